This design comes from an exercise in tuning for small area, a short achievable clock period and few clock cycles per item on the open sky130 flow, not from production work.
In this exercise RTL edits were held to simulation tests only and were not proved equivalent to the original.
Runs are listed by start time; runs that overlapped did not see each other's results, and the first one shown may already differ from the original design.
Some runs may be left out. An edit can pass the tests and still lose a function that they never use.
Power is estimated from default activity; no workload was simulated.

**flow/run.sh**
```bash
#!/bin/bash
# synth_recipe.tcl (not shown) runs the flow's synth.tcl, then flattens the netlist and writes it again
# the make line also repeats each setting of config.mk as NAME=value (left out here)
make -C /OpenROAD-flow-scripts/flow DESIGN_CONFIG=/design/flow/config.mk WORK_HOME=/design/flow/orfs CLKGATE_MAP_FILE= SYNTH_SCRIPT=/design/flow/synth_recipe.tcl finish
```
**flow/config.mk**
```make
export PLATFORM = sky130hd
export DESIGN_NAME = rv_alu_md
export DESIGN_NICKNAME = rv_alu_md
export VERILOG_FILES = /design/flow/design.v
export SDC_FILE = /design/flow/constraint.sdc
export NUM_CORES = 4
export LEC_CHECK = 0
export CAP_MARGIN = 20
export CORE_MARGIN = 2
export CORE_UTILIZATION = 40
export PLACE_DENSITY = 0.6
export SLEW_MARGIN = 20
```
**flow/constraint.sdc**
```tcl
create_clock -name core_clock -period 7.0 [get_ports {clk_in}]
set_input_delay 1.4000 -clock core_clock [delete_from_list [all_inputs] [get_ports {clk_in}]]
set_output_delay 1.4000 -clock core_clock [all_outputs]
set_load 0.01 [all_outputs]
```
**flow/design.v**
```verilog
module rv_alu_md #(
  parameter int unsigned XLEN = 32,
  parameter int unsigned SHW  = $clog2(XLEN)
) (
  input  logic            clk_in,
  input  logic            rst_in,
  input  logic            flush_in,
  input  logic            valid_in,
  output logic            ready_out,
  input  logic [XLEN-1:0] op_1_in,
  input  logic [XLEN-1:0] op_2_in,
  input  logic [2:0]      funct3_in,
  input  logic            funct7_5_in,
  input  logic            m_ext_in,
  output logic            valid_out,
  input  logic            ready_in,
  output logic [XLEN-1:0] result_out,
  output logic            busy_out
);
  typedef enum logic [1:0] {StIdle, StMul, StDiv, StDone} state_e;
  state_e              state_q;
  logic                valid_q;
  logic [XLEN-1:0]     result_q;
  logic [2*XLEN-1:0]   acc_q;    
  logic [2*XLEN-1:0]   sh_q;     
  logic [XLEN-1:0]     bits_q;   
  logic [SHW-1:0]      cnt_q;
  logic                s2_q, hi_q, rem_q, qneg_q, rneg_q;
  logic                accept, last;
  logic [SHW-1:0]      shamt;
  logic [XLEN-1:0]     alu_res;
  logic                m_s1, m_s2, d_signed, a_neg, b_neg, div_zero, div_ovf;
  logic [XLEN-1:0]     a_mag, b_mag, special_res;
  logic [2*XLEN-1:0]   addend, mul_acc;
  logic [XLEN:0]       trial, rem_n;
  logic                div_ge;
  logic [XLEN-1:0]     quo_n, rem_lo, div_res;
  assign ready_out  = !flush_in && ((state_q == StIdle) || (state_q == StDone && ready_in));
  assign accept     = valid_in && ready_out;
  assign valid_out  = valid_q;
  assign result_out = result_q;
  assign busy_out   = (state_q == StMul) || (state_q == StDiv);
  assign last       = (cnt_q == SHW'(XLEN - 1));
  assign shamt      = op_2_in[SHW-1:0];
  always_comb begin
    alu_res = '0;
    case (funct3_in)
      3'b000: alu_res = funct7_5_in ? op_1_in - op_2_in : op_1_in + op_2_in;
      3'b001: alu_res = op_1_in << shamt;
      3'b010: alu_res = {{(XLEN-1){1'b0}}, $signed(op_1_in) < $signed(op_2_in)};
      3'b011: alu_res = {{(XLEN-1){1'b0}}, op_1_in < op_2_in};
      3'b100: alu_res = op_1_in ^ op_2_in;
      3'b101: begin
        if (funct7_5_in) alu_res = $signed(op_1_in) >>> shamt;
        else             alu_res = op_1_in >> shamt;
      end
      3'b110: alu_res = op_1_in | op_2_in;
      default: alu_res = op_1_in & op_2_in;
    endcase
  end
  always_comb begin
    m_s1        = (funct3_in[1:0] == 2'b01) || (funct3_in[1:0] == 2'b10);
    m_s2        = (funct3_in[1:0] == 2'b01);
    d_signed    = !funct3_in[0];
    a_neg       = d_signed && op_1_in[XLEN-1];
    b_neg       = d_signed && op_2_in[XLEN-1];
    a_mag       = a_neg ? -op_1_in : op_1_in;
    b_mag       = b_neg ? -op_2_in : op_2_in;
    div_zero    = (op_2_in == '0);
    div_ovf     = d_signed && (op_1_in == {1'b1, {(XLEN-1){1'b0}}}) && (&op_2_in);
    special_res = div_zero ? (funct3_in[1] ? op_1_in : '1) : (funct3_in[1] ? '0 : op_1_in);
  end
  always_comb begin
    addend  = bits_q[0] ? sh_q : '0;
    mul_acc = (last && s2_q) ? acc_q - addend : acc_q + addend;
  end
  always_comb begin
    trial   = {acc_q[XLEN-1:0], bits_q[XLEN-1]};
    div_ge  = trial >= {1'b0, sh_q[XLEN-1:0]};
    rem_n   = div_ge ? trial - {1'b0, sh_q[XLEN-1:0]} : trial;
    quo_n   = {bits_q[XLEN-2:0], div_ge};
    rem_lo  = rem_n[XLEN-1:0];
    div_res = rem_q ? (rneg_q ? -rem_lo : rem_lo) : (qneg_q ? -quo_n : quo_n);
  end
  always_ff @(posedge clk_in or posedge rst_in) begin
    if (rst_in) begin
      state_q  <= StIdle;
      valid_q  <= 1'b0;
      result_q <= '0;
      acc_q    <= '0;
      sh_q     <= '0;
      bits_q   <= '0;
      cnt_q    <= '0;
      s2_q     <= 1'b0;
      hi_q     <= 1'b0;
      rem_q    <= 1'b0;
      qneg_q   <= 1'b0;
      rneg_q   <= 1'b0;
    end else if (flush_in) begin
      state_q <= StIdle;
      valid_q <= 1'b0;
    end else if (accept) begin
      cnt_q   <= '0;
      valid_q <= 1'b0;
      if (!m_ext_in) begin
        result_q <= alu_res;
        valid_q  <= 1'b1;
        state_q  <= StDone;
      end else if (!funct3_in[2]) begin
        acc_q   <= '0;
        sh_q    <= {{XLEN{m_s1 && op_1_in[XLEN-1]}}, op_1_in};
        bits_q  <= op_2_in;
        s2_q    <= m_s2;
        hi_q    <= (funct3_in[1:0] != 2'b00);
        state_q <= StMul;
      end else if (div_zero || div_ovf) begin
        result_q <= special_res;
        valid_q  <= 1'b1;
        state_q  <= StDone;
      end else begin
        acc_q   <= '0;
        sh_q    <= {{XLEN{1'b0}}, b_mag};
        bits_q  <= a_mag;
        rem_q   <= funct3_in[1];
        qneg_q  <= a_neg ^ b_neg;
        rneg_q  <= a_neg;
        state_q <= StDiv;
      end
    end else begin
      case (state_q)
        StMul: begin
          acc_q  <= mul_acc;
          sh_q   <= sh_q << 1;
          bits_q <= bits_q >> 1;
          cnt_q  <= cnt_q + SHW'(1);
          if (last) begin
            result_q <= hi_q ? mul_acc[2*XLEN-1:XLEN] : mul_acc[XLEN-1:0];
            valid_q  <= 1'b1;
            state_q  <= StDone;
          end
        end
        StDiv: begin
          acc_q  <= {{(XLEN-1){1'b0}}, rem_n};
          bits_q <= quo_n;
          cnt_q  <= cnt_q + SHW'(1);
          if (last) begin
            result_q <= div_res;
            valid_q  <= 1'b1;
            state_q  <= StDone;
          end
        end
        StDone: begin
          if (ready_in) begin
            valid_q <= 1'b0;
            state_q <= StIdle;
          end
        end
        default: ;
      endcase
    end
  end
endmodule
```
==> results.txt, run 1 <==
- Syn Nets: 4454
- Largest net degree at the start of global routing: 85
- Top-count cell post-synth: nor2_1
- Pleak: 0.01383 µW
- Clock Tree Root: clkbuf_16
- Crit path arrival time: 6.90 ns
- Tmin final: 6.430 ns
- Via/cell ratio: 6.592
- Area delta synth->final: 11.22%
- Clock sink count: 205
- Die Y: 277.4 µm
- Routed wire per std cell: 28.63 µm
- Ys async rst share: 100.0%
- Initial antenna violation count: 6
- Syn Inst Count: 4168
- Number of synthesized flops with an enable pin: 0
- Drt total wl: 146.9 mm
- Net count reported at finish: 4423
- Number of DRC markers in iteration 0: 4764
- Max incr delay on CP: 0.60 ns
- Number of library cell types mapped by synthesis: 95
- Rel. slew slack: 23.41%
- TritonRoute pass-1 iters: 6
- CP dominant cell by count: nor2_1
- Final Slew Violations: 0
- Crit Path Class: flip-flop to flip-flop
- Max-cap violations: 0
- CTS buffer count: 28
- Routed vias: 33830
- Slowest cell on crit path: or4_1
- Cell Area, Synth: 29890 µm²
- Commonest cells in the synthesized netlist: 479 x nor2_1, 450 x nand2_1, 414 x a21oi_1, 347 x o21ai_0, 264 x clkbuf_1
- Endpoints failing setup: 0
- CTS HTree Levels: 1
- FF/Latch Area: 5131 µm²
- Sequential-to-total area share from yosys stat: 17.16%
- First-pass GRT wire length: 214.4 mm
- RSZ-0062 raised after global routing: no
- Die area: 76940 µm²
- Post-CTS resize count: 0
- Worst min-delay path class: flip-flop to flip-flop
- Power Density: 432.9 nW/µm²
- Final Hold Vio Count: 0
- Yosys warnings: 1
- Largest area contributor in the netlist: dfrtp_1
- Outcome: timing/DRC/antenna clean
- Least-Margin Pin Slew: 1.145 ns
- Clk buf depth: 3
- Total gr overflow: 0
- Fraction of layout cells with a size suffix above 1: 8.343%
- Fmax achieved: 0.1555 GHz
- Clock latency (worst-skew pair): 0.60 ns
- Main synth FF type: dfrtp_1
- Initial Util: 40.29%
- Buffers on Ports: 108
- Vias in the first global route: 31270
- VDD IR max: 0.0002742 V
- GP Congestion: 1.036
- Core area: 74200 µm²
- Total GRT Usage: 36.68%
- # fillers: 7603
- Period utilisation layout: 91.86%
- Post-route DRC: 0
- Post-CTS Setup Inserts: 0
- Yosys top cell area share: 17.16%
- Core Util, Final: 44.81%
- Multi-input logic area: 22920 µm²
- Critical Path End Type: flip-flop
- Area contributors post-synth: dfrtp_1 17%, ha_1 8.7%, a21oi_1 6.9%
- Setup TNS: 0 ns
- # IOs: 109
- CTS tree: done
- Final clock skew: 0.03437 ns
- # hold bufs at CTS: 0
- Average cell area after synthesis: 7.172 µm²
- Detail Route Antenna Nets: 0
- FF+latch count, synth: 205
- Max Fanout on Critical Path: 8
- Die X: 277.4 µm
- Reg clk slew, reported paths: 0.07 ns
- Crit start category: flip-flop
- Dpl hpwl: 114.7 mm
- WP data required: 7.47 ns
- Num rows: 100
## final timing paths
| path | startpoint | end | slack [ns] | cells after the start |
|---|---|---|---|---|
| worst max-delay path | sh_q[2]$_DFFE_PP0P_ | result_q[26]$_DFFE_PP0P_ | 0.57 | 25 |
| worst min-delay path | acc_q[62]$_DFFE_PP0P_ | acc_q[62]$_DFFE_PP0P_ | 0.48 | 2 |
| worst max register to register | sh_q[2]$_DFFE_PP0P_ | result_q[26]$_DFFE_PP0P_ | 0.57 | 25 |
| worst min register to register | acc_q[62]$_DFFE_PP0P_ | acc_q[62]$_DFFE_PP0P_ | 0.48 | 2 |
| max in group asynchronous | rst_in | acc_q[33]$_DFFE_PP0P_ | 4.62 | 3 |
| min in group asynchronous | rst_in | cnt_q[4]$_DFFE_PP0P_ | 1.22 | 2 |
## power breakdown
part | switching, µW | internal [µW] | total, µW
registers | 707 | 1660 | 2370
logic | 6750 | 3580 | 10300
clock network | 650 | 1040 | 1690
total | 8110 | 6280 | 14400
## logic make-up (layout without fill, tap and decap cells)
logic type | after synthesis | after routing | share of synthesized area [%]
flip-flops | 205 | 205 | 17.16
AND/OR/NAND/NOR | 1349 | 1349 | 20.12
multiplexers | 168 | 168 | 7.952
adder cells (fa/ha/maj) | 218 | 218 | 9.175
buffers and inverters | 498 | 489 | 6.362
other | 0 | 3 | 0
AO/OA/AOI/OAI | 1467 | 1467 | 31.53
XOR/XNOR | 263 | 263 | 7.706
## cells in the final DEF, fill, tap and decap left out, types with 17 or more instances in the layout
| master | netlist | routed |
|---|---|---|
| o211ai_1 | 65 | 65 |
| xnor2_1 | 176 | 176 |
| nand2_1 | 450 | 449 |
| clkdlybuf4s50_1 | 0 | 101 |
| a311oi_1 | 17 | 17 |
| a31oi_1 | 66 | 66 |
| buf_4 | 1 | 158 |
| nor4_1 | 35 | 33 |
| xor2_1 | 87 | 87 |
| and3_1 | 20 | 20 |
| nand3_1 | 74 | 74 |
| o21ai_0 | 347 | 347 |
| a21oi_1 | 414 | 412 |
| mux4_2 | 54 | 54 |
| o41ai_1 | 17 | 17 |
| o31ai_1 | 24 | 24 |
| o221ai_1 | 33 | 33 |
| nor2b_1 | 21 | 21 |
| a211oi_1 | 103 | 103 |
| a22o_1 | 26 | 26 |
| mux2i_1 | 98 | 98 |
| o21bai_1 | 23 | 23 |
| clkbuf_16 | 0 | 28 |
| ha_1 | 208 | 207 |
| o22ai_1 | 30 | 30 |
| o21a_1 | 19 | 19 |
| nand2b_1 | 32 | 32 |
| or3_1 | 33 | 33 |
| nor2_1 | 479 | 477 |
| nand4_1 | 42 | 42 |
| and2_1 | 19 | 17 |
| inv_1 | 166 | 165 |
| nor3_1 | 83 | 83 |
| a221oi_1 | 30 | 30 |
| dfrtp_1 | 205 | 204 |
| a21o_1 | 77 | 77 |
## through the flow
step | std cells | cell area (µm²) | setup slack [ns] | hold slack [ns] | total power (µW)
floorplan | 4168 | 29890 | 0.004227 | 0.4453 | 8725
global placement | 5076 | 32170 | 0.4276 | 0.4636 | 12360
detailed placement | 5076 | 32170 | 0.4538 | 0.4689 | 12320
CTS | 5128 | 33240 | 0.6725 | 0.4809 | 14070
global route | 5129 | 33240 | 0.1388 | 0.5134 | 15200
finish | 5131 | 33250 | 0.5697 | 0.4798 | 14390
## layer usage
layer	GRT usage (%)	share of wire (%)
met5	0	0.020
met4	17.14	5.5
met3	6.527	10
met2	56.84	43
met1	49.42	41
## worst max-delay path, delay by kind of cell, from the launching register on
family          cells  cell delay (ns)
fa+ha+maj           1             0.46
xor+xnor            2             0.33
simple gates       16             3.60
compound gates      5             1.29
flops               1             0.41
buf+inv             1             0.22
## layout make-up
class / count / area share [%]
multi-input cells: 3465 / 68.94
diodes: 3 / 0.02258
inverters: 172 / 1.964
clock inverters: 17 / 0.8957
clock buffers: 35 / 2.307
well taps: 969 / 3.647
repair buffers: 265 / 6.789
flip-flops and latches: 205 / 15.43
## state kept, by name, indices dropped and copies added, names as in the netlist
signal    flops
rem_q         1
valid_q       1
result_q     32
state_q       2
hi_q          1
acc_q        64
bits_q       32
rneg_q        1
sh_q         64
s2_q          1
cnt_q         5
qneg_q        1
Testbench counts, summed over its fixed seeds: cycles 40,104, items 2,400.
==> run 2: changes to the inputs <==
==> flow/design.v (replaced) <==
module rv_alu_md #(
  parameter int unsigned XLEN = 32,
  parameter int unsigned SHW  = $clog2(XLEN)
) (
  input  logic            clk_in,
  input  logic            rst_in,
  input  logic            flush_in,
  input  logic            valid_in,
  output logic            ready_out,
  input  logic [XLEN-1:0] op_1_in,
  input  logic [XLEN-1:0] op_2_in,
  input  logic [2:0]      funct3_in,
  input  logic            funct7_5_in,
  input  logic            m_ext_in,
  output logic            valid_out,
  input  logic            ready_in,
  output logic [XLEN-1:0] result_out,
  output logic            busy_out
);
  localparam logic [1:0] XIdle = 2'd0, XHold = 2'd1, XMul = 2'd2, XDiv = 2'd3;
  localparam logic [63:0] MulK = 64'h0 - 64'h0000_0002_0000_0000 - 64'h0000_0008_0000_0000
                                 - 64'h0000_0020_0000_0000 - 64'h0000_0080_0000_0000
                                 - 64'h0000_0200_0000_0000;
  logic        i_valid;
  logic [31:0] i_a, i_b;
  logic [2:0]  i_f3;
  logic        i_f75, i_m;
  logic        i_swap;      
  logic [1:0]  i_tm;        
  logic [5:0]  i_lsa, i_lsb;  
  logic [1:0]  x_st;
  logic        x_fin;       
  logic        x_mh;        
  logic        p_valid;
  logic [31:0] p_x, p_y;    
  logic        o_valid;
  logic [31:0] o_res;
  logic [63:0] acc_s, acc_c;
  logic [33:0] mcx;
  logic [32:0] mc;            
  assign mc = mcx[32:0];
  logic [31:0] mp;            
  logic [4:0]  bo, bt, bn;    
  logic [1:0]  idx;           
  logic        hi;            
  logic        qneg, rneg;
  logic [31:0] dr, dq;
  logic [33:0] dd;
  logic [35:0] dd3;
  logic [4:0]  cnt;
  assign dr  = acc_s[31:0];
  assign dq  = acc_s[63:32];
  assign dd  = mcx;
  assign dd3 = acc_c[35:0];
  assign cnt = mp[4:0];
  logic o_free, p_free, p_move, x_free, accept, x_load, x_done, x_move;
  assign o_free     = !o_valid || ready_in;
  assign p_move     = p_valid && o_free;
  assign p_free     = !p_valid || o_free;
  assign x_free     = (x_st == XIdle) || (x_fin && p_free);
  assign ready_out  = !flush_in && (!i_valid || x_free);
  assign accept     = valid_in && ready_out;
  assign x_load     = i_valid && x_free;
  assign x_done     = (x_st != XIdle) && x_fin;
  assign x_move     = x_done && p_free;
  assign valid_out  = o_valid;
  assign result_out = o_res;
  assign busy_out   = (i_valid || (x_st != XIdle) || p_valid) && !o_valid;
  logic [31:0] sh_in, sh_out, sh_rev, alu_x, alu_y;
  logic        sub, slt, ltu, sll, fill;
  assign sub  = i_f75 && (i_f3 == 3'b000);
  assign ltu  = i_a < i_b;
  assign slt  = (i_a[31] ^ i_b[31]) ? i_a[31] : ltu;
  assign sll  = !i_f3[2];
  assign fill = i_f75 && i_a[31] && !sll;
  always_comb for (int i = 0; i < 32; i++) sh_in[i] = sll ? i_a[31-i] : i_a[i];
  logic signed [32:0] sh_t;
  assign sh_t   = $signed({fill, sh_in}) >>> i_b[4:0];
  assign sh_out = sh_t[31:0];
  always_comb for (int i = 0; i < 32; i++) sh_rev[i] = sh_out[31-i];
  always_comb begin
    alu_y = '0;
    case (i_f3)
      3'b000: begin
        alu_x = i_a;
        alu_y = sub ? -i_b : i_b;
      end
      3'b001:  alu_x = sh_rev;
      3'b010:  alu_x = {31'b0, slt};
      3'b011:  alu_x = {31'b0, ltu};
      3'b100:  alu_x = i_a ^ i_b;
      3'b101:  alu_x = sh_out;
      3'b110:  alu_x = i_a | i_b;
      default: alu_x = i_a & i_b;
    endcase
  end
  logic        ms_a, ms_b, swap;
  logic [32:0] va, vb;
  function automatic logic [1:0] top_byte(input logic [32:0] v);
    logic [31:0] x;
    x = v[31:0] ^ {32{v[32]}};
    if (|x[31:24])      top_byte = 2'd3;
    else if (|x[23:16]) top_byte = 2'd2;
    else if (|x[15:8])  top_byte = 2'd1;
    else                top_byte = 2'd0;
  endfunction
  logic        p_ms_a, p_ms_b;
  logic [1:0]  p_ta, p_tb;
  assign p_ms_a = (funct3_in[1:0] == 2'b01) || (funct3_in[1:0] == 2'b10);
  assign p_ms_b = (funct3_in[1:0] == 2'b01);
  assign p_ta   = top_byte({p_ms_a && op_1_in[31], op_1_in});
  assign p_tb   = top_byte({p_ms_b && op_2_in[31], op_2_in});
  assign ms_a = (i_f3[1:0] == 2'b01) || (i_f3[1:0] == 2'b10);
  assign ms_b = (i_f3[1:0] == 2'b01);
  assign va   = {ms_a && i_a[31], i_a};
  assign vb   = {ms_b && i_b[31], i_b};
  assign swap = i_swap;
  logic [32:0] mpv;
  logic [1:0]  tm;
  logic [7:0]  top_chunk;
  assign mpv = swap ? va : vb;
  assign tm  = i_tm;
  always_comb begin
    case (tm)
      2'd0: top_chunk = mpv[7:0];
      2'd1: top_chunk = mpv[15:8];
      2'd2: top_chunk = mpv[23:16];
      default: top_chunk = mpv[31:24];
    endcase
  end
  function automatic logic [5:0] clz32(input logic [31:0] v);
    logic [15:0] z1, c1;
    logic [7:0]  z2;
    logic [15:0] c2;
    logic [3:0]  z3;
    logic [11:0] c3;
    logic [1:0]  z4;
    logic [7:0]  c4;
    for (int g = 0; g < 16; g++) begin
      z1[g] = !(v[2*g+1] || v[2*g]);
      c1[g] = !v[2*g+1];
    end
    for (int g = 0; g < 8; g++) begin
      z2[g] = z1[2*g+1] && z1[2*g];
      c2[2*g +: 2] = z1[2*g+1] ? {1'b1, c1[2*g]} : {1'b0, c1[2*g+1]};
    end
    for (int g = 0; g < 4; g++) begin
      z3[g] = z2[2*g+1] && z2[2*g];
      c3[3*g +: 3] = z2[2*g+1] ? {1'b1, c2[4*g +: 2]} : {1'b0, c2[4*g+2 +: 2]};
    end
    for (int g = 0; g < 2; g++) begin
      z4[g] = z3[2*g+1] && z3[2*g];
      c4[4*g +: 4] = z3[2*g+1] ? {1'b1, c3[6*g +: 3]} : {1'b0, c3[6*g+3 +: 3]};
    end
    if (z4[1] && z4[0]) clz32 = 6'd32;
    else clz32 = z4[1] ? {2'b01, c4[3:0]} : {2'b00, c4[7:4]};
  endfunction
  logic        p_a_neg, p_b_neg;
  assign p_a_neg    = !funct3_in[0] && op_1_in[31];
  assign p_b_neg    = !funct3_in[0] && op_2_in[31];
  logic        d_signed, a_neg, b_neg, bz;
  logic [31:0] a_x, b_x, a_mag, b_mag;
  logic [5:0]  sp;
  logic [4:0]  iters_m1;
  logic [33:0] b3;
  assign d_signed = !i_f3[0];
  assign a_neg    = d_signed && i_a[31];
  assign b_neg    = d_signed && i_b[31];
  assign a_x      = i_a ^ {32{a_neg}};
  assign b_x      = i_b ^ {32{b_neg}};
  assign a_mag    = a_x + {31'b0, a_neg};
  assign b_mag    = b_x + {31'b0, b_neg};
  assign b3       = {2'b0, b_x} + {1'b0, b_x, 1'b0} + {32'b0, b_neg, b_neg};
  assign bz       = (i_b == '0);
  logic [6:0]  s_up;
  assign s_up     = {1'b0, i_lsb} - {1'b0, i_lsa} + {6'b0, a_neg};
  assign iters_m1 = s_up[6] ? 5'd0 : s_up[5:1];
  assign sp       = {iters_m1, 1'b0};
  logic [7:0]  chunk;
  logic [63:0] row [8];
  logic [63:0] acc_s_n, acc_c_n;
  always_comb begin
    case (idx)
      2'd1: chunk = mp[7:0];
      2'd2: chunk = mp[15:8];
      default: chunk = mp[23:16];
    endcase
  end
  function automatic logic [14:0] booth(input logic [8:0] d9);
    logic [10:0] d;
    logic        x2, x1, x0;
    d = {d9[8], d9, 1'b0};
    for (int k = 0; k < 5; k++) begin
      x2 = d[2*k+2];
      x1 = d[2*k+1];
      x0 = d[2*k];
      booth[k]      = x1 ^ x0;
      booth[5 + k]  = (x2 && !x1 && !x0) || (!x2 && x1 && x0);
      booth[10 + k] = x2 && !(x1 && x0);
    end
  endfunction
  function automatic logic [127:0] csa(input logic [63:0] a, input logic [63:0] b,
                                       input logic [63:0] c);
    logic [63:0] s, k;
    s = a ^ b ^ c;
    k = (a & b) | (a & c) | (b & c);
    csa = {k[62:0], 1'b0, s};
  endfunction
  always_comb begin
    logic [127:0] t0, t1, u0, u1, v0, w0;
    logic [33:0]  m2, sel;
    m2 = {mc[32], mc};
    for (int k = 0; k < 5; k++) begin
      sel    = (bo[k] ? m2 : 34'b0) | (bt[k] ? {m2[32:0], 1'b0} : 34'b0);
      sel    = sel ^ {34{bn[k]}};
      row[k] = 64'({!sel[33], sel[32:0]}) << (2*k);
    end
    row[5] = {acc_s[55:0], 1'b0, bn[3], 1'b0, bn[2], 1'b0, bn[1], 1'b0, bn[0]};
    row[6] = {acc_c[55:0], 8'b0};
    row[7] = MulK | (64'(bn[4]) << 8);    
    t0 = csa(row[5], row[6], row[7]);
    t1 = csa(row[0], row[1], row[2]);
    u0 = csa(t0[63:0], t0[127:64], row[3]);
    u1 = csa(t1[63:0], t1[127:64], row[4]);
    v0 = csa(u0[63:0], u0[127:64], u1[63:0]);
    w0 = csa(v0[63:0], v0[127:64], u1[127:64]);
    acc_s_n = w0[63:0];
    acc_c_n = w0[127:64];
  end
  logic [32:0] lo_sum;
  logic [31:0] hi_c;
  assign lo_sum = {1'b0, acc_s[31:0]} + {1'b0, acc_c[31:0]};
  assign hi_c   = acc_c[63:32] + {31'b0, lo_sum[32]};
  logic [36:0] df1, df2, df3;
  logic [31:0] r_n, q_n;
  logic [1:0]  qd;
  assign df1 = {5'b0, dr} - {3'b0, dd};
  assign df2 = {5'b0, dr} - {2'b0, dd, 1'b0};
  assign df3 = {5'b0, dr} - {1'b0, dd3};
  always_comb begin
    if (!df3[36])      begin qd = 2'd3; r_n = df3[31:0]; end
    else if (!df2[36]) begin qd = 2'd2; r_n = df2[31:0]; end
    else if (!df1[36]) begin qd = 2'd1; r_n = df1[31:0]; end
    else               begin qd = 2'd0; r_n = dr;        end
  end
  assign q_n = {dq[29:0], qd};
  logic [31:0] d_mag, n_x, n_y;
  logic        d_neg;
  always_comb begin
    d_mag = hi ? r_n : q_n;
    d_neg = hi ? rneg : qneg;
    if (x_mh) begin
      n_x = acc_s[63:32];
      n_y = hi_c;
    end else begin
      case (x_st)
        XHold: begin
          n_x = acc_s[31:0];
          n_y = acc_c[31:0];
        end
        XMul: begin
          n_x = acc_s_n[31:0];
          n_y = acc_c_n[31:0];
        end
        default: begin
          n_x = d_mag ^ {32{d_neg}};
          n_y = {31'b0, d_neg};
        end
      endcase
    end
  end
  always_ff @(posedge clk_in or posedge rst_in) begin
    if (rst_in) begin
      i_valid <= 1'b0;
      x_st    <= XIdle;
      x_fin   <= 1'b0;
      x_mh    <= 1'b0;
      p_valid <= 1'b0;
      o_valid <= 1'b0;
    end else if (flush_in) begin
      i_valid <= 1'b0;
      x_st    <= XIdle;
      x_fin   <= 1'b0;
      x_mh    <= 1'b0;
      p_valid <= 1'b0;
      o_valid <= 1'b0;
    end else begin
      if (p_move)        o_valid <= 1'b1;
      else if (ready_in) o_valid <= 1'b0;
      if (x_move)        p_valid <= 1'b1;
      else if (p_move)   p_valid <= 1'b0;
      if (accept)      i_valid <= 1'b1;
      else if (x_load) i_valid <= 1'b0;
      if (x_load) begin
        x_mh <= 1'b0;
        if (!i_m || (i_f3[2] && bz)) begin
          x_st  <= XHold;
          x_fin <= 1'b1;
        end else if (!i_f3[2]) begin
          x_st  <= XMul;
          x_fin <= (tm == 2'd0) && (i_f3[1:0] == 2'b00);
        end else begin
          x_st  <= XDiv;
          x_fin <= (iters_m1 == 5'd0);
        end
      end else if (x_move) begin
        x_st  <= XIdle;
        x_fin <= 1'b0;
        x_mh  <= 1'b0;
      end else if (!x_fin) begin
        case (x_st)
          XMul: begin
            x_fin <= (idx == 2'd0) || ((idx == 2'd1) && !hi);
            x_mh  <= (idx == 2'd0);   
          end
          XDiv: x_fin <= (cnt == 5'd1);
          default: ;
        endcase
      end
    end
  end
  always_ff @(posedge clk_in) begin
    if (accept) begin
      i_a   <= op_1_in;
      i_b   <= op_2_in;
      i_f3  <= funct3_in;
      i_f75 <= funct7_5_in;
      i_m   <= m_ext_in;
      i_swap     <= p_ta < p_tb;
      i_tm       <= (p_ta < p_tb) ? p_ta : p_tb;
      i_lsa      <= clz32(op_1_in ^ {32{p_a_neg}});
      i_lsb      <= clz32(op_2_in ^ {32{p_b_neg}});
    end
    if (x_move) begin
      p_x <= n_x;
      p_y <= n_y;
    end
    if (p_move) o_res <= p_x + p_y;
    if (x_load) begin
      if (!i_m) begin
        acc_s <= {32'b0, alu_x};
        acc_c <= {32'b0, alu_y};
      end else if (!i_f3[2]) begin
        acc_s <= '0;
        acc_c <= '0;
      end else if (bz) begin
        acc_s <= {32'b0, i_f3[1] ? i_a : 32'hFFFF_FFFF};
        acc_c <= '0;
      end else begin
        acc_s <= {32'b0, a_mag};
        acc_c <= {28'b0, {2'b0, b3} << sp};
      end
      if (i_f3[2]) mcx <= {2'b0, b_mag} << sp;
      else         mcx <= {1'b0, swap ? vb : va};
      mp    <= i_f3[2] ? {27'b0, iters_m1} : mpv[31:0];
      {bn, bt, bo} <= booth({mpv[32], top_chunk});
      idx   <= tm;
      hi    <= i_f3[2] ? i_f3[1] : (i_f3[1:0] != 2'b00);
      qneg  <= a_neg ^ b_neg;
      rneg  <= a_neg;
    end else if (!x_fin) begin
      case (x_st)
        XMul: begin
          acc_s <= acc_s_n;
          acc_c <= acc_c_n;
          idx   <= idx - 2'd1;
          {bn, bt, bo} <= booth({1'b0, chunk});
        end
        XDiv: begin
          acc_s   <= {q_n, r_n};
          acc_c[35:0] <= dd3 >> 2;
          mcx     <= dd >> 2;
          mp[4:0] <= cnt - 5'd1;
        end
        default: ;
      endcase
    end
  end
endmodule
--- a/flow/config.mk
+++ b/flow/config.mk
@@ -11,2 +11,3 @@
 export PLACE_DENSITY = 0.6
+export SETUP_SLACK_MARGIN = 2.3
 export SLEW_MARGIN = 20
==> run 2 against run 1 <==
Effect of this change: the layout now fails its checks (max-capacitance violations, max-slew violations); sequential cell count up 187; routed wire length increased by 83%; sequential share of layout area up 3.8 points; critical path type unchanged; sequential power grew 87%; highest routed layer unchanged; synthesized area rose by 74%; synthesized cell count increased by 51%; total power rose by 110%; critical endpoint is now p_y[24]$_DFFE_PP_; maximum frequency up 31%.
==> results.txt, run 2 <==
- Sw Pwr: 17560 µW (+120%)
- Rel. slew slack: -12.18% (-36 points)
- Die Y: 365.0 µm (+32%)
- Initial antenna violation count: 18 (+12)
- Max Fanout on Critical Path: 5 (-3)
- Average cell area after synthesis: 8.258 µm² (+15%)
- Switching share of power: 57.17% (+0.83 points)
- Ys async rst share: 1.786% (-98 points)
- Largest net degree at the start of global routing: 85 (unchanged)
- Detail Route Antenna Nets: 0 (unchanged)
- Dpl hpwl: 206.9 mm (+80%)
- Least-Margin Pin Slew: 1.665 ns (+0.5205 ns)
- Yosys top cell area share: 20.56% (+3.4 points)
- Setup TNS: 0 ns (unchanged)
- Fmax achieved: 0.2032 GHz (+31%)
- VDD IR max: 0.0006270 V (+130%)
- GP Congestion: 1.099 (+6.1%)
- Total gr overflow: 0 (unchanged)
- Compound-Gate Fraction of Synth Area: 24.01% (-7.5 points)
- Pleak: 0.02419 µW (+75%)
- Critical Path End Type: flip-flop
- # fillers: 12870 (+69%)
- Max-cap violations: 1 (+1)
- Main synth FF type: edfxtp_1
- Sequential-to-total area share from yosys stat: 21.97% (+4.8 points)
- Period utilisation layout: 70.30% (-22 points)
- Final clock skew: 0.08654 ns (+0.05217 ns)
- Worst min-delay path class: flip-flop to flip-flop
- Clock Tree Root: clkbuf_16
- Final Hold Vio Count: 0 (unchanged)
- Main combinational cell family by area after synthesis: compound AO/OA/AOI/OAI gates
- Cell Area, Synth: 52140 µm² (+74%)
- P_int: 13150 µW (+110%)
- Biggest regs: acc_c (64), acc_s (64), mcx (34)
- Clock sink count: 392 (+91%)
- Crit Path Class: flip-flop to flip-flop
- Most common cell after layout, fill and taps aside: nand2_1
- Net count reported at finish: 7075 (+60%)
- Mux cell area share after synthesis: 6.679% (-1.3 points)
- # IOs: 109 (unchanged)
- Post-synthesis adder-cell area fraction: 18.04% (+8.9 points)
- Most frequent cells in the layout: 566 x nand2_1, 502 x inv_1, 482 x a21oi_1, 447 x ha_1, 418 x nor2_1
- Syn Nets: 7034 (+58%)
- Initial Util: 40.27% (about the same)
- Final Slew Violations: 6 (+6)
- Buffers on Ports: 108 (unchanged)
- Comb power frac: 76.2% (+4.4 points)
- Die area: 133300 µm² (+73%)
- WP data required: 7.43 ns (-0.04 ns)
- DP Worst Slack: 0.8230 ns (+0.3692 ns)
- Via/cell ratio: 6.590 (about the same)
- Clock power share: 9.3% (-2.4 points)
- Endpoints failing setup: 0 (unchanged)
- Area contributors post-synth: edfxtp_1 21%, ha_1 11%, fa_1 6.8%
- Crit start category: flip-flop
- FF+latch count, synth: 392 (+91%)
- RSZ-0062 raised after global routing: yes
- Drt total wl: 268.2 mm (+83%)
- Outcome: complete, but fails checks
- Fraction of layout cells with a size suffix above 1: 12.21% (+3.9 points)
- Tmin final: 4.921 ns (-1.509 ns)
- Clk buf depth: 3 (unchanged)
- TritonRoute pass-1 iters: 10 (+4)
- Final instance area: 59580 µm² (+79%)
- Num rows: 132 (+32%)
- Die X: 365.0 µm (+32%)
- Largest area contributor in the netlist: edfxtp_1
- Routed vias: 53690 (+59%)
- Commonest cells in the synthesized netlist: 573 x nand2_1, 510 x inv_1, 496 x a21oi_1, 470 x ha_1, 431 x nor2_1
- Routed wire per std cell: 32.92 µm (+15%)
- CTS HTree Levels: 2 (+1)
- Number of synthesized flops with an enable pin: 357 (+357)
- DP Area: 55060 µm² (+71%)
- CTS buffer count: 52 (+86%)
- Crit path arrival time: 5.35 ns (-1.55 ns)
- Simple-gate area share of the yosys netlist: 14.54% (-5.6 points)
- CTS tree: done
- Power Density: 515.4 nW/µm² (+19%)
- Flop pwr share: 14.5% (-2.0 points)
- Syn Inst Count: 6314 (+51%)
- Clock latency (worst-skew pair): 0.72 ns (+0.12 ns)
- Xor and xnor fraction of the mapped netlist area: 7.406% (-0.30 points)
- Multi-input logic area: 38100 µm² (+66%)
- First-pass GRT wire length: 376.8 mm (+76%)
- FF/Latch Area: 11460 µm² (+120%)
- Number of library cell types mapped by synthesis: 109 (+15%)
- Area delta synth->final: 14.27%
- Number of DRC markers in iteration 0: 7963 (+67%)
- Top-count cell post-synth: nand2_1
- Vias in the first global route: 50180 (+60%)
- SO Faults: max-capacitance violations, max-slew violations
- Final WS setup: 2.079 ns (+1.509 ns)
- Total GRT Usage: 39.27% (+2.6 points)
- Core area: 129500 µm² (+75%)
- Reg clk slew, reported paths: 0.07 ns (about the same)
- Post-route DRC: 0 (unchanged)
- Yosys warnings: 2 (+1)
## run 2: area by class of cell
type                            instances  share of cell area, %
Multi-Input combinational cell       4926                  63.95
Sequential cell                       392                  19.23
Timing Repair Buffer                  457                  6.779
Tap cell                             1742                  3.658
Inverter                              525                  3.358
Clock buffer                           62                  2.264
Clock inverter                         35                 0.7140
Antenna cell                            8                0.03360
Timing Repair inverter                  1               0.008400
## run 2: path summary, 6_finish.rpt
check / from / end / slack [ns] / depth (start not counted)
min reg2reg: acc_c[53]$_SDFFE_PP0P_ / acc_c[53]$_SDFFE_PP0P_ / 0.46 / 2
max: acc_c[3]$_DFFE_PP_ / p_y[24]$_DFFE_PP_ / 2.08 / 22
min in group asynchronous: rst_in / p_valid$_DFFE_PP0P_ / 1.02 / 2
max in group asynchronous: rst_in / x_mh$_DFFE_PP0P_ / 5.65 / 2
max reg2reg: acc_c[3]$_DFFE_PP_ / p_y[24]$_DFFE_PP_ / 2.08 / 22
min: acc_c[53]$_SDFFE_PP0P_ / acc_c[53]$_SDFFE_PP0P_ / 0.46 / 2
## run 2: logic make-up after synthesis
kind of cell               count (synthesis)
AOI/OAI and AO/OA                       1904
and+or+nand+nor                         1642
buffers and inverters                   1000
adders and majority gates                646
xor gates and xnor gates                 440
DFF                                      392
muxes                                    290
## run 2: critical path, cell delays in order (launching register included)
cell and delay [ns]:
edfxtp_1 0.46, clkinvlp_4 0.16, ha_4 0.24, nor2_4 0.12
o21ai_2 0.08, a211oi_2 0.26, o21ai_2 0.10, a211oi_2 0.24
o21ai_2 0.08, a211oi_2 0.25, o211ai_1 0.21, a21oi_2 0.26
o31ai_4 0.11, a31oi_4 0.32, ha_4 0.20, ha_4 0.14
nand2_4 0.06, nor2_4 0.16, and4_4 0.30, nand2_4 0.07
xnor2_2 0.18, a222oi_1 0.47, inv_1 0.16
## run 2: per-layer routing
| layer | global-route usage (%) | part of all wire [%] | vias to the layer above |
|---|---|---|---|
| met5 | 0 | 0.022 | - |
| met4 | 28.27 | 9.1 | 12 |
| met3 | 10.27 | 11 | 938 |
| met2 | 58.59 | 42 | 3654 |
| met1 | 49.07 | 37 | 26040 |
| li1 | - | - | 23050 |
## run 2: power by group through the flow
stage	Sequential [µW]	Clock, µW	Combinational (µW)
floorplan	3960	0	11800
global placement	4590	0	21100
detailed placement	4590	0	21100
CTS	4440	2890	21800
global route	4430	2980	24300
finish	4440	2870	23400
## run 2: metrics by stage
step           cells  util (%)  hold slack [ns]  power, µW
6_report        8148     46.01           0.4631      30710
5_1_grt         8142     46.00           0.4873      31760
4_1_cts         8050     44.96           0.4610      29150
3_5_place_dp    7862     42.52           0.4524      25710
3_3_place_gp    7862     42.52           0.4453      25720
2_1_floorplan   6314         -           0.4363      15770
## run 2: timing repair
item,in CTS,in global routing
endpoints found under the setup margin,162,140
gates cloned,5,1
pin swaps,35,54
gates resized for setup,124,153
hold buffers,0,0
setup buffers,86,88
Testbench counts for the RTL of run 2, summed over its fixed seeds: cycles 4,970, items 2,400.
==> run 3: changes to the inputs <==
--- a/flow/design.v
+++ b/flow/design.v
@@ -35,2 +35,3 @@
   logic [31:0] p_x, p_y;    
+  logic        p_c;
   logic        o_valid;
@@ -48,3 +49,2 @@
   logic [33:0] dd;
-  logic [35:0] dd3;
   logic [4:0]  cnt;
@@ -53,3 +53,2 @@
   assign dd  = mcx;
-  assign dd3 = acc_c[35:0];
   assign cnt = mp[4:0];
@@ -67,2 +66,4 @@
   assign result_out = o_res;
+  logic [32:0] p_sum;
+  assign p_sum = {p_x, 1'b1} + {p_y, p_c};
   assign busy_out   = (i_valid || (x_st != XIdle) || p_valid) && !o_valid;
@@ -85,3 +86,3 @@
         alu_x = i_a;
-        alu_y = sub ? -i_b : i_b;
+        alu_y = i_b ^ {32{sub}};    
       end
@@ -164,3 +165,2 @@
   logic [4:0]  iters_m1;
-  logic [33:0] b3;
   assign d_signed = !i_f3[0];
@@ -172,3 +172,2 @@
   assign b_mag    = b_x + {31'b0, b_neg};
-  assign b3       = {2'b0, b_x} + {1'b0, b_x, 1'b0} + {32'b0, b_neg, b_neg};
   assign bz       = (i_b == '0);
@@ -230,5 +229,3 @@
   logic [32:0] lo_sum;
-  logic [31:0] hi_c;
   assign lo_sum = {1'b0, acc_s[31:0]} + {1'b0, acc_c[31:0]};
-  assign hi_c   = acc_c[63:32] + {31'b0, lo_sum[32]};
   logic [36:0] df1, df2, df3;
@@ -238,3 +235,11 @@
   assign df2 = {5'b0, dr} - {2'b0, dd, 1'b0};
-  assign df3 = {5'b0, dr} - {1'b0, dd3};
+  logic [36:0] d3x, d3y, d3z, d3s, d3c;
+  logic [37:0] d3t;
+  assign d3x = {5'b0, dr};
+  assign d3y = ~{3'b0, dd};
+  assign d3z = ~{2'b0, dd, 1'b0};
+  assign d3s = d3x ^ d3y ^ d3z;
+  assign d3c = {(d3x[35:0] & d3y[35:0]) | (d3x[35:0] & d3z[35:0]) | (d3y[35:0] & d3z[35:0]), 1'b1};
+  assign d3t = {d3s, 1'b1} + {d3c, 1'b1};
+  assign df3 = d3t[37:1];
   always_comb begin
@@ -247,3 +252,3 @@
   logic [31:0] d_mag, n_x, n_y;
-  logic        d_neg;
+  logic        d_neg, n_c;
   always_comb begin
@@ -253,3 +258,4 @@
       n_x = acc_s[63:32];
-      n_y = hi_c;
+      n_y = acc_c[63:32];
+      n_c = lo_sum[32];
     end else begin
@@ -259,2 +265,3 @@
           n_y = acc_c[31:0];
+          n_c = acc_c[32];
         end
@@ -263,2 +270,3 @@
           n_y = acc_c_n[31:0];
+          n_c = 1'b0;
         end
@@ -266,3 +274,4 @@
           n_x = d_mag ^ {32{d_neg}};
-          n_y = {31'b0, d_neg};
+          n_y = '0;
+          n_c = d_neg;
         end
@@ -336,4 +345,5 @@
       p_y <= n_y;
+      p_c <= n_c;
     end
-    if (p_move) o_res <= p_x + p_y;
+    if (p_move) o_res <= p_sum[32:1];
     if (x_load) begin
@@ -341,3 +351,3 @@
         acc_s <= {32'b0, alu_x};
-        acc_c <= {32'b0, alu_y};
+        acc_c <= {31'b0, sub, alu_y};
       end else if (!i_f3[2]) begin
@@ -350,3 +360,2 @@
         acc_s <= {32'b0, a_mag};
-        acc_c <= {28'b0, {2'b0, b3} << sp};
       end
@@ -370,3 +379,2 @@
           acc_s   <= {q_n, r_n};
-          acc_c[35:0] <= dd3 >> 2;
           mcx     <= dd >> 2;
==> run 3 against run 2 <==
Effect of this change: now clean on timing, DRC and antenna; cell count decreased by 11%; synthesized cell count decreased by 11%; worst hold slack improved by 0.070 ns; critical path depth fell by 5; total power is 7.1% lower; sequential cell count up 1; via count is 13% lower; global-route usage down 1.9 points; combinational power fell by 9.8%; count of clock-buffer cells in the layout is 4 lower; sequential share of layout area is 2.5 points higher; critical path type unchanged; critical endpoint is now acc_s[16]$_DFFE_PP_; largest cell class unchanged.
==> results.txt, run 3 <==
- CTS tree: done
- Commonest cells in the synthesized netlist: 517 x nand2_1, 484 x inv_1, 412 x a21oi_1, 411 x ha_1, 386 x edfxtp_1
- Core area: 119500 µm² (-7.7%)
- Crit path from: acc_s[1]$_DFFE_PP_
- Crit Path Class: flip-flop to flip-flop
- Total gr overflow: 0 (unchanged)
- Placed Instances: 7049 (-10%)
- Hold path startpoint: acc_c[56]$_SDFFCE_PP0P_
- Worst min-delay path class: flip-flop to flip-flop
- VDD IR max: 0.0006209 V (-0.97%)
- Average cell area after synthesis: 8.578 µm² (+3.9%)
- Largest area contributor in the netlist: edfxtp_1
- Non-Filler Instances: 7274 (-11%)
- DP Area: 50770 µm² (-7.8%)
- Period utilisation layout: 67.38% (-2.9 points)
- Reg clk slew, reported paths: 0.06 ns (about the same)
- Die area: 122800 µm² (-7.8%)
- Final Hold Vio Count: 0 (unchanged)
- Largest net degree at the start of global routing: 90 (+5.9%)
- CTS HTree Levels: 2 (unchanged)
- Post-route DRC: 0 (unchanged)
- Multi-input logic area: 33470 µm² (-12%)
- # fillers: 11870 (-7.8%)
- Critical Path End Type: flip-flop
- Drt total wl: 234.3 mm (-13%)
- Endpoints failing setup: 0 (unchanged)
- Max-cap violations: 0 (-1)
- Clk buf depth: 3 (unchanged)
- Net count reported at finish: 6307 (-11%)
- Routed vias: 46920 (-13%)
- Routed wire per std cell: 32.21 µm (-2.2%)
- Syn Inst Count: 5597 (-11%)
- Clock sink count: 393 (+0.26%)
- Detail Route Antenna Nets: 0 (unchanged)
- CTS buffer count: 52 (unchanged)
- Number of synthesized flops with an enable pin: 386 (+8.1%)
- Area delta synth->final: 12.99%
- Xor and xnor fraction of the mapped netlist area: 6.822% (-0.58 points)
- Mux cell area share after synthesis: 6.246% (-0.43 points)
- Crit start category: flip-flop
- Final Slew Violations: 0 (-6)
- TritonRoute pass-1 iters: 9 (-1)
- Clock Tree Root: clkbuf_16
- Rel. slew slack: 24.46% (+37 points)
- Buffers on Ports: 108 (unchanged)
- Yosys warnings: 2 (unchanged)
- Syn Nets: 6288 (-11%)
- Dpl hpwl: 180.4 mm (-13%)
- Final clock skew: 0.04651 ns (-0.04003 ns)
- Sequential-to-total area share from yosys stat: 24.51% (+2.5 points)
- Ys async rst share: 1.781% (-0.0045 points)
- Initial Util: 40.18% (-0.086 points)
- Number of DRC markers in iteration 0: 6340 (-20%)
- Outcome: timing/DRC/antenna clean
- Simple-gate area share of the yosys netlist: 13.47% (-1.1 points)
- # hold bufs at CTS: 0 (unchanged)
- Max Fanout on Critical Path: 7 (+2)
- Die X: 350.5 µm (-4.0%)
- Area contributors post-synth: edfxtp_1 24%, ha_1 11%, fa_1 8.6%
- Post-synthesis adder-cell area fraction: 19.30% (+1.3 points)
- Main synth FF type: edfxtp_1
- WP data required: 7.39 ns (-0.04 ns)
- Cell Area, Synth: 48010 µm² (-7.9%)
- RSZ-0062 raised after global routing: yes
- First-pass GRT wire length: 328.4 mm (-13%)
- Pleak: 0.02177 µW (-10%)
- Setup TNS: 0 ns (unchanged)
- Biggest regs: acc_c (64), acc_s (64), mcx (34)
- Final instance area: 54250 µm² (-8.9%)
- Most common cell after layout, fill and taps aside: nand2_1
- Top-count cell post-synth: nand2_1
- Number of library cell types mapped by synthesis: 89 (-18%)
- Final hold slack: 0.5331 ns (+0.06999 ns)
- Crit path arrival time: 5.11 ns (-0.24 ns)
- Most frequent cells in the layout: 512 x nand2_1, 460 x inv_1, 400 x ha_1, 398 x a21oi_1, 386 x edfxtp_1
- Die Y: 350.5 µm (-4.0%)
- Via/cell ratio: 6.451 (-2.1%)
- Tmin final: 4.716 ns (-0.2048 ns)
- Fraction of layout cells with a size suffix above 1: 10.70% (-1.5 points)
- FF/Latch Area: 11770 µm² (+2.7%)
- Fmax achieved: 0.2120 GHz (+4.3%)
- Total GRT Usage: 37.34% (-1.9 points)
- Num rows: 127 (-3.8%)
- Compound-Gate Fraction of Synth Area: 22.49% (-1.5 points)
- R2R Path Start: acc_s[1]$_DFFE_PP_
- Initial antenna violation count: 19 (+1)
- Yosys top cell area share: 24.14% (+3.6 points)
- Power Density: 526.0 nW/µm² (+2.1%)
- FF+latch count, synth: 393 (+0.26%)
- # IOs: 109 (unchanged)
- Least-Margin Pin Slew: 1.132 ns (-0.5333 ns)
- Main combinational cell family by area after synthesis: compound AO/OA/AOI/OAI gates
- Vias in the first global route: 43900 (-13%)
- GP Congestion: 1.094 (-0.51%)
- Clock latency (worst-skew pair): 0.68 ns (-0.04 ns)
[run 3: cell count changes after synthesis, sizes merged, moves of 30 or more]
cell / previous run / this run
a21oi: 498 / 412
a222oi: 52 / 18
xnor2: 232 / 195
mux2i: 214 / 159
buf: 117 / 72
nor2: 432 / 351
a211oi: 77 / 42
nand3: 153 / 111
ha: 470 / 411
fa: 176 / 206
nand2: 573 / 517
[run 3: where the power goes]
group	leakage (µW)	internal [µW]	switching [µW]
clock	0.000878	1740	1210
combinational	0.0172	7500	13700
sequential	0.00371	3710	731
total	0.0218	12900	15600
[run 3: layout make-up]
class	count	share of cell area (%)
flip-flops and latches	393	21.69
multi-input cells	4296	61.70
clock inverters	36	0.9064
inverters	495	3.515
well taps	1612	3.718
clock buffers	58	2.440
repair buffers	378	5.999
diodes	6	0.02768
[run 3: per-stage QoR]
stage | power (µW) | utilization (%) | setup WS [ns]
2_1_floorplan | 15280 | - | 2.330
3_3_place_gp | 24100 | 42.48 | 0.4103
3_5_place_dp | 24090 | 42.49 | 0.7769
4_1_cts | 27500 | 44.86 | 2.266
5_1_grt | 29640 | 45.39 | 2.127
6_report | 28540 | 45.40 | 2.284
[run 3: worst paths after layout]
| path | to | slack, ns | cells past startpoint |
|---|---|---|---|
| max in group asynchronous | x_mh$_DFFE_PP0P_ | 5.63 | 2 |
| hold / removal | p_y[24]$_DFFE_PP_ | 0.53 | 2 |
| min in group asynchronous | x_st[0]$_DFFE_PP0P_ | 1.05 | 2 |
| hold reg to reg | p_y[24]$_DFFE_PP_ | 0.53 | 2 |
| setup reg to reg | acc_s[16]$_DFFE_PP_ | 2.28 | 17 |
| setup / recovery | acc_s[16]$_DFFE_PP_ | 2.28 | 17 |
[run 3: timing repair]
action | 4_1_cts | 5_1_grt
gates cloned | 0 | 1
pin swaps | 6 | 13
gates resized for setup | 76 | 71
setup buffers | 83 | 41
endpoints found under the setup margin | 103 | 80
[run 3: logic make-up after synthesis]
logic type               after synthesis
flip-flops                           393
AO/OA/AOI/OAI                       1657
multiplexers                         236
AND/OR/NAND/NOR                     1411
XOR/XNOR                             374
buffers and inverters                909
adder cells (fa/ha/maj)              617
[run 3: per-layer routing]
metal  routed length (µm)  vias to the layer above  share of wire [%]  GRT usage, %
met5                  149                        -              0.064             0
met4                20690                       18                8.8         26.02
met3                23060                      789                9.8         7.905
met2               102700                     3017                 44         58.31
met1                87690                    22800                 37         46.03
li1                     -                    20300                  -             -
[run 3: worst max-delay path, cell delays in order, from the launching register on]
cell and delay [ns]:
edfxtp_1 0.42, inv_1 0.15, ha_1 0.20, inv_1 0.06
fa_1 0.41, a21o_1 0.22, a221oi_4 0.38, o211ai_1 0.25
a31oi_2 0.33, o31a_1 0.28, buf_4 0.17, o21ai_4 0.09
buf_4 0.19, a21oi_1 0.10, o21ai_0 0.23, a22oi_2 0.49
o21ai_0 0.22, o21a_1 0.21
Testbench counts for the RTL of run 3, summed over its fixed seeds: cycles 4,970, items 2,400.
==> run 4: changes to the inputs <==
--- a/flow/design.v
+++ b/flow/design.v
@@ -35,3 +35,3 @@
   logic [31:0] p_x, p_y;    
-  logic        p_c;
+  logic        p_c, p_inv;
   logic        o_valid;
@@ -67,3 +67,3 @@
   logic [32:0] p_sum;
-  assign p_sum = {p_x, 1'b1} + {p_y, p_c};
+  assign p_sum = {p_x ^ {32{p_inv}}, 1'b1} + {p_y, p_c};
   assign busy_out   = (i_valid || (x_st != XIdle) || p_valid) && !o_valid;
@@ -244,38 +244,26 @@
   assign df3 = d3t[37:1];
-  always_comb begin
-    if (!df3[36])      begin qd = 2'd3; r_n = df3[31:0]; end
-    else if (!df2[36]) begin qd = 2'd2; r_n = df2[31:0]; end
-    else if (!df1[36]) begin qd = 2'd1; r_n = df1[31:0]; end
-    else               begin qd = 2'd0; r_n = dr;        end
-  end
+  logic q3, q2, q1, q0;
+  assign q3  = !df3[36];
+  assign q2  = !df2[36] && df3[36];
+  assign q1  = !df1[36] && df2[36];
+  assign q0  = df1[36];
+  assign qd  = {!df2[36], q3 || q1};
+  assign r_n = ({32{q3}} & df3[31:0]) | ({32{q2}} & df2[31:0]) | ({32{q1}} & df1[31:0]) |
+               ({32{q0}} & dr);
   assign q_n = {dq[29:0], qd};
-  logic [31:0] d_mag, n_x, n_y;
-  logic        d_neg, n_c;
-  always_comb begin
-    d_mag = hi ? r_n : q_n;
-    d_neg = hi ? rneg : qneg;
-    if (x_mh) begin
-      n_x = acc_s[63:32];
-      n_y = acc_c[63:32];
-      n_c = lo_sum[32];
-    end else begin
-      case (x_st)
-        XHold: begin
-          n_x = acc_s[31:0];
-          n_y = acc_c[31:0];
-          n_c = acc_c[32];
-        end
-        XMul: begin
-          n_x = acc_s_n[31:0];
-          n_y = acc_c_n[31:0];
-          n_c = 1'b0;
-        end
-        default: begin
-          n_x = d_mag ^ {32{d_neg}};
-          n_y = '0;
-          n_c = d_neg;
-        end
-      endcase
-    end
-  end
+  logic [31:0] n_x, n_y;
+  logic        d_neg, n_c, n_inv;
+  logic sel_mh, sel_hold, sel_mul, sel_dr, sel_dq;
+  assign sel_mh   = x_mh;
+  assign sel_hold = (x_st == XHold);
+  assign sel_mul  = (x_st == XMul) && !x_mh;
+  assign sel_dr   = (x_st == XDiv) && hi;
+  assign sel_dq   = (x_st == XDiv) && !hi;
+  assign d_neg    = hi ? rneg : qneg;
+  assign n_x = ({32{sel_mh}} & acc_s[63:32]) | ({32{sel_hold}} & acc_s[31:0]) |
+               ({32{sel_mul}} & acc_s_n[31:0]) | ({32{sel_dr}} & r_n) | ({32{sel_dq}} & q_n);
+  assign n_y = ({32{sel_mh}} & acc_c[63:32]) | ({32{sel_hold}} & acc_c[31:0]) |
+               ({32{sel_mul}} & acc_c_n[31:0]);
+  assign n_c = (sel_mh && lo_sum[32]) || (sel_hold && acc_c[32]) || (x_st == XDiv && d_neg);
+  assign n_inv = (x_st == XDiv) && d_neg;
   always_ff @(posedge clk_in or posedge rst_in) begin
@@ -346,2 +334,3 @@
       p_c <= n_c;
+      p_inv <= n_inv;
     end
--- a/flow/config.mk
+++ b/flow/config.mk
@@ -7,3 +7,3 @@
 export LEC_CHECK = 0
-export CAP_MARGIN = 20
+export CAP_MARGIN = 40
 export CORE_MARGIN = 2
@@ -11,3 +11,3 @@
 export PLACE_DENSITY = 0.6
-export SETUP_SLACK_MARGIN = 2.3
-export SLEW_MARGIN = 20
+export SETUP_SLACK_MARGIN = 2.8
+export SLEW_MARGIN = 40
==> run 4 against run 3 <==
Effect of this change: highest routed layer unchanged; largest cell class unchanged; non-clock buffer count is 99 higher; critical path depth increased by 1; combinational power up 6%; largest power group unchanged; still clean on timing, DRC and antenna.
==> results.txt, run 4 <==
- Main combinational cell family by area after synthesis: compound AO/OA/AOI/OAI gates
- Initial Util: 40.25% (+0.066 points)
- RSZ-0062 raised after global routing: yes
- Clk buf depth: 3 (unchanged)
- Net count reported at finish: 6247 (-0.95%)
- Commonest cells in the synthesized netlist: 501 x nand2_1, 492 x inv_1, 406 x ha_1, 387 x edfxtp_1, 352 x o21ai_0
- Number of library cell types mapped by synthesis: 95 (+6.7%)
- Setup TNS: 0 ns (unchanged)
- Yosys warnings: 2 (unchanged)
- Xor and xnor fraction of the mapped netlist area: 7.558% (+0.74 points)
- WP data required: 7.41 ns (+0.02 ns)
- Period utilisation layout: 64.72% (-2.7 points)
- Hold Crit Endpoint: o_valid$_DFFE_PP0P_
- CTS HTree Levels: 2 (unchanged)
- Fmax achieved: 0.2207 GHz (+4.1%)
- Number of DRC markers in iteration 0: 6816 (+7.5%)
- Largest area contributor in the netlist: edfxtp_1
- Most frequent cells in the layout: 489 x nand2_1, 457 x inv_1, 394 x ha_1, 387 x edfxtp_1, 327 x a21oi_1
- CTS tree: done
- Pleak: 0.02259 µW (+3.8%)
- Yosys top cell area share: 24.52% (+0.38 points)
- Post-synthesis adder-cell area fraction: 19.42% (+0.12 points)
- Largest net degree at the start of global routing: 103 (+14%)
- Endpoints failing setup: 0 (unchanged)
- Routed vias: 46970 (+0.10%)
- Non-Filler Instances: 7144 (-1.8%)
- Num rows: 126 (-0.79%)
- Sequential-to-total area share from yosys stat: 24.89% (+0.38 points)
- # IOs: 109 (unchanged)
- Post-route DRC: 0 (unchanged)
- Via/cell ratio: 6.574 (+1.9%)
- Die Y: 348.2 µm (-0.64%)
- Max-cap violations: 0 (unchanged)
- Dpl hpwl: 177.4 mm (-1.6%)
- # hold bufs at CTS: 0 (unchanged)
- Final Slew Violations: 0 (unchanged)
- Simple-gate area share of the yosys netlist: 13.23% (-0.24 points)
- Max incr delay on CP: 0.50 ns (about the same)
- Reg clk slew, reported paths: 0.06 ns (about the same)
- Detail Route Antenna Nets: 0 (unchanged)
- Area delta synth->final: 17.61%
- FF+latch count, synth: 394 (+0.25%)
- Worst-case reg-to-reg path depth: 18 (+1)
- CTS buffer count: 52 (unchanged)
- Placed Instances: 6824 (-3.2%)
- Average cell area after synthesis: 8.730 µm² (+1.8%)
- Clock Tree Root: clkbuf_16
- Final Hold Vio Count: 0 (unchanged)
- GP Congestion: 1.085 (-0.81%)
- Hold path startpoint: p_valid$_DFFE_PP0P_
- Final clock skew: 0.03755 ns (-0.008956 ns)
- Most common cell after layout, fill and taps aside: nand2_1
- Max Fanout on Critical Path: 2 (-5)
- Buffers on Ports: 108 (unchanged)
- Tmin final: 4.530 ns (-0.1859 ns)
- Power Density: 531.9 nW/µm² (+1.1%)
- FF-to-FF End: p_x[27]$_DFFE_PP_
- Crit Path Class: flip-flop to flip-flop
- Buffers and inverters on the worst path: 5 (+1)
- VDD IR max: 0.0007184 V (+16%)
- Routed wire per std cell: 33.02 µm (+2.5%)
- Area contributors post-synth: edfxtp_1 25%, ha_1 11%, fa_1 8.7%
- Critical Path End Type: flip-flop
- Crit path cell chain: inv_2 > fa_1 > inv_1 > ha_2 > inv_2 > fa_2 > a211o_1 > a21oi_4 > nor4_2 > or4_4 > buf_4 > buf_6 > a41o_4 > o21ai_4 > o21ba_4 > xnor2_2 > o211ai_1 > a221o_1
- Cell Area, Synth: 47400 µm² (-1.3%)
- Worst min-delay path class: flip-flop to flip-flop
- Drt total wl: 235.9 mm (+0.68%)
- Syn Inst Count: 5429 (-3.0%)
- Mux cell area share after synthesis: 5.578% (-0.67 points)
- Main synth FF type: edfxtp_1
- Die area: 121300 µm² (-1.3%)
- Family with the most delay on the worst path: compound AO/OA/AOI/OAI gates
- CP dominant cell by count: inv_2
- R2R Path Start: mcx[0]$_DFFE_PP_
- First-pass GRT wire length: 329.8 mm (+0.43%)
- Fraction of layout cells with a size suffix above 1: 15.58% (+4.9 points)
- Crit start category: flip-flop
- Compound-Gate Fraction of Synth Area: 22.13% (-0.36 points)
- Syn Nets: 6115 (-2.8%)
- Outcome: timing/DRC/antenna clean
- Initial antenna violation count: 9 (-10)
- Hold depth: 2 (unchanged)
- Top-count cell post-synth: nand2_1
- TritonRoute pass-1 iters: 10 (+1)
- Number of synthesized flops with an enable pin: 387 (+0.26%)
- Biggest regs: acc_c (64), acc_s (64), mcx (34)
- Least-Margin Pin Slew: 0.9631 ns (-0.1687 ns)
- Total GRT Usage: 37.81% (+0.47 points)
- Die X: 348.2 µm (-0.64%)
- Ys async rst share: 1.777% (-0.0045 points)
- Crit path arrival time: 4.94 ns (-0.17 ns)
- Flop-to-flop setup slack: 2.47 ns (+0.19 ns)
- Rel. slew slack: 35.79% (+11 points)
- Core area: 117800 µm² (-1.4%)
- Clock sink count: 394 (+0.25%)
- Vias in the first global route: 44400 (+1.1%)
- Total gr overflow: 0 (unchanged)
- Clock latency (worst-skew pair): 0.68 ns (about the same)
- Slowest cell on crit path: or4_4
-- run 4: changes by cell type after synthesis, moves of 37 or more --
cell	change
nor2_1	-53
xor2_1	+39
a21oi_1	-68
a222oi_1	+65
mux2i_1	-37
a22oi_1	-48
-- run 4: area by class of cell --
class / count / area, µm²
Tap cell: 1536 / 1922
Timing Repair Buffer: 477 / 4425
Multi-Input combinational cell: 4137 / 33950
Inverter: 499 / 1944
Clock inverter: 35 / 360.3
Clock buffer: 61 / 1335
Sequential cell: 394 / 11800
Fill cell: 11370 / 62020
Antenna cell: 5 / 12.51
-- run 4: power breakdown --
| group | switching, µW | internal (µW) | leakage, µW |
|---|---|---|---|
| combinational | 13700 | 8540 | 0.0181 |
| sequential | 890 | 3740 | 0.00372 |
| clock | 1200 | 1560 | 0.000810 |
| total | 15800 | 13800 | 0.0226 |
-- run 4: cell families after synthesis --
family | count (synthesis)
compound gates | 1567
xor+xnor | 409
fa+ha+maj | 612
buf+inv | 901
flops | 394
mux | 200
simple gates | 1346
-- run 4: per-layer routing --
| metal | GRT usage (%) | up-vias | wire length, µm |
|---|---|---|---|
| met5 | 0 | - | 78 |
| met2 | 56.44 | 3262 | 99470 |
| met3 | 8.772 | 901 | 25650 |
| met1 | 46.61 | 22750 | 86400 |
| li1 | - | 20040 | - |
| met4 | 30.81 | 10 | 24260 |
-- run 4: worst max path at each step --
stage	endpoint	cells past startpoint	slack, ns	start
after CTS	p_x[19]$_DFFE_PP_	16	2.48	mcx[0]$_DFFE_PP_
after detailed placement	acc_s[10]$_DFFE_PP_	14	1.08	mcx[14]$_DFFE_PP_
after floorplan	acc_s[0]$_DFFE_PP_	8	2.09	ready_in
after global placement	p_x[10]$_DFFE_PP_	14	1.23	mcx[14]$_DFFE_PP_
final	p_x[27]$_DFFE_PP_	18	2.47	mcx[0]$_DFFE_PP_
after global routing	p_x[19]$_DFFE_PP_	16	2.36	mcx[1]$_DFFE_PP_
-- run 4: stage by stage --
step,cell area [µm²],total power (µW),setup slack [ns],hold slack (ns),utilization [%]
2_1_floorplan,47480,15020,2.089,0.5228,-
3_3_place_gp,50190,23790,1.228,0.5703,42.62
3_5_place_dp,50310,23790,1.080,0.5668,42.72
4_1_cts,53880,27790,2.481,0.5981,45.75
5_1_grt,55730,30870,2.364,0.6358,47.32
6_report,55740,29650,2.470,0.5968,47.34
-- run 4: repair_timing --
action,4_1_cts,5_1_grt
setup buffers,122,83
resized for setup,197,247
setup endpoints to repair,191,159
pin swaps,58,174
endpoints found under the hold margin,0,0
gates cloned,3,6
-- run 4: tightest hold or removal path: cells and delay by family, from the launching register on --
| family | cells | cell delay, ns |
|---|---|---|
| and+or+nand+nor | 2 | 0.15 |
| DFF | 1 | 0.41 |
Testbench counts for the RTL of run 4, summed over its fixed seeds: cycles 4,970, items 2,400.
==> run 5: changes to the inputs <==
--- a/flow/design.v
+++ b/flow/design.v
@@ -22,3 +22,3 @@
                                  - 64'h0000_0020_0000_0000 - 64'h0000_0080_0000_0000
-                                 - 64'h0000_0200_0000_0000;
+                                 - 64'h0000_0200_0000_0000 - 64'h0000_0800_0000_0000;
   logic        i_valid;
@@ -43,3 +43,3 @@
   logic [31:0] mp;            
-  logic [4:0]  bo, bt, bn;    
+  logic [5:0]  bo, bt, bn;    
   logic [1:0]  idx;           
@@ -99,9 +99,8 @@
   logic [32:0] va, vb;
-  function automatic logic [1:0] top_byte(input logic [32:0] v);
+  function automatic logic [1:0] top_grp(input logic [32:0] v);
     logic [31:0] x;
     x = v[31:0] ^ {32{v[32]}};
-    if (|x[31:24])      top_byte = 2'd3;
-    else if (|x[23:16]) top_byte = 2'd2;
-    else if (|x[15:8])  top_byte = 2'd1;
-    else                top_byte = 2'd0;
+    if (|x[31:22])      top_grp = 2'd2;
+    else if (|x[21:11]) top_grp = 2'd1;
+    else                top_grp = 2'd0;
   endfunction
@@ -111,4 +110,4 @@
   assign p_ms_b = (funct3_in[1:0] == 2'b01);
-  assign p_ta   = top_byte({p_ms_a && op_1_in[31], op_1_in});
-  assign p_tb   = top_byte({p_ms_b && op_2_in[31], op_2_in});
+  assign p_ta   = top_grp({p_ms_a && op_1_in[31], op_1_in});
+  assign p_tb   = top_grp({p_ms_b && op_2_in[31], op_2_in});
   assign ms_a = (i_f3[1:0] == 2'b01) || (i_f3[1:0] == 2'b10);
@@ -120,3 +119,3 @@
   logic [1:0]  tm;
-  logic [7:0]  top_chunk;
+  logic [10:0] top_chunk;
   assign mpv = swap ? va : vb;
@@ -125,6 +124,5 @@
     case (tm)
-      2'd0: top_chunk = mpv[7:0];
-      2'd1: top_chunk = mpv[15:8];
-      2'd2: top_chunk = mpv[23:16];
-      default: top_chunk = mpv[31:24];
+      2'd0: top_chunk = mpv[10:0];
+      2'd1: top_chunk = mpv[21:11];
+      default: top_chunk = mpv[32:22];
     endcase
@@ -177,4 +175,4 @@
   assign sp       = {iters_m1, 1'b0};
-  logic [7:0]  chunk;
-  logic [63:0] row [8];
+  logic [10:0] chunk;
+  logic [63:0] row [9];
   logic [63:0] acc_s_n, acc_c_n;
@@ -182,12 +180,11 @@
     case (idx)
-      2'd1: chunk = mp[7:0];
-      2'd2: chunk = mp[15:8];
-      default: chunk = mp[23:16];
+      2'd1: chunk = mp[10:0];
+      default: chunk = mp[21:11];
     endcase
   end
-  function automatic logic [14:0] booth(input logic [8:0] d9);
-    logic [10:0] d;
+  function automatic logic [17:0] booth(input logic [11:0] d12);
+    logic [13:0] d;
     logic        x2, x1, x0;
-    d = {d9[8], d9, 1'b0};
-    for (int k = 0; k < 5; k++) begin
+    d = {d12[11], d12, 1'b0};
+    for (int k = 0; k < 6; k++) begin
       x2 = d[2*k+2];
@@ -196,4 +193,4 @@
       booth[k]      = x1 ^ x0;
-      booth[5 + k]  = (x2 && !x1 && !x0) || (!x2 && x1 && x0);
-      booth[10 + k] = x2 && !(x1 && x0);
+      booth[6 + k]  = (x2 && !x1 && !x0) || (!x2 && x1 && x0);
+      booth[12 + k] = x2 && !(x1 && x0);
     end
@@ -208,6 +205,6 @@
   always_comb begin
-    logic [127:0] t0, t1, u0, u1, v0, w0;
+    logic [127:0] t0, t1, t2, u0, u1, v0, w0;
     logic [33:0]  m2, sel;
     m2 = {mc[32], mc};
-    for (int k = 0; k < 5; k++) begin
+    for (int k = 0; k < 6; k++) begin
       sel    = (bo[k] ? m2 : 34'b0) | (bt[k] ? {m2[32:0], 1'b0} : 34'b0);
@@ -216,9 +213,11 @@
     end
-    row[5] = {acc_s[55:0], 1'b0, bn[3], 1'b0, bn[2], 1'b0, bn[1], 1'b0, bn[0]};
-    row[6] = {acc_c[55:0], 8'b0};
-    row[7] = MulK | (64'(bn[4]) << 8);    
-    t0 = csa(row[5], row[6], row[7]);
+    row[6] = {acc_s[52:0], bn[5], 1'b0, bn[4], 1'b0, bn[3], 1'b0, bn[2], 1'b0, bn[1], 1'b0,
+              bn[0]};
+    row[7] = {acc_c[52:0], 11'b0};
+    row[8] = MulK;
+    t0 = csa(row[6], row[7], row[8]);
     t1 = csa(row[0], row[1], row[2]);
-    u0 = csa(t0[63:0], t0[127:64], row[3]);
-    u1 = csa(t1[63:0], t1[127:64], row[4]);
+    t2 = csa(row[3], row[4], row[5]);
+    u0 = csa(t0[63:0], t0[127:64], t1[63:0]);
+    u1 = csa(t1[127:64], t2[63:0], t2[127:64]);
     v0 = csa(u0[63:0], u0[127:64], u1[63:0]);
@@ -353,3 +352,3 @@
       mp    <= i_f3[2] ? {27'b0, iters_m1} : mpv[31:0];
-      {bn, bt, bo} <= booth({mpv[32], top_chunk});
+      {bn, bt, bo} <= booth({mpv[32], top_chunk});    
       idx   <= tm;
--- a/flow/config.mk
+++ b/flow/config.mk
@@ -7,3 +7,3 @@
 export LEC_CHECK = 0
-export CAP_MARGIN = 40
+export CAP_MARGIN = 30
 export CORE_MARGIN = 2
@@ -12,2 +12,2 @@
 export SETUP_SLACK_MARGIN = 2.8
-export SLEW_MARGIN = 40
+export SLEW_MARGIN = 30
==> run 5 against run 4 <==
Effect of this change: clock skew down 0.011 ns; setup slack better by 0.23 ns; sequential share of layout area down 0.81 points; first-iteration DRC count up 4.0%; total power up 9.2%; synthesized cell count up 4.2%; sequential power down 3%; via count up 4.6%; worst hold slack worse by 0.040 ns; maximum frequency up 5.4%; largest power group unchanged.
==> results.txt, run 5 <==
- Core Util, Final: 47.80% (+0.46 points)
- FF/Latch Area: 11860 µm² (+0.49%)
- VDD IR max: 0.001087 V (+51%)
- Clk buf depth: 3 (unchanged)
- Setup TNS: 0 ns (unchanged)
- Die X: 354.8 µm (+1.9%)
- Commonest cells in the synthesized netlist: 498 x inv_1, 488 x nand2_1, 411 x ha_1, 389 x edfxtp_1, 388 x a21oi_1
- Endpoints failing setup: 0 (unchanged)
- Core area: 121900 µm² (+3.5%)
- Hold path startpoint: p_valid$_DFFE_PP0P_
- Largest area contributor in the netlist: edfxtp_1
- GP Congestion: 1.065 (-1.8%)
- Clock sink count: 396 (+0.51%)
- Max incr delay on CP: 0.64 ns (+0.14 ns)
- Total gr overflow: 0 (unchanged)
- Crit path cell chain: buf_8 > a22oi_1 > xor2_1 > fa_2 > fa_1 > fa_1 > inv_2 > fa_2 > a222oi_1 > inv_1
- Average cell area after synthesis: 8.697 µm² (-0.38%)
- Max Fanout on Critical Path: 6 (+4)
- WP data required: 7.38 ns (-0.03 ns)
- Vias in the first global route: 45960 (+3.5%)
- Via/cell ratio: 6.564 (-0.15%)
- Critical Path End Type: flip-flop
- # fillers: 11630 (+2.3%)
- RSZ-0062 raised after global routing: yes
- Least-Margin Pin Slew: 1.085 ns (+0.1220 ns)
- Number of DRC markers in iteration 0: 7086 (+4.0%)
- R2R Path Start: mcx[27]$_DFFE_PP_
- Slowest cell on crit path: a222oi_1
- CTS HTree Levels: 2 (unchanged)
- TritonRoute pass-1 iters: 10 (unchanged)
- Max-cap violations: 0 (unchanged)
- Syn Nets: 6382 (+4.4%)
- Outcome: timing/DRC/antenna clean
- Clock latency (worst-skew pair): 0.66 ns (-0.02 ns)
- Area contributors post-synth: edfxtp_1 24%, ha_1 10%, fa_1 9.7%
- Period utilisation layout: 61.41% (-3.3 points)
- Drt total wl: 244.2 mm (+3.5%)
- Cell Area, Synth: 49210 µm² (+3.8%)
- Largest net degree at the start of global routing: 94 (-8.7%)
- Placed Instances: 7120 (+4.3%)
- Non-Filler Instances: 7485 (+4.8%)
- Pleak: 0.02339 µW (+3.6%)
- Most frequent cells in the layout: 479 x nand2_1, 461 x inv_1, 389 x edfxtp_1, 381 x ha_1, 362 x a21oi_1
- Family with the most delay on the worst path: adder cells
- Number of synthesized flops with an enable pin: 389 (+0.52%)
- Area delta synth->final: 18.38%
- Total power: 32380 µW (+9.2%)
- Net count reported at finish: 6541 (+4.7%)
- Multi-input logic area: 35770 µm² (+5.4%)
- Buffers and inverters on the worst path: 3 (-2)
- Die Y: 354.8 µm (+1.9%)
- First-pass GRT wire length: 339.5 mm (+2.9%)
- Worst-case reg-to-reg path depth: 10 (-8)
- Reg clk slew, reported paths: 0.07 ns (about the same)
- Fmax achieved: 0.2326 GHz (+5.4%)
- Flop-to-flop setup slack: 2.70 ns (+0.23 ns)
- FF-to-FF End: p_y[31]$_DFFE_PP_
- Post-route DRC: 0 (unchanged)
- Total GRT Usage: 37.48% (-0.33 points)
- Biggest regs: acc_c (64), acc_s (64), mcx (34)
- Crit path arrival time: 4.68 ns (-0.26 ns)
- Die area: 125800 µm² (+3.8%)
- Top-count cell post-synth: inv_1
- Final hold slack: 0.5572 ns (-0.03959 ns)
- Final Hold Vio Count: 0 (unchanged)
- Main synth FF type: edfxtp_1
- Sequential-to-total area share from yosys stat: 24.09% (-0.79 points)
- Hold depth: 2 (unchanged)
- Final clock skew: 0.02608 ns (-0.01147 ns)
- # IOs: 109 (unchanged)
- Most common cell after layout, fill and taps aside: nand2_1
- Routed vias: 49140 (+4.6%)
- Yosys top cell area share: 23.74% (-0.78 points)
- Tmin final: 4.299 ns (-0.2315 ns)
- Worst min-delay path class: flip-flop to flip-flop
- Routed wire per std cell: 32.63 µm (-1.2%)
- Yosys warnings: 2 (unchanged)
- Number of library cell types mapped by synthesis: 92 (-3.2%)
- Power Density: 555.9 nW/µm² (+4.5%)
- Final Slew Violations: 0 (unchanged)
- Hold Crit Endpoint: o_valid$_DFFE_PP0P_
- Num rows: 128 (+1.6%)
- CTS tree: done
- Crit Path Class: flip-flop to flip-flop
- Ys async rst share: 1.768% (-0.0090 points)
- CTS buffer count: 50 (-3.8%)
- Initial antenna violation count: 6 (-3)
- Detail Route Antenna Nets: 0 (unchanged)
- Crit start category: flip-flop
- Clock Tree Root: clkbuf_16
- Dpl hpwl: 183.1 mm (+3.2%)
- Rel. slew slack: 27.39% (-8.4 points)
- Initial Util: 40.38% (+0.13 points)
- Fraction of layout cells with a size suffix above 1: 16.44% (+0.86 points)
- Buffers on Ports: 108 (unchanged)
- FF+latch count, synth: 396 (+0.51%)
- Syn Inst Count: 5658 (+4.2%)
[run 5: changes by cell type after synthesis, sizes merged, moves of 29 or more]
cell   change
a21oi     +44
a22oi     +63
fa        +33
nor2      +43
nor3      +39
o31ai     +29
xor2      +38
[run 5: per-layer routing]
metal	routed length (µm)	up-vias	share of wire [%]	global-route usage, %
met5	61	-	0.025	0
met4	22240	8	9.1	26.76
met3	27870	785	11	9.244
met2	105000	3399	43	57.27
met1	89040	24050	36	46.23
li1	-	20890	-	-
[run 5: logic make-up after synthesis]
family	Yosys count	share of synthesized area, %
compound gates	1664	22.60
xor+xnor	435	7.770
fa+ha+maj	650	20.17
buf+inv	931	7.198
flops	396	24.09
mux	178	4.879
simple gates	1404	13.29
[run 5: power breakdown]
part,internal [µW],switching [µW],total [µW]
Clock,1580,1170,2750
Sequential,3780,696,4470
Combinational,9080,16100,25200
Total,14400,17900,32400
[run 5: how the worst max path moves through the flow]
stage               slack [ns]  cells past startpoint              start                  end
finish                    2.70                     10  mcx[27]$_DFFE_PP_    p_y[31]$_DFFE_PP_
global route              2.63                     16  mcx[27]$_DFFE_PP_   acc_s[2]$_DFFE_PP_
CTS                       2.76                     14  mcx[20]$_DFFE_PP_   acc_s[2]$_DFFE_PP_
detailed placement        1.59                     10           ready_in  acc_s[28]$_DFFE_PP_
global placement          1.45                     12  i_b[31]$_DFFE_PP_    mcx[30]$_DFFE_PP_
floorplan                 2.81                     17  i_f3[0]$_DFFE_PP_    mcx[29]$_DFFE_PP_
[run 5: cell type report]
cell class | instances | area share, %
sequential | 396 | 20.36
antenna | 2 | 0.008591
inverter | 505 | 3.458
tap | 1625 | 3.490
clock inverter | 27 | 0.4725
clock buffer | 66 | 2.391
multi-input combinational | 4335 | 61.40
timing repair buffer | 529 | 8.428
[run 5: timing repair]
| action | in CTS | in global routing |
|---|---|---|
| hold buffers | 0 | 0 |
| cloned | 5 | 3 |
| endpoints found under the setup margin | 207 | 152 |
| resized for setup | 234 | 265 |
| pin swaps | 74 | 159 |
| setup buffers | 171 | 89 |
[run 5: worst reg2reg max path: stages, from the launching register on]
cell and delay (ns):
edfxtp_1 0.49, buf_8 0.20, a22oi_1 0.25, xor2_1 0.25
fa_2 0.55, fa_1 0.48, fa_1 0.55, inv_2 0.07
fa_2 0.45, a222oi_1 0.64, inv_1 0.08
[run 5: stage by stage]
| stage | instance area (µm²) | setup WS [ns] |
|---|---|---|
| 4_1_cts | 56190 | 2.761 |
| 3_5_place_dp | 52150 | 1.589 |
| 3_3_place_gp | 51950 | 1.452 |
| 6_report | 58250 | 2.701 |
| 2_1_floorplan | 49330 | 2.813 |
| 5_1_grt | 58250 | 2.629 |
Testbench counts for the RTL of run 5, summed over its fixed seeds: cycles 4,716, items 2,400.
==> run 6: changes to the inputs <==
--- a/flow/config.mk
+++ b/flow/config.mk
@@ -9,4 +9,4 @@
 export CORE_MARGIN = 2
-export CORE_UTILIZATION = 40
-export PLACE_DENSITY = 0.6
+export CORE_UTILIZATION = 45
+export PLACE_DENSITY = 0.7
 export SETUP_SLACK_MARGIN = 2.8
==> run 6 against run 5 <==
Effect of this change: still clean; clock power up 5%; first-iteration DRC count up 1.8%; synthesized cell count unchanged; total power down 3.2%; sequential share of layout area up 0.13 points; critical endpoint is now p_y[20]$_DFFE_PP_; highest routed layer unchanged.
==> results.txt, run 6 <==
- Xor and xnor fraction of the mapped netlist area: 7.770% (unchanged)
- Most common cell after layout, fill and taps aside: nand2_1
- Endpoints failing setup: 0 (unchanged)
- Fmax achieved: 0.2256 GHz (-3.0%)
- Mux cell area share after synthesis: 4.879% (unchanged)
- Least-Margin Pin Slew: 1.133 ns (+0.04814 ns)
- # hold bufs at CTS: 0 (unchanged)
- Cell Area, Synth: 49210 µm² (unchanged)
- Tmin final: 4.433 ns (+0.1337 ns)
- Fraction of layout cells with a size suffix above 1: 16.31% (-0.12 points)
- Critical Path End Type: flip-flop
- FF/Latch Area: 11860 µm² (about the same)
- Buffers and inverters on the worst path: 4 (+1)
- Drt total wl: 250.8 mm (+2.7%)
- CTS buffer count: 52 (+4.0%)
- Yosys warnings: 2 (unchanged)
- Top-count cell post-synth: inv_1
- WP data required: 7.41 ns (+0.03 ns)
- Main combinational cell family by area after synthesis: compound AO/OA/AOI/OAI gates
- Most frequent cells in the layout: 482 x nand2_1, 461 x inv_1, 389 x edfxtp_1, 384 x ha_1, 360 x a21oi_1
- FF+latch count, synth: 396 (unchanged)
- Period utilisation layout: 63.32% (+1.9 points)
- Post-route DRC: 0 (unchanged)
- Crit path arrival time: 4.85 ns (+0.17 ns)
- Vias in the first global route: 46470 (+1.1%)
- Simple-gate area share of the yosys netlist: 13.29% (unchanged)
- # fillers: 9893 (-15%)
- Compound-Gate Fraction of Synth Area: 22.60% (unchanged)
- Placed Instances: 6895 (-3.2%)
- Yosys top cell area share: 23.74% (unchanged)
- Routed vias: 49310 (+0.36%)
- Crit path cell chain: buf_6 > clkbuf_4 > a22oi_2 > xor2_1 > fa_1 > fa_1 > fa_1 > inv_1 > fa_2 > a222oi_1 > inv_1
- Clock sink count: 396 (unchanged)
- Setup TNS: 0 ns (unchanged)
- Net count reported at finish: 6508 (-0.50%)
- Buffers on Ports: 108 (unchanged)
- Crit start category: flip-flop
- Number of library cell types mapped by synthesis: 92 (unchanged)
- Clk buf depth: 3 (unchanged)
- Worst min-delay path class: flip-flop to flip-flop
- Dpl hpwl: 186.6 mm (+1.9%)
- Pleak: 0.02332 µW (-0.30%)
- Via/cell ratio: 6.807 (+3.7%)
- Ys async rst share: 1.768% (unchanged)
- Power Density: 541.5 nW/µm² (-2.6%)
- Slowest cell on crit path: a222oi_1
- Clock latency (worst-skew pair): 0.70 ns (+0.04 ns)
- Total gr overflow: 0 (unchanged)
- Max Fanout on Critical Path: 7 (+1)
- Syn Nets: 6382 (unchanged)
- Family with the most delay on the worst path: adder cells
- Sequential-to-total area share from yosys stat: 24.09% (unchanged)
- Clock Tree Root: clkbuf_16
- Die area: 112000 µm² (-11%)
- GP Congestion: 1.088 (+2.2%)
- Largest net degree at the start of global routing: 90 (-4.3%)
- Number of synthesized flops with an enable pin: 389 (unchanged)
- Final Hold Vio Count: 0 (unchanged)
- Final Slew Violations: 0 (unchanged)
- DP Area: 51710 µm² (-0.84%)
- Syn Inst Count: 5658 (unchanged)
- RSZ-0062 raised after global routing: yes
- First-pass GRT wire length: 348.1 mm (+2.6%)
- Largest area contributor in the netlist: edfxtp_1
- Total GRT Usage: 43.50% (+6.0 points)
- Post-synthesis adder-cell area fraction: 20.17% (unchanged)
- # IOs: 109 (unchanged)
- CTS tree: done
- Die Y: 334.7 µm (-5.7%)
- CTS HTree Levels: 2 (unchanged)
- R2R Path Start: mcx[18]$_DFFE_PP_
- Hold path startpoint: p_valid$_DFFE_PP0P_
- Initial Util: 45.27% (+4.9 points)
- Biggest regs: acc_c (64), acc_s (64), mcx (34)
- Routed wire per std cell: 34.61 µm (+6.1%)
- TritonRoute pass-1 iters: 12 (+2)
- Area delta synth->final: 17.63%
- Outcome: timing/DRC/antenna clean
- Crit Path Class: flip-flop to flip-flop
- Max incr delay on CP: 0.81 ns (+0.17 ns)
- Rel. slew slack: 24.45% (-2.9 points)
- Main synth FF type: edfxtp_1
- Non-Filler Instances: 7245 (-3.2%)
- Initial antenna violation count: 8 (+2)
- Commonest cells in the synthesized netlist: 498 x inv_1, 488 x nand2_1, 411 x ha_1, 389 x edfxtp_1, 388 x a21oi_1
- Num rows: 121 (-5.5%)
- Die X: 334.7 µm (-5.7%)
- CP dominant cell by count: fa_1
- Crit path from: mcx[18]$_DFFE_PP_
- Reg clk slew, reported paths: 0.07 ns (about the same)
- Total power: 31350 µW (-3.2%)
- Multi-input logic area: 35770 µm² (about the same)
- Max-cap violations: 0 (unchanged)
- Detail Route Antenna Nets: 0 (unchanged)
- Average cell area after synthesis: 8.697 µm² (unchanged)
- Area contributors post-synth: edfxtp_1 24%, ha_1 10%, fa_1 9.7%
- Final instance area: 57890 µm² (-0.63%)
- VDD IR max: 0.0007278 V (-33%)
- Number of DRC markers in iteration 0: 7216 (+1.8%)
- Final clock skew: 0.05101 ns (+0.02493 ns)
- Core area: 108700 µm² (-11%)
==> run 6: layer usage <==
metal / wire length [µm] / GRT usage [%] / vias up
li1: - / - / 20840
met1: 88400 / 53.38 / 23870
met2: 107400 / 65.94 / 3660
met3: 29870 / 10.62 / 936
met4: 25040 / 33.34 / 8
met5: 50 / 0 / -
==> run 6: metrics by stage <==
| stage | hold slack (ns) | utilization, % | setup slack, ns |
|---|---|---|---|
| 3_5_place_dp | 0.5353 | 47.57 | 1.186 |
| 2_1_floorplan | 0.5003 | - | 2.813 |
| 6_report | 0.5655 | 53.25 | 2.567 |
| 5_1_grt | 0.6131 | 53.23 | 2.578 |
| 4_1_cts | 0.5513 | 51.82 | 2.705 |
| 3_3_place_gp | 0.5325 | 47.54 | 1.195 |
==> run 6: final cells by class <==
| type | instances | area share [%] |
|---|---|---|
| flip-flops and latches | 396 | 20.49 |
| clock buffers | 56 | 2.311 |
| inverters | 505 | 3.491 |
| clock inverters | 37 | 0.7241 |
| multi-input cells | 4333 | 61.80 |
| repair buffers | 496 | 8.095 |
| diodes | 8 | 0.03458 |
| well taps | 1414 | 3.056 |
==> run 6: final timing paths <==
| kind | end | cells after the start | slack (ns) |
|---|---|---|---|
| worst max-delay path | p_y[20]$_DFFE_PP_ | 11 | 2.57 |
| worst min-delay path | o_valid$_DFFE_PP0P_ | 2 | 0.57 |
| worst max register to register | p_y[20]$_DFFE_PP_ | 11 | 2.57 |
| worst min register to register | o_valid$_DFFE_PP0P_ | 2 | 0.57 |
| max in group asynchronous | x_mh$_DFFE_PP0P_ | 2 | 5.69 |
| min in group asynchronous | p_valid$_DFFE_PP0P_ | 2 | 1.00 |
==> run 6: logic make-up (layout without fill, tap and decap cells) <==
group | count (synthesis) | after routing
buf+inv | 931 | 1094
mux | 178 | 178
fa+ha+maj | 650 | 650
flops | 396 | 396
xor+xnor | 435 | 435
simple gates | 1404 | 1405
compound gates | 1664 | 1665
other cells | 0 | 8
==> run 6: worst register-to-register path, cell delays in order, from the launching register on <==
cell      delay, ns
edfxtp_1       0.43
buf_6          0.17
clkbuf_4       0.20
a22oi_2        0.26
xor2_1         0.24
fa_1           0.50
fa_1           0.46
fa_1           0.52
inv_1          0.05
fa_2           0.44
a222oi_1       0.81
inv_1          0.09
==> run 6: timing repair <==
item,4_1_cts,5_1_grt
resized for setup,289,234
endpoints found under the setup margin,148,114
cloned,9,3
pin swaps,72,139
setup buffers,173,63
endpoints found under the hold margin,0,0
==> run 6: report_power, final <==
part | switching [µW] | internal [µW] | total (µW)
sequential | 948 | 3780 | 4720
combinational | 14800 | 8910 | 23700
clock | 1250 | 1650 | 2900
==> run 7: changes to the inputs <==
--- a/flow/config.mk
+++ b/flow/config.mk
@@ -9,5 +9,5 @@
 export CORE_MARGIN = 2
-export CORE_UTILIZATION = 45
-export PLACE_DENSITY = 0.7
-export SETUP_SLACK_MARGIN = 2.8
+export CORE_UTILIZATION = 40
+export PLACE_DENSITY = 0.6
+export SETUP_SLACK_MARGIN = 2.5
 export SLEW_MARGIN = 30
==> run 7 against run 6 <==
Effect of this change: still clean; via count shrank 2.7%; first-iteration DRC count decreased by 6.0%; critical path depth up 5; non-clock buffer count fell by 93; worst hold slack improved by 0.019 ns; sequential share of layout area up 0.76 points; sequential cell count is the same; design area fell by 3.6%; die area up 12%; highest routed layer unchanged.
==> results.txt, run 7 <==
- Total gr overflow: 0 (unchanged)
- Syn Nets: 6382 (unchanged)
- Pleak: 0.02262 µW (-3.0%)
- Period utilisation layout: 64.66% (+1.3 points)
- Yosys warnings: 2 (unchanged)
- WP data required: 7.55 ns (+0.14 ns)
- First-pass GRT wire length: 339.2 mm (-2.6%)
- R2R Path Start: i_a[31]$_DFFE_PP_
- Endpoints failing setup: 0 (unchanged)
- Number of synthesized flops with an enable pin: 389 (unchanged)
- Crit start category: flip-flop
- Crit Path Class: flip-flop to flip-flop
- Most common cell after layout, fill and taps aside: nand2_1
- Average cell area after synthesis: 8.697 µm² (unchanged)
- Dpl hpwl: 185.7 mm (-0.50%)
- Num rows: 128 (+5.8%)
- Clk buf depth: 3 (unchanged)
- DP Worst Slack: 1.451 ns (+0.2644 ns)
- Drt total wl: 242.7 mm (-3.2%)
- Main synth FF type: edfxtp_1
- Most frequent cells in the layout: 486 x nand2_1, 473 x inv_1, 398 x ha_1, 389 x edfxtp_1, 376 x a21oi_1
- Via/cell ratio: 6.514 (-4.3%)
- Die Y: 354.8 µm (+6.0%)
- Buffers on Ports: 108 (unchanged)
- Largest net degree at the start of global routing: 123 (+37%)
- TritonRoute pass-1 iters: 14 (+2)
- Biggest regs: acc_c (64), acc_s (64), mcx (34)
- Net count reported at finish: 6414 (-1.4%)
- Vias in the first global route: 45960 (-1.1%)
- Top-count cell post-synth: inv_1
- Syn Inst Count: 5658 (unchanged)
- Final Slew Violations: 0 (unchanged)
- # IOs: 109 (unchanged)
- Rel. slew slack: 25.08% (+0.63 points)
- Largest area contributor in the netlist: edfxtp_1
- Critical Path End Type: flip-flop
- RSZ-0062 raised after global routing: yes
- Sequential-to-total area share from yosys stat: 24.09% (unchanged)
- Clock sink count: 396 (unchanged)
- CTS HTree Levels: 2 (unchanged)
- Power Density: 533.0 nW/µm² (-1.6%)
- Outcome: timing/DRC/antenna clean
- Worst min-delay path class: flip-flop to flip-flop
- Number of library cell types mapped by synthesis: 92 (unchanged)
- Commonest cells in the synthesized netlist: 498 x inv_1, 488 x nand2_1, 411 x ha_1, 389 x edfxtp_1, 388 x a21oi_1
- Cell Area, Synth: 49210 µm² (unchanged)
- Reg clk slew, reported paths: 0.06 ns (about the same)
- Routed vias: 47960 (-2.7%)
- Clock latency (worst-skew pair): 0.69 ns (about the same)
- GP Congestion: 1.078 (-0.89%)
- Fraction of layout cells with a size suffix above 1: 10.87% (-5.4 points)
- Die area: 125800 µm² (+12%)
- CTS tree: done
- Area contributors post-synth: edfxtp_1 24%, ha_1 10%, fa_1 9.7%
- Least-Margin Pin Slew: 1.112 ns (-0.02114 ns)
- Clock Tree Root: clkbuf_16
- Yosys top cell area share: 23.74% (unchanged)
- CTS buffer count: 52 (unchanged)
- Tmin final: 4.526 ns (+0.09353 ns)
- Detail Route Antenna Nets: 0 (unchanged)
- Max-cap violations: 0 (unchanged)
- Area delta synth->final: 13.41%
- Max Fanout on Critical Path: 17 (+10)
- FF+latch count, synth: 396 (unchanged)
- Final Hold Vio Count: 0 (unchanged)
- Final WS setup: 2.474 ns (-0.09353 ns)
- Die X: 354.8 µm (+6.0%)
- Core area: 121900 µm² (+12%)
- Post-route DRC: 0 (unchanged)
- Final clock skew: 0.04462 ns (-0.006386 ns)
- Initial Util: 40.38% (-4.9 points)
- Number of DRC markers in iteration 0: 6784 (-6.0%)
- Crit path from: i_a[31]$_DFFE_PP_
- Initial antenna violation count: 8 (unchanged)
- VDD IR max: 0.0006543 V (-10%)
- Crit path arrival time: 5.08 ns (+0.23 ns)
- Setup TNS: 0 ns (unchanged)
- # hold bufs at CTS: 0 (unchanged)
- Ys async rst share: 1.768% (unchanged)
- Hold path startpoint: p_valid$_DFFE_PP0P_
- Routed wire per std cell: 32.96 µm (-4.8%)
- Total GRT Usage: 37.52% (-6.0 points)
- Fmax achieved: 0.2209 GHz (-2.1%)
## run 7: per-layer routing
metal,up-vias,wire (µm),GRT usage (%)
met5,-,23,0.1132
met4,4,21480,27.08
met3,747,24740,7.496
met2,3229,106200,57.92
met1,23330,90200,46.77
li1,20650,-,-
## run 7: final timing paths
kind,cells past startpoint,slack (ns),to
hold reg to reg,2,0.58,o_valid$_DFFE_PP0P_
setup reg to reg,16,2.47,mcx[26]$_DFFE_PP_
setup / recovery,16,2.47,mcx[26]$_DFFE_PP_
min in group asynchronous,2,1.03,x_fin$_DFF_PP0_
hold / removal,2,0.58,o_valid$_DFFE_PP0P_
max in group asynchronous,2,5.65,x_mh$_DFFE_PP0P_
## run 7: critical path, stage by stage, from the launching register on
cell	delay, ns
edfxtp_1	0.34
buf_6	0.23
nand2b_1	0.15
ha_1	0.29
nor2b_1	0.06
fa_1	0.45
a211o_1	0.32
nand3_1	0.16
nand3_2	0.22
o31ai_1	0.22
buf_4	0.28
and2_1	0.21
nand2_1	0.30
nor2_2	0.40
o21ai_0	0.14
nor2_1	0.42
a211o_1	0.17
## run 7: cell families after synthesis
family                   Yosys count  synth area share (%)
buffers and inverters            931                 7.198
multiplexers                     178                 4.879
AO/OA/AOI/OAI                   1664                 22.60
flip-flops                       396                 24.09
XOR/XNOR                         435                 7.770
adder cells (fa/ha/maj)          650                 20.17
AND/OR/NAND/NOR                 1404                 13.29
## run 7: power by group
group | internal (µW) | total (µW) | switching (µW)
Sequential | 3780 | 4720 | 946
Combinational | 7780 | 22100 | 14300
Clock | 1730 | 2950 | 1220
## run 7: timing repair
item,CTS,global route
pin swaps,10,14
setup endpoints to repair,117,84
gates cloned,1,0
gates resized for setup,67,86
setup buffers,88,49
## run 7: layout make-up
class / instances / area [µm²]
repair buffers: 403 / 3625
well taps: 1625 / 2033
clock buffers: 58 / 1345
inverters: 505 / 1992
diodes: 4 / 10.01
clock inverters: 40 / 478.0
flip-flops and latches: 396 / 11860
fillers: 11910 / 66070
multi-input cells: 4332 / 34470
## run 7: per-stage QoR
stage,std cells,total power (µW),utilization (%),area (µm²),hold WS [ns]
2_1_floorplan,5658,15510,-,49240,0.5002
3_3_place_gp,7118,25430,42.68,52010,0.5414
3_5_place_dp,7122,25530,42.75,52100,0.5493
4_1_cts,7309,28840,45.13,55000,0.5670
5_1_grt,7359,31000,45.78,55800,0.6007
6_report,7363,29750,45.79,55810,0.5843
==> run 8: changes to the inputs <==
--- a/flow/config.mk
+++ b/flow/config.mk
@@ -9,5 +9,5 @@
 export CORE_MARGIN = 2
-export CORE_UTILIZATION = 40
-export PLACE_DENSITY = 0.6
-export SETUP_SLACK_MARGIN = 2.5
+export CORE_UTILIZATION = 35
+export PLACE_DENSITY = 0.55
+export SETUP_SLACK_MARGIN = 2.8
 export SLEW_MARGIN = 30
==> run 8 against run 7 <==
Effect of this change: largest power group unchanged; still clean on timing, DRC and antenna; core utilization decreased by 4.0 points; cell count up 5.0%; synthesized area is the same; critical endpoint is now p_y[20]$_DFFE_PP_; highest routed layer unchanged; critical path type unchanged.
==> results.txt, run 8 <==
- GR met3 Demand/Resource: 6.579% (-0.92 points)
- Initial Util: 35.27% (-5.1 points)
- Syn Inst Count: 5658 (unchanged)
- Max-cap violations: 0 (unchanged)
- Crit start category: flip-flop
- WP data required: 7.36 ns (-0.19 ns)
- Reg clk slew, reported paths: 0.06 ns (about the same)
- Buffers on Ports: 108 (unchanged)
- Period utilisation layout: 63.20% (-1.5 points)
- Crit path arrival time: 4.78 ns (-0.30 ns)
- Ys async rst share: 1.768% (unchanged)
- Pleak: 0.02330 µW (+3.0%)
- Number of library cell types mapped by synthesis: 92 (unchanged)
- GP Congestion: 1.055 (-2.1%)
- Drt total wl: 241.9 mm (-0.32%)
- Multi-input logic area: 35780 µm² (+3.8%)
- Max incr delay on CP: 0.79 ns (+0.34 ns)
- Yosys warnings: 2 (unchanged)
- Biggest regs: acc_c (64), acc_s (64), mcx (34)
- Detail Route Antenna Nets: 0 (unchanged)
- Crit path cell chain: buf_6 > buf_16 > a22oi_2 > xor2_1 > fa_1 > fa_1 > fa_1 > inv_1 > fa_2 > a222oi_1 > inv_1
- Die X: 379.0 µm (+6.8%)
- Die Y: 379.0 µm (+6.8%)
- Total GRT Usage: 32.77% (-4.7 points)
- CTS HTree Levels: 2 (unchanged)
- Outcome: timing/DRC/antenna clean
- Main synth FF type: edfxtp_1
- Global Route met2 Usage: 50.64% (-7.3 points)
- CP dominant cell by count: fa_1
- Family with the most delay on the worst path: adder cells
- Final clock skew: 0.05395 ns (+0.009331 ns)
- Placed Instances: 7364 (+3.4%)
- Gr busiest metal: met2
- Most common cell after layout, fill and taps aside: nand2_1
- Number of DRC markers in iteration 0: 6842 (+0.85%)
- Final instance area: 58340 µm² (+4.5%)
- Critical Path End Type: flip-flop
- Commonest cells in the synthesized netlist: 498 x inv_1, 488 x nand2_1, 411 x ha_1, 389 x edfxtp_1, 388 x a21oi_1
- Initial antenna violation count: 6 (-2)
- Clk buf depth: 3 (unchanged)
- Clock latency (worst-skew pair): 0.69 ns (about the same)
- Routed wire per std cell: 31.28 µm (-5.1%)
- CTS tree: done
- Final hold slack: 0.5884 ns (+0.004105 ns)
- # hold bufs at CTS: 0 (unchanged)
- Least-Margin Pin Slew: 1.055 ns (-0.05710 ns)
- Largest area contributor in the netlist: edfxtp_1
- Crit Path Class: flip-flop to flip-flop
- FF+latch count, synth: 396 (unchanged)
- Total gr overflow: 0 (unchanged)
- Average cell area after synthesis: 8.697 µm² (unchanged)
- Die area: 143600 µm² (+14%)
- Final Slew Violations: 0 (unchanged)
- Max Fanout on Critical Path: 4 (-13)
- Most frequent cells in the layout: 479 x nand2_1, 464 x inv_1, 389 x edfxtp_1, 377 x ha_1, 357 x a21oi_1
- Area contributors post-synth: edfxtp_1 24%, ha_1 10%, fa_1 9.7%
- CTS buffer count: 51 (-1.9%)
- Setup TNS: 0 ns (unchanged)
- Num rows: 137 (+7.0%)
- First-pass GRT wire length: 338.1 mm (-0.34%)
- Rel. slew slack: 29.06% (+4.0 points)
- Area delta synth->final: 18.55%
- Clock Tree Root: clkbuf_16
- Net count reported at finish: 6531 (+1.8%)
- FF/Latch Area: 11860 µm² (unchanged)
- Sequential-to-total area share from yosys stat: 24.09% (unchanged)
- Yosys top cell area share: 23.74% (unchanged)
- Core area: 139500 µm² (+14%)
- VDD IR max: 0.0009411 V (+44%)
- # fillers: 13960 (+17%)
- TritonRoute pass-1 iters: 13 (-1)
- Dpl hpwl: 184.1 mm (-0.83%)
- # IOs: 109 (unchanged)
- Post-route DRC: 0 (unchanged)
- Number of synthesized flops with an enable pin: 389 (unchanged)
- DP Area: 52360 µm² (+0.49%)
- Clock sink count: 396 (unchanged)
- Top-count cell post-synth: inv_1
- Routed vias: 48460 (+1.0%)
- Fraction of layout cells with a size suffix above 1: 16.09% (+5.2 points)
- Syn Nets: 6382 (unchanged)
- Fmax achieved: 0.2260 GHz (+2.3%)
- Worst min-delay path class: flip-flop to flip-flop
- Met1 usage: 42.01% (-4.8 points)
- Final Hold Vio Count: 0 (unchanged)
- Endpoints failing setup: 0 (unchanged)
- Vias in the first global route: 45760 (-0.43%)
- Core Util, Final: 41.81% (-4.0 points)
- Non-Filler Instances: 7733 (+5.0%)
- Power Density: 547.3 nW/µm² (+2.7%)
- Buffers and inverters on the worst path: 4 (+2)
- Tmin final: 4.424 ns (-0.1021 ns)
- Cell Area, Synth: 49210 µm² (unchanged)
- Largest net degree at the start of global routing: 155 (+26%)
- Via/cell ratio: 6.267 (-3.8%)
- RSZ-0062 raised after global routing: yes
- Slowest cell on crit path: a222oi_1
[run 8: timing repair]
action / 4_1_cts / 5_1_grt
gates cloned: 3 / 1
gates resized for setup: 260 / 224
pin swaps: 95 / 178
endpoints found under the setup margin: 155 / 114
setup buffers: 198 / 62
[run 8: per-layer routing]
metal,vias up,wire length [µm]
met2,3158,106000
met3,692,24880
met4,2,18360
met5,-,10
li1,20900,-
met1,23710,92660
[run 8: power by group]
group          total (µW)  switching, µW  leakage, µW  internal, µW
sequential           4550            775      0.00374          3780
clock                2740           1240     0.000804          1500
combinational       24600          15600       0.0188          9040
[run 8: cell families after synthesis]
group	after synthesis	synth area share (%)
compound gates	1664	22.60
simple gates	1404	13.29
buf+inv	931	7.198
fa+ha+maj	650	20.17
xor+xnor	435	7.770
flops	396	24.09
mux	178	4.879
[run 8: final timing paths]
path / depth (start not counted) / slack [ns] / endpoint / startpoint
max in group asynchronous: 2 / 5.57 / x_mh$_DFFE_PP0P_ / rst_in
min in group asynchronous: 2 / 1.20 / x_st[1]$_DFFE_PP0P_ / rst_in
max reg2reg: 11 / 2.58 / p_y[20]$_DFFE_PP_ / bo[4]$_DFFE_PP_
min reg2reg: 2 / 0.59 / o_valid$_DFFE_PP0P_ / p_valid$_DFFE_PP0P_
min: 2 / 0.59 / o_valid$_DFFE_PP0P_ / p_valid$_DFFE_PP0P_
max: 11 / 2.58 / p_y[20]$_DFFE_PP_ / bo[4]$_DFFE_PP_
[run 8: per-stage QoR]
stage / power (µW) / setup WS (ns)
after global routing: 33030 / 2.592
final: 31930 / 2.576
after global placement: 25960 / 1.519
after CTS: 30260 / 2.657
after floorplan: 15520 / 2.813
after detailed placement: 25960 / 1.589
[run 8: cell type report]
type                            count  area share [%]
Antenna cell                        8         0.03432
Clock buffer                       56           2.220
Clock inverter                     39          0.6348
Inverter                          505           3.444
Multi-Input combinational cell   4333           61.33
Sequential cell                   396           20.33
Tap cell                         1876           4.024
Timing Repair Buffer              520           7.991
[run 8: worst reg2reg max path, stage by stage (launching register included)]
cell      delay [ns]
edfxtp_1        0.53
buf_6           0.20
buf_16          0.14
a22oi_2         0.16
xor2_1          0.21
fa_1            0.47
fa_1            0.48
fa_1            0.49
inv_1           0.05
fa_2            0.44
a222oi_1        0.80
inv_1           0.15
==> run 9: changes to the inputs <==
--- a/flow/design.v
+++ b/flow/design.v
@@ -36,2 +36,3 @@
   logic        p_c, p_inv;
+  logic        p_slt, p_sltu;  
   logic        o_valid;
@@ -66,10 +67,10 @@
   assign result_out = o_res;
-  logic [32:0] p_sum;
-  assign p_sum = {p_x ^ {32{p_inv}}, 1'b1} + {p_y, p_c};
+  logic [33:0] p_sum;
+  logic        p_lt;
+  assign p_sum = {1'b0, p_x ^ {32{p_inv}}, 1'b1} + {1'b0, p_y, p_c};
+  assign p_lt  = p_slt ? ((p_x[31] ^ !p_y[31]) ? p_x[31] : p_sum[32]) : !p_sum[33];
   assign busy_out   = (i_valid || (x_st != XIdle) || p_valid) && !o_valid;
   logic [31:0] sh_in, sh_out, sh_rev, alu_x, alu_y;
-  logic        sub, slt, ltu, sll, fill;
-  assign sub  = i_f75 && (i_f3 == 3'b000);
-  assign ltu  = i_a < i_b;
-  assign slt  = (i_a[31] ^ i_b[31]) ? i_a[31] : ltu;
+  logic        sub, sll, fill;
+  assign sub  = (i_f75 && (i_f3 == 3'b000)) || (i_f3[2:1] == 2'b01);
   assign sll  = !i_f3[2];
@@ -84,9 +85,7 @@
     case (i_f3)
-      3'b000: begin
+      3'b000, 3'b010, 3'b011: begin
         alu_x = i_a;
-        alu_y = i_b ^ {32{sub}};    
+        alu_y = i_b ^ {32{sub}};
       end
       3'b001:  alu_x = sh_rev;
-      3'b010:  alu_x = {31'b0, slt};
-      3'b011:  alu_x = {31'b0, ltu};
       3'b100:  alu_x = i_a ^ i_b;
@@ -253,3 +252,3 @@
   logic [31:0] n_x, n_y;
-  logic        d_neg, n_c, n_inv;
+  logic        d_neg, n_c, n_inv, n_slt, n_sltu;
   logic sel_mh, sel_hold, sel_mul, sel_dr, sel_dq;
@@ -267,2 +266,4 @@
   assign n_inv = (x_st == XDiv) && d_neg;
+  assign n_slt  = sel_hold && acc_c[33];
+  assign n_sltu = sel_hold && acc_c[34];
   always_ff @(posedge clk_in or posedge rst_in) begin
@@ -334,4 +335,6 @@
       p_inv <= n_inv;
+      p_slt  <= n_slt;
+      p_sltu <= n_sltu;
     end
-    if (p_move) o_res <= p_sum[32:1];
+    if (p_move) o_res <= (p_slt || p_sltu) ? {31'b0, p_lt} : p_sum[32:1];
     if (x_load) begin
@@ -339,3 +342,3 @@
         acc_s <= {32'b0, alu_x};
-        acc_c <= {31'b0, sub, alu_y};
+        acc_c <= {29'b0, i_f3 == 3'b011, i_f3 == 3'b010, sub, alu_y};
       end else if (!i_f3[2]) begin
--- a/flow/config.mk
+++ b/flow/config.mk
@@ -9,4 +9,4 @@
 export CORE_MARGIN = 2
-export CORE_UTILIZATION = 35
-export PLACE_DENSITY = 0.55
+export CORE_UTILIZATION = 40
+export PLACE_DENSITY = 0.6
 export SETUP_SLACK_MARGIN = 2.8
==> run 9 against run 8 <==
Effect of this change: first-iteration DRC count grew 3.6%; clock skew shrank 0.027 ns; worst hold slack gained 0.0010 ns; clock power shrank 7%; synthesized cell count shrank 2.1%; synthesized area shrank 0.59%; setup slack lost 0.037 ns; sequential power shrank 2%; via count shrank 0.73%; maximum frequency shrank 0.83%; design area shrank 0.15%; core utilization grew 6.1 points.
==> results.txt, run 9 <==
- Drt total wl: 237.8 mm (-1.7%)
- Net count reported at finish: 6440 (-1.4%)
- Max Fanout on Critical Path: 5 (+1)
- Commonest cells in the synthesized netlist: 471 x inv_1, 469 x nand2_1, 391 x edfxtp_1, 380 x ha_1, 340 x a21oi_1
- Area delta synth->final: 19.08%
- Die area: 125100 µm² (-13%)
- Post-route DRC: 0 (unchanged)
- Pleak: 0.02319 µW (-0.48%)
- Max-cap violations: 0 (unchanged)
- Crit path from: bt[1]$_DFFE_PP_
- Critical Path End Type: flip-flop
- Largest net degree at the start of global routing: 71 (-54%)
- # IOs: 109 (unchanged)
- FF/Latch Area: 11920 µm² (+0.51%)
- Detail Route Antenna Nets: 0 (unchanged)
- Hold depth: 2 (unchanged)
- VDD IR max: 0.0008303 V (-12%)
- Hold Crit Endpoint: o_valid$_DFFE_PP0P_
- Via/cell ratio: 6.488 (+3.5%)
- Outcome: timing/DRC/antenna clean
- Syn Inst Count: 5541 (-2.1%)
- Sw Pwr: 17930 µW (+1.8%)
- Top-count cell post-synth: inv_1
- Endpoints failing setup: 0 (unchanged)
- Largest area contributor in the netlist: edfxtp_1
- Cell Area, Synth: 48920 µm² (-0.59%)
- Ys async rst share: 1.759% (-0.0089 points)
- Comb power frac: 78.8% (+1.6 points)
- Biggest regs: acc_c (64), acc_s (64), mcx (34)
- Sequential-to-total area share from yosys stat: 24.36% (+0.27 points)
- CTS tree: done
- Final Hold Vio Count: 0 (unchanged)
- Setup TNS: 0 ns (unchanged)
- CTS buffer count: 51 (unchanged)
- Least-Margin Pin Slew: 1.065 ns (+0.009995 ns)
- Placed Instances: 7021 (-4.7%)
- Crit start category: flip-flop
- Flop pwr share: 13.5% (-0.8 points)
- Fmax achieved: 0.2242 GHz (-0.83%)
- CTS HTree Levels: 2 (unchanged)
- Worst min-delay path class: flip-flop to flip-flop
- Final WS setup: 2.539 ns (-0.03684 ns)
- Most frequent cells in the layout: 461 x nand2_1, 434 x inv_1, 391 x edfxtp_1, 356 x buf_4, 353 x ha_1
- Vias in the first global route: 44990 (-1.7%)
- Tmin final: 4.461 ns (+0.03684 ns)
- Yosys top cell area share: 24.00% (+0.26 points)
- # hold bufs at CTS: 0 (unchanged)
- Buffers on Ports: 108 (unchanged)
- Crit path arrival time: 4.82 ns (+0.04 ns)
- Routed vias: 48100 (-0.73%)
- Number of library cell types mapped by synthesis: 96 (+4.3%)
- P_int: 15210 µW (+6.2%)
- Non-Filler Instances: 7414 (-4.1%)
- Total power: 33150 µW (+3.8%)
- Power Density: 569.0 nW/µm² (+4.0%)
- Clock power share: 7.7% (-0.9 points)
- GP Congestion: 1.046 (-0.83%)
- First-pass GRT wire length: 332.2 mm (-1.7%)
- Worst-case reg-to-reg path depth: 11 (unchanged)
- Number of DRC markers in iteration 0: 7088 (+3.6%)
- Main synth FF type: edfxtp_1
- Reg clk slew, reported paths: 0.06 ns (about the same)
- Initial antenna violation count: 11 (+5)
- Hold path startpoint: p_valid$_DFFE_PP0P_
- Total GRT Usage: 36.64% (+3.9 points)
- Area contributors post-synth: edfxtp_1 24%, fa_1 9.8%, ha_1 9.7%
- Die X: 353.7 µm (-6.7%)
- Period utilisation layout: 63.73% (+0.53 points)
- Core area: 121600 µm² (-13%)
- Final Slew Violations: 0 (unchanged)
- Fraction of layout cells with a size suffix above 1: 17.91% (+1.8 points)
- Multi-input logic area: 35580 µm² (-0.56%)
- Yosys warnings: 2 (unchanged)
- Clock Tree Root: clkbuf_16
- Crit Path Class: flip-flop to flip-flop
- Rel. slew slack: 29.00% (-0.065 points)
- Syn Nets: 6234 (-2.3%)
- Flop-to-flop setup slack: 2.54 ns (-0.04 ns)
- FF-to-FF End: p_y[30]$_DFFE_PP_
- Final clock skew: 0.02741 ns (-0.02654 ns)
- Num rows: 128 (-6.6%)
- Clock latency (worst-skew pair): 0.65 ns (-0.04 ns)
- Total gr overflow: 0 (unchanged)
- Initial Util: 40.24% (+5.0 points)
- Dpl hpwl: 179.4 mm (-2.6%)
- TritonRoute pass-1 iters: 12 (-1)
- Most common cell after layout, fill and taps aside: nand2_1
- Clk buf depth: 3 (unchanged)
- RSZ-0062 raised after global routing: yes
- Clock sink count: 398 (+0.51%)
- WP data required: 7.36 ns (about the same)
- Routed wire per std cell: 32.07 µm (+2.5%)
- R2R Path Start: bt[1]$_DFFE_PP_
- FF+latch count, synth: 398 (+0.51%)
- Die Y: 353.7 µm (-6.7%)
- Switching share of power: 54.10% (-1.1 points)
- DP Worst Slack: 1.094 ns (-0.4948 ns)
- Average cell area after synthesis: 8.828 µm² (+1.5%)
- # fillers: 11590 (-17%)
- Number of synthesized flops with an enable pin: 391 (+0.51%)
[run 9: repair_timing]
| action | in CTS | in global routing |
|---|---|---|
| resized for setup | 258 | 281 |
| gates cloned | 5 | 5 |
| setup buffers | 184 | 103 |
| pin swaps | 130 | 228 |
| setup endpoints to repair | 255 | 152 |
[run 9: layout make-up]
class	instances	share of cell area, %
Inverter	476	3.256
Sequential cell	398	20.46
Antenna cell	4	0.01718
Timing Repair inverter	1	0.01504
Tap cell	1625	3.490
Timing Repair Buffer	567	9.045
Clock buffer	67	2.328
Multi-Input combinational cell	4252	61.07
Clock inverter	24	0.3179
[run 9: stage by stage]
step                cell area, µm²  util, %  hold WS (ns)
finish                       58250    47.92        0.5894
floorplan                    49030        -        0.5228
global route                 58250    47.92        0.6221
global placement             51840    42.65        0.5748
CTS                          56140    46.18        0.5999
detailed placement           51900    42.70        0.5637
[run 9: critical path, stage by stage, from the launching register on]
cell,delay [ns]
edfxtp_1,0.52
buf_6,0.17
buf_6,0.12
a22oi_2,0.12
xor2_1,0.22
fa_1,0.46
fa_1,0.52
fa_2,0.60
inv_2,0.06
fa_2,0.41
a222oi_1,0.86
inv_1,0.09
[run 9: power by group through the flow]
| stage | registers, µW | logic (µW) | clock network (µW) |
|---|---|---|---|
| after floorplan | 4200 | 11800 | 0 |
| after global placement | 4780 | 21800 | 0 |
| after detailed placement | 4770 | 21800 | 0 |
| after CTS | 4470 | 24000 | 2590 |
| after global routing | 4480 | 27100 | 2670 |
| final | 4470 | 26100 | 2560 |
[run 9: logic make-up (layout without fill, tap and decap cells)]
kind of cell               after synthesis  after routing  synth area share (%)
DFF                                    398            398                 24.36
other                                    0              4                     0
adders and majority gates              619            619                 19.50
muxes                                  228            228                 6.016
and+or+nand+nor                       1356           1359                 12.94
AOI/OAI and AO/OA                     1611           1611                 22.40
xor gates and xnor gates               435            435                 7.816
buffers and inverters                  894           1135                 6.965
[run 9: layer usage]
layer / track usage [%] / wire (µm) / vias up
met5: 0 / 87 / -
met4: 26.37 / 21380 / 12
met3: 6.861 / 25010 / 773
met2: 55.26 / 101800 / 3312
met1: 47.11 / 89460 / 23330
li1: - / - / 20680
[run 9: how the worst max path moves through the flow]
stage / end / slack [ns] / cells past startpoint
2_1_floorplan: acc_s[0]$_DFFE_PP_ / 2.09 / 8
3_3_place_gp: acc_s[26]$_DFFE_PP_ / 1.30 / 12
3_5_place_dp: acc_s[26]$_DFFE_PP_ / 1.09 / 12
4_1_cts: acc_s[26]$_DFFE_PP_ / 2.54 / 12
5_1_grt: p_x[29]$_DFFE_PP_ / 2.55 / 19
6_report: p_y[30]$_DFFE_PP_ / 2.54 / 11
Testbench counts for the RTL of run 9, summed over its fixed seeds: cycles 4,716, items 2,400.
==> run 10: changes to the inputs <==
--- a/flow/config.mk
+++ b/flow/config.mk
@@ -11,3 +11,3 @@
 export PLACE_DENSITY = 0.6
-export SETUP_SLACK_MARGIN = 2.8
+export SETUP_SLACK_MARGIN = 2.6
 export SLEW_MARGIN = 30
==> run 10 against run 9 <==
Effect of this change: still clean; core utilization fell by 1.5 points; first-iteration DRC count down 9.2%; synthesized area stayed put; clock power up 19%.
==> results.txt, run 10 <==
- Outcome: timing/DRC/antenna clean
- Initial antenna violation count: 7 (-4)
- Clock latency (worst-skew pair): 0.70 ns (+0.05 ns)
- Cell Area, Synth: 48920 µm² (unchanged)
- Flop-to-flop setup slack: 2.58 ns (+0.04 ns)
- Max incr delay on CP: 0.44 ns (-0.42 ns)
- First-pass GRT wire length: 332.2 mm (about the same)
- Die Y: 353.7 µm (unchanged)
- Rel. slew slack: 19.42% (-9.6 points)
- FF-to-FF End: p_y[28]$_DFFE_PP_
- Initial Util: 40.24% (unchanged)
- Top-count cell post-synth: inv_1
- Yosys top cell area share: 24.00% (unchanged)
- Crit path from: ready_in
- Least-Margin Pin Slew: 1.201 ns (+0.1364 ns)
- # IOs: 109 (unchanged)
- Critical Path Sink: mcx[27]$_DFFE_PP_
- Final clock skew: 0.04000 ns (+0.01260 ns)
- Core area: 121600 µm² (unchanged)
- Number of synthesized flops with an enable pin: 391 (unchanged)
- CTS buffer count: 51 (unchanged)
- Non-Filler Instances: 7303 (-1.5%)
- Number of library cell types mapped by synthesis: 96 (unchanged)
- GP Congestion: 1.034 (-1.1%)
- Worst min-delay path class: flip-flop to flip-flop
- Routed wire per std cell: 32.55 µm (+1.5%)
- WP data required: 7.42 ns (+0.06 ns)
- Setup TNS: 0 ns (unchanged)
- Num rows: 128 (unchanged)
- Endpoints failing setup: 0 (unchanged)
- Final Slew Violations: 0 (unchanged)
- Buffers and inverters on the worst path: 4 (unchanged)
- Fraction of layout cells with a size suffix above 1: 13.90% (-4.0 points)
- CTS HTree Levels: 2 (unchanged)
- Dpl hpwl: 184.1 mm (+2.6%)
- Commonest cells in the synthesized netlist: 471 x inv_1, 469 x nand2_1, 391 x edfxtp_1, 380 x ha_1, 340 x a21oi_1
- Biggest regs: acc_c (64), acc_s (64), mcx (34)
- Final WS setup: 2.568 ns (+0.02862 ns)
- Placed Instances: 7008 (-0.19%)
- Final hold slack: 0.5917 ns (+0.002223 ns)
- Die area: 125100 µm² (unchanged)
- Die X: 353.7 µm (unchanged)
- Syn Nets: 6234 (unchanged)
- TritonRoute pass-1 iters: 12 (unchanged)
- Total gr overflow: 0 (unchanged)
- Buffers on Ports: 108 (unchanged)
- Crit path arrival time: 4.86 ns (+0.04 ns)
- Max-cap violations: 0 (unchanged)
- Total GRT Usage: 36.69% (+0.055 points)
- Syn Inst Count: 5541 (unchanged)
- Net count reported at finish: 6328 (-1.7%)
- Worst-case reg-to-reg path depth: 11 (unchanged)
- Critical Path End Type: flip-flop
- Average cell area after synthesis: 8.828 µm² (unchanged)
- Clock Tree Root: clkbuf_16
- Clk buf depth: 3 (unchanged)
- Clock sink count: 398 (unchanged)
- FF+latch count, synth: 398 (unchanged)
- Detail Route Antenna Nets: 0 (unchanged)
- CTS tree: done
- Power Density: 559.3 nW/µm² (-1.7%)
- Main synth FF type: edfxtp_1
- Area delta synth->final: 15.30%
- Crit Path Class: input port to flip-flop
- Largest area contributor in the netlist: edfxtp_1
- Tmin final: 4.432 ns (-0.02862 ns)
- R2R Path Start: bo[5]$_DFFE_PP_
- Slowest cell on crit path: clkdlybuf4s50_1
- Most common cell after layout, fill and taps aside: nand2_1
- Most frequent cells in the layout: 464 x nand2_1, 443 x inv_1, 391 x edfxtp_1, 372 x ha_1, 328 x a21oi_1
- DP Worst Slack: 1.507 ns (+0.4121 ns)
- Pleak: 0.02251 µW (-2.9%)
- Drt total wl: 237.7 mm (about the same)
- Sequential-to-total area share from yosys stat: 24.36% (unchanged)
- Reg clk slew, reported paths: 0.07 ns (about the same)
- Final instance area: 56400 µm² (-3.2%)
- Cell depth of the worst setup path: 11 (unchanged)
- Fmax achieved: 0.2256 GHz (+0.65%)
- Vias in the first global route: 44710 (-0.62%)
- Via/cell ratio: 6.480 (-0.13%)
- Period utilisation layout: 63.32% (-0.41 points)
- DP Area: 51720 µm² (-0.34%)
- Final Hold Vio Count: 0 (unchanged)
- Crit path cell chain: clkdlybuf4s50_1 > nor2b_4 > nand2_1 > a21oi_4 > buf_4 > nand2b_4 > buf_6 > buf_8 > or3_1 > o21ai_0 > a211o_1
- Largest net degree at the start of global routing: 68 (-4.2%)
- VDD IR max: 0.0008377 V (+0.90%)
- Crit start category: input port
- Family with the most delay on the worst path: buffers and inverters
- Number of DRC markers in iteration 0: 6433 (-9.2%)
- Ys async rst share: 1.759% (unchanged)
- RSZ-0062 raised after global routing: yes
- Max Fanout on Critical Path: 52 (+47)
- Area contributors post-synth: edfxtp_1 24%, fa_1 9.8%, ha_1 9.7%
- Post-route DRC: 0 (unchanged)
- Yosys warnings: 2 (unchanged)
- Routed vias: 47320 (-1.6%)
[run 10: cell counts after synthesis]
Identical to the previous run, type by type.
[run 10: timing repair]
item                       4_1_cts  5_1_grt
setup endpoints to repair      124      101
pin swaps                       19       62
hold buffers                     0        0
gates resized for setup        117      163
setup buffers                  105       90
cloned                           0        4
[run 10: stage by stage]
step,power [µW],utilization (%)
finish,31550,46.40
global route,32750,46.39
CTS,30090,45.15
detailed placement,26380,42.55
global placement,26270,42.53
floorplan,15980,-
[run 10: layer usage]
| metal | part of all wire (%) | GRT usage (%) | vias to the layer above |
|---|---|---|---|
| met5 | 0.019 | 0 | - |
| met4 | 9.6 | 27.63 | 6 |
| met3 | 9.7 | 7.644 | 760 |
| met2 | 43 | 55.78 | 3095 |
| met1 | 38 | 45.84 | 22970 |
| li1 | - | - | 20490 |
[run 10: worst min-delay path by stage]
| stage | startpoint | to | slack [ns] | cells after the start |
|---|---|---|---|---|
| final | p_valid$_DFFE_PP0P_ | o_valid$_DFFE_PP0P_ | 0.59 | 2 |
| after global routing | acc_s[62]$_SDFFCE_PP0P_ | p_x[30]$_DFFE_PP_ | 0.63 | 2 |
| after CTS | p_valid$_DFFE_PP0P_ | o_valid$_DFFE_PP0P_ | 0.60 | 2 |
| after detailed placement | p_valid$_DFFE_PP0P_ | o_valid$_DFFE_PP0P_ | 0.58 | 2 |
| after global placement | p_valid$_DFFE_PP0P_ | o_valid$_DFFE_PP0P_ | 0.58 | 2 |
| after floorplan | i_valid$_DFFE_PP0P_ | i_valid$_DFFE_PP0P_ | 0.52 | 2 |
[run 10: cell families after synthesis]
family                   after synthesis  share of synthesized area, %
flip-flops                           398                         24.36
adder cells (fa/ha/maj)              619                         19.50
AND/OR/NAND/NOR                     1356                         12.94
AO/OA/AOI/OAI                       1611                         22.40
buffers and inverters                894                         6.965
multiplexers                         228                         6.016
XOR/XNOR                             435                         7.816
[run 10: power breakdown]
part,total [µW],internal [µW],switching [µW]
registers,4680,3830,849
logic,23800,8610,15200
clock network,3040,1770,1260
total,31500,14200,17300
[run 10: tightest hold or removal path, cell delays in order, from the launching register on]
cell and delay, ns:
dfrtp_1 0.40, nor2_1 0.06, nor2_1 0.08
[run 10: cell type report]
type                       instances  area, µm²
antenna                            3      7.507
clock buffer                      56       1295
clock inverter                    37      584.3
fill                           11760      65160
inverter                         476       1879
multi-input combinational       4251      34730
sequential                       398      11920
tap                             1625       2033
timing repair buffer             457       3959

static timing again, ports no longer ideal:
The results above use ideal ports. As a check the final layouts listed here were re-extracted and re-timed, cells and wires unchanged. Step 1: set_driving_cell puts a clkbuf_16 on clk_in and a buf_2 on each other input, an assumption about the parent block. Step 2 moves the port delays by t, midway between the first and last clock arrival at a register: inputs arrive t later, outputs are due t later. That takes back most of the time a late clock gives input paths. a / b / c = ideal ports / drivers / drivers and shift; a / b = the first two.
| run | shift t [ns] | slack for setup (ns) | hold WS [ns] |
|---|---|---|---|
| run 1 | 0.648 | 0.570 / 0.570 / 0.225 | 0.480 / 0.480 / 0.480 |
| run 2 | 0.760 | 2.079 / 2.079 / 1.677 | 0.463 / 0.463 / 0.463 |
| run 3 | 0.730 | 2.284 / 2.284 / 1.830 | 0.533 / 0.533 / 0.533 |
| run 4 | 0.742 | 2.470 / 2.470 / 2.097 | 0.597 / 0.597 / 0.597 |
| run 5 | 0.729 | 2.701 / 2.701 / 2.131 | 0.557 / 0.557 / 0.557 |
| run 6 | 0.750 | 2.567 / 2.567 / 2.319 | 0.566 / 0.566 / 0.566 |
| run 7 | 0.738 | 2.474 / 2.474 / 2.037 | 0.584 / 0.584 / 0.584 |
| run 8 | 0.744 | 2.576 / 2.576 / 2.058 | 0.588 / 0.588 / 0.588 |
| run 9 | 0.720 | 2.539 / 2.539 / 2.115 | 0.589 / 0.589 / 0.589 |
| run 10 | 0.764 | 2.568 / 2.579 / 1.858 | 0.592 / 0.592 / 0.592 |
For run 10, which loses most, drivers alone change the setup slack by +0.011 ns; drivers and shift together by -0.710 ns.
